Background: an optimization exercise with open tools, aiming at small area. Do not read the settings as production practice.
RTL that was checked went through simulation tests only; none was proved equivalent to the original.
Runs are listed by start time; runs that overlapped did not see each other's results, and the first one shown may already differ from the original design.
Some runs may be left out. An edit can pass the tests and still lose a function that they never use.
For run 1, only the layout was checked, not whether the RTL still works.
No driver is modelled on the clock port, so clocking that relies on it looks cheaper here than on a real chip.
No activity file was given, so power comes from the tool's default toggle rates.

===== flow/run.sh =====
#!/bin/bash
# synth_recipe.tcl (not shown) runs the flow's synth.tcl, then flattens the netlist and writes it again
# the make line also repeats each setting of config.mk as NAME=value (left out here)
make -C /OpenROAD-flow-scripts/flow DESIGN_CONFIG=/design/flow/config.mk WORK_HOME=/design/flow/orfs CLKGATE_MAP_FILE= SYNTH_SCRIPT=/design/flow/synth_recipe.tcl finish

===== flow/config.mk =====
export PLATFORM = sky130hd
export DESIGN_NAME = stage_wb
export DESIGN_NICKNAME = stage_wb
export VERILOG_FILES = /design/flow/design.v
export SDC_FILE = /design/flow/constraint.sdc
export NUM_CORES = 8
export LEC_CHECK = 0
export CAP_MARGIN = 30
export CORE_MARGIN = 2
export CORE_UTILIZATION = 30
export SLEW_MARGIN = 20

===== flow/constraint.sdc =====
create_clock -name core_clock -period 10.0 [get_ports {clk}]
set_input_delay 2.0000 -clock core_clock [delete_from_list [all_inputs] [get_ports {clk}]]
set_output_delay 2.0000 -clock core_clock [all_outputs]
set_load 0.01 [all_outputs]

===== flow/design.v =====
module stage_wb #(
  parameter  int REG_NUM = 32,
  parameter  int CNT_W   = 32,
  localparam int AW      = $clog2(REG_NUM)
) (
  input  logic             clk,
  input  logic             rst_n,
  input  logic             wb_stall,
  input  logic             wb_flush,
  input  logic             wb_i_valid,
  input  logic             wb_i_rfwe,
  input  logic [AW-1:0]    wb_i_rfwa,
  input  logic [31:0]      wb_i_res,
  input  logic [31:0]      wb_i_pc,
  input  logic [AW-1:0]    id_raddr1,
  input  logic [AW-1:0]    id_raddr2,
  output logic [31:0]      id_rdata1,
  output logic [31:0]      id_rdata2,
  output logic             wb_o_rfwe,
  output logic [AW-1:0]    wb_o_rfwa,
  output logic [31:0]      wb_o_res,
  output logic [31:0]      wb_o_pc,
  output logic             wb_o_valid,
  output logic [CNT_W-1:0] retire_cnt
);
  logic             valid_q, valid_d;
  logic             rfwe_q, rfwe_d;
  logic [AW-1:0]    rfwa_q, rfwa_d;
  logic [31:0]      res_q, res_d;
  logic [31:0]      pc_q, pc_d;
  logic [CNT_W-1:0] cnt_q, cnt_d;
  logic             rf_we;
  logic [31:0]      rf_q [1:REG_NUM-1];
  always_comb begin
    valid_d = valid_q;
    rfwe_d  = rfwe_q;
    rfwa_d  = rfwa_q;
    res_d   = res_q;
    pc_d    = pc_q;
    if (wb_flush) begin
      valid_d = 1'b0;
      rfwe_d  = 1'b0;
      rfwa_d  = '0;
      res_d   = '0;
      pc_d    = '0;
    end else if (!wb_stall) begin
      valid_d = wb_i_valid;
      rfwe_d  = wb_i_rfwe;
      rfwa_d  = wb_i_rfwa;
      res_d   = wb_i_res;
      pc_d    = wb_i_pc;
    end
  end
  assign cnt_d = cnt_q + CNT_W'(valid_q && !wb_stall);
  assign rf_we = valid_q && rfwe_q && (rfwa_q != '0);
  always_ff @(posedge clk) begin
    if (!rst_n) begin
      valid_q <= 1'b0;
      rfwe_q  <= 1'b0;
      rfwa_q  <= '0;
      res_q   <= '0;
      pc_q    <= '0;
      cnt_q   <= '0;
    end else begin
      valid_q <= valid_d;
      rfwe_q  <= rfwe_d;
      rfwa_q  <= rfwa_d;
      res_q   <= res_d;
      pc_q    <= pc_d;
      cnt_q   <= cnt_d;
    end
  end
  genvar gi;
  generate
    for (gi = 1; gi < REG_NUM; gi++) begin : g_rf
      always_ff @(posedge clk) begin
        if (!rst_n) begin
          rf_q[gi] <= '0;
        end else if (rf_we && (rfwa_q == AW'(gi))) begin
          rf_q[gi] <= res_q;
        end
      end
    end
  endgenerate
  logic [AW-1:0] raddr [2];
  logic [31:0]   rdata [2];
  assign raddr[0]  = id_raddr1;
  assign raddr[1]  = id_raddr2;
  assign id_rdata1 = rdata[0];
  assign id_rdata2 = rdata[1];
  generate
    for (gi = 0; gi < 2; gi++) begin : g_rd
      always_comb begin
        rdata[gi] = '0;
        if (raddr[gi] == '0) begin
          rdata[gi] = '0;
        end else if (valid_q && rfwe_q && (raddr[gi] == rfwa_q)) begin
          rdata[gi] = res_q;
        end else begin
          rdata[gi] = rf_q[raddr[gi]];
        end
      end
    end
  endgenerate
  assign wb_o_valid = valid_q;
  assign wb_o_rfwe  = rfwe_q;
  assign wb_o_rfwa  = rfwa_q;
  assign wb_o_res   = res_q;
  assign wb_o_pc    = pc_q;
  assign retire_cnt = cnt_q;
endmodule

==> flow_summary_export.csv, run 1 <==
group,metric,value,unit
worst_setup_path,reg2reg_depth,7,
worst_setup_path,arrival,6.69,ns
timing,tightest_slew,1.23,ns
timing,fin_crit_sh,0.869,
power_and_ir_drop,p_leak,0.0204,µW
timing,rsz0062_at_grt,"false",
cts,h-tree-depth,4,
timing,tns,0,ns
timing,fin_ws,1.31,ns
yosys,synth_cell_type_count,75,
min_path,hold_start,"rf_q[1][0]",
global_route,grt_pass1_vias,55500,
drt,ant_nets,0,
timing,slew_violations,0,
global_route,antenna_found_initial,31,
cts,hold_buffers,0,
placed_design,io_buffers,251,
cts,clockRootBuffer,"clkbuf_16",
worst_setup_path,cpMostUsedCell,"clkdlybuf4s50_1",
layout,drive_above_1_share,0.0911,
power_and_ir_drop,peakVddDrop,0.000169,V
timing,max-slew-margin-rel,0.178,
drt,wl_per_cell,37.9,µm
worst_setup_path,r2r_end,"rf_q[25][20]",
cts,cts_tree,"built",
outcome,status,"finished clean",
yosys,yosysWarningCount,36,
worst_setup_path,cp_cell_sequence,"clkdlybuf4s50_1, nand3b_2, nor2_4, buf_4, a22oi_1, nand2_1, nor4_1, a21oi_1, a22o_1, clkdlybuf4s50_1",
die,pin_count,252,
cts,ctsResizeCount,0,
global_route,grt_pass1_wl,469000,µm
worst_setup_path,critPathSlowestCell,"nor2_4",
layout,fin_nets,6908,
die,dieArea,183000,µm²
cts,cts.sinks,1095,
worst_setup_path,r2r-start,"rfwa_q[0]",
yosys,syn_area,54000,µm²
timing,skew,0.0453,ns
drt,dr.pass1.iters,11,
yosys,yosysTopAreaCellShare,0.406,
placed_design,dp_slack,1.63,ns
cts,clock_insertion_delay_worst_skew,0.84,ns
worst_setup_path,max_stage_delay,1.05,ns
worst_setup_path,cp-start-kind,"input port",
timing,layout_min_cycle_time,8.69,ns
global_route,grt_max_degree,191,
cts,cts_buffers,133,
yosys,syn_nets,6950,
placed_design,dpl.hpwl,209000,µm
die,initial_utilization,0.302,
power_and_ir_drop,power.density,157,nW/µm²
die,rows,155,
drt,drt_first_iter_violations,13400,
yosys,synth.ff_latch_count,1095,
yosys,synth_top_area_cell,"dfxtp_1",
die,die_h,428,µm
worst_setup_path,crit_required,8.00,ns
global_route,grtUsageTotal,0.365,
cts,cts_buffer_depth,3,
min_path,hold_path_end,"rf_q[1][0]",
worst_setup_path,rrSetupSlack,6.06,ns
placed_design,dpl_cell_area,59500,µm²
worst_setup_path,path_class,"in -> out",
min_path,holdPathStages,2,
yosys,syn_area_per_cell,7.87,µm²
drt,drc_errors,0,
min_path,hold_class,"reg -> reg",
cts,clk_pin_slew,0.06,ns
timing,hold_violations,0,
yosys,syn_inst,6863,
yosys,seq_area_frac_synth,0.406,
timing,fmax,115,MHz
layout,area.growth.synth_to_final,19.3,%
placed_design,place.gp.congestion,1.03,
worst_setup_path,critPathCaptureType,"output pin",
worst_setup_path,path_max_fanout,16,
job,maxCapViolCount,0,
global_route,overflow,0,
cts,postCtsSetupBuffers,0,
drt,drt_wl_total,353000,µm
layout,final_area,64400,µm²
yosys,synth.area.top_cells,"dfxtp_1 41%, nand2_1 15%, a21boi_0 14%",
drt,dr_total_vias,62000,
yosys,yosysMostFrequentCell,"nand2_1",
yosys,synth_common_cells,"2156 x nand2_1, 1095 x dfxtp_1, 988 x a21boi_0, 473 x clkbuf_1, 421 x a22oi_1",
die,core_area,179000,µm²
timing,setup-violations-final,0,
die,die_width,428,µm
yosys,ys.flop_type,"dfxtp_1",
drt,vias_per_cell,6.66,
yosys,async_flop_share,0,
yosys,synth_edf_count,0,
flip-flops by register name (all words and copies together) (netlist names):
signal	count
rfwe_q	1
rf_q	992
rfwa_q	5
res_q	32
valid_q	1
cnt_q	32
pc_q	32
how the worst max path moves through the flow:
stage / from / to / depth (start not counted)
finish: id_raddr2[2] / id_rdata2[12] / 10
CTS: id_raddr1[1] / id_rdata1[14] / 12
global route: id_raddr2[2] / id_rdata2[12] / 11
global placement: id_raddr1[1] / id_rdata1[14] / 11
floorplan: id_raddr1[4] / id_rdata1[11] / 10
detailed placement: id_raddr1[1] / id_rdata1[14] / 12
cells in the final DEF, fill, tap and decap left out, types with 19 or more instances in the layout:
master,netlist,routed
nand2_1,2156,2140
dfxtp_1,1095,1095
a21boi_0,988,988
a22oi_1,421,421
clkdlybuf4s50_1,0,242
buf_4,32,226
a22o_1,215,215
a221oi_1,212,212
clkbuf_16,0,137
nand4_1,134,134
nor2_1,184,118
mux2i_1,87,87
nor2_4,6,85
nand3_1,95,84
o21ai_0,69,69
a21oi_1,62,61
o21ai_1,60,60
nor3_1,54,51
and2_1,34,34
diode_2,0,33
xnor2_1,28,28
clkbuf_1,473,28
clkbuf_8,0,23
clkinv_2,0,21
nor4_1,20,20
and3_1,21,19
buf_16,0,19
kinds of logic (layout without fill, tap and decap cells):
logic type      after synthesis  in the layout  synth area share
mux                          90             90            0.0172
flops                      1095           1095             0.406
simple gates               2815           2815             0.218
compound gates             2124           2124             0.298
buf+inv                     702            764            0.0557
other cells                   0             33                 0
fa+ha+maj                     2              2          0.000463
xor+xnor                     35             35           0.00568
cell type report:
type | instances | area, µm²
Sequential cell | 1095 | 21900
Inverter | 12 | 45.0
Tap cell | 2355 | 2950
Clock buffer | 188 | 3850
Antenna cell | 33 | 82.6
Fill cell | 18200 | 114000
Multi-Input combinational cell | 5066 | 29900
Clock inverter | 51 | 676
Timing Repair Buffer | 513 | 5030
stage by stage:
| step | power, µW | cells | hold slack, ns | util |
|---|---|---|---|---|
| 3_3_place_gp | 5030 | 9008 | 0.461 | 0.331 |
| 2_1_floorplan | 4750 | 6863 | 0.447 | - |
| 6_report | 10100 | 9313 | 0.481 | 0.361 |
| 4_1_cts | 10100 | 9264 | 0.479 | 0.358 |
| 3_5_place_dp | 5030 | 9025 | 0.472 | 0.333 |
| 5_1_grt | 10300 | 9288 | 0.495 | 0.360 |
worst max-delay path: cells and delay by family:
kind	cells	cell delay, ns
AO/OA/AOI/OAI	3	0.86
buffers and inverters	3	2.04
AND/OR/NAND/NOR	4	1.74
per-layer routing:
layer / vias up / GRT usage / share of wire
met5: - / 0.00937 / 0.00064
met3: 2110 / 0.169 / 0.16
met1: 29400 / 0.444 / 0.36
met2: 6456 / 0.496 / 0.39
li1: 24100 / - / -
met4: 16 / 0.272 / 0.092
power breakdown:
part           switching, µW  internal [µW]  total, µW
combinational            425            184        609
clock                   2190           2950       5140
sequential              7.40           4370       4380
total                   2620           7500      10100
==> run 2: changes to the inputs <==
==> flow/design.v (replaced) <==
module stage_wb #(
  parameter  int REG_NUM = 32,
  parameter  int CNT_W   = 32,
  localparam int AW      = $clog2(REG_NUM)
) (
  input  logic             clk,
  input  logic             rst_n,
  input  logic             wb_stall,
  input  logic             wb_flush,
  input  logic             wb_i_valid,
  input  logic             wb_i_rfwe,
  input  logic [AW-1:0]    wb_i_rfwa,
  input  logic [31:0]      wb_i_res,
  input  logic [31:0]      wb_i_pc,
  input  logic [AW-1:0]    id_raddr1,
  input  logic [AW-1:0]    id_raddr2,
  output logic [31:0]      id_rdata1,
  output logic [31:0]      id_rdata2,
  output logic             wb_o_rfwe,
  output logic [AW-1:0]    wb_o_rfwa,
  output logic [31:0]      wb_o_res,
  output logic [31:0]      wb_o_pc,
  output logic             wb_o_valid,
  output logic [CNT_W-1:0] retire_cnt
);
  localparam int NR = REG_NUM - 1;    
  logic             valid_q, rfwe_q;
  logic [AW-1:0]    rfwa_q;
  logic [31:0]      res_q, pc_q;
  logic [CNT_W-1:0] cnt_q;
  logic             tog_q;
  logic clr, ld, hold;
  assign clr  = !rst_n || wb_flush;
  assign ld   = !clr && !wb_stall;
  assign hold = !clr && wb_stall;
  always_ff @(posedge clk) begin
    valid_q <= (ld & wb_i_valid) | (hold & valid_q);
    rfwe_q  <= (ld & wb_i_rfwe)  | (hold & rfwe_q);
    rfwa_q  <= ({AW{ld}} & wb_i_rfwa) | ({AW{hold}} & rfwa_q);
    res_q   <= ({32{ld}} & wb_i_res)  | ({32{hold}} & res_q);
    pc_q    <= ({32{ld}} & wb_i_pc)   | ({32{hold}} & pc_q);
  end
  always_ff @(posedge clk) begin
    if (!rst_n) cnt_q <= '0;
    else        cnt_q <= cnt_q + CNT_W'(valid_q && !wb_stall);
  end
  always_ff @(posedge clk) begin
    tog_q <= rst_n & ~tog_q;
  end
  logic        wr;
  logic [31:0] wcol;
  logic [31:0] rf_q [1:NR];
  logic [31:0] rf_d [1:NR];
  assign wr   = ld && wb_i_valid && wb_i_rfwe;
  assign wcol = wb_i_res ^ {32{tog_q}};
  genvar gi, gb;
  generate
    for (gi = 1; gi <= NR; gi++) begin : g_rf
      logic we, keep_n, load_n;
      assign we     = wr && (wb_i_rfwa == AW'(gi));
      assign keep_n = !we;             
      assign load_n = we || !rst_n;    
      for (gb = 0; gb < 32; gb++) begin : g_b
        stage_wb_oai22 u_nx (.a(keep_n), .b(wcol[gb]), .c(load_n), .d(rf_q[gi][gb]), .y(rf_d[gi][gb]));
      end
      always_ff @(posedge clk) rf_q[gi] <= rf_d[gi];
    end
  endgenerate
  logic [AW-1:0] raddr [2];
  logic [31:0]   rdata [2];
  assign raddr[0]  = id_raddr1;
  assign raddr[1]  = id_raddr2;
  assign id_rdata1 = rdata[0];
  assign id_rdata2 = rdata[1];
  generate
    for (gi = 0; gi < 2; gi++) begin : g_rd
      logic [NR:1] sel;
      logic        tz;
      for (genvar r = 1; r <= NR; r++) begin : g_sel
        assign sel[r] = (raddr[gi] == AW'(r));
      end
      assign tz = tog_q && (raddr[gi] != '0);
      for (gb = 0; gb < 32; gb++) begin : g_b
        logic [9:0] y;
        for (genvar k = 0; k < 10; k++) begin : g_t
          stage_wb_aoi222 u_t (
            .a1(sel[3*k+1]), .a2(rf_q[3*k+1][gb]),
            .b1(sel[3*k+2]), .b2(rf_q[3*k+2][gb]),
            .c1(sel[3*k+3]), .c2(rf_q[3*k+3][gb]),
            .y(y[k]));
        end
        assign rdata[gi][gb] = ~(&y & !(sel[31] & rf_q[31][gb])) ^ tz;
      end
    end
  endgenerate
  assign wb_o_valid = valid_q;
  assign wb_o_rfwe  = rfwe_q;
  assign wb_o_rfwa  = rfwa_q;
  assign wb_o_res   = res_q;
  assign wb_o_pc    = pc_q;
  assign retire_cnt = cnt_q;
endmodule
module stage_wb_oai22 (
  input  logic a, b, c, d,
  output logic y
);
  assign y = ~((a | b) & (c | d));
endmodule
module stage_wb_aoi222 (
  input  logic a1, a2, b1, b2, c1, c2,
  output logic y
);
  assign y = ~((a1 & a2) | (b1 & b2) | (c1 & c2));
endmodule
--- a/flow/config.mk
+++ b/flow/config.mk
@@ -9,3 +9,4 @@
 export CORE_MARGIN = 2
 export CORE_UTILIZATION = 30
 export SLEW_MARGIN = 20
+export SYNTH_HIERARCHICAL = 1
==> flow_summary_export.csv, run 2 <==
group,metric,value,unit
yosys,yosysMostFrequentCell,"dfxtp_1",
layout,layout_common_cells,"1095 x dfxtp_1, 992 x o22ai_1, 640 x a222oi_1",
yosys,syn_area_per_cell,11.2,µm²
worst_setup_path,r2r-start,"tog_q",
timing,fmax,116,MHz
placed_design,io_buffers,251,
yosys,seq_area_frac_synth,0.556,
drt,drt_wl_total,195000,µm
yosys,synth.area.top_cells,"dfxtp_1 56%, a222oi_1 16%, o22ai_1 16%",
cts,clockRootBuffer,"clkbuf_16",
worst_setup_path,path_class,"in -> out",
drt,drc_errors,0,
worst_setup_path,reg2reg_depth,4,
global_route,grtUsageTotal,0.272,
timing,hold_ws,0.466,ns
placed_design,place.gp.congestion,0.940,
yosys,yosysWarningCount,14,
die,rows,133,
timing,max-slew-margin-rel,0.261,
layout,final_cells,5858,
cts,hold_buffers,0,
timing,tns,0,ns
worst_setup_path,cp-start-kind,"input port",
worst_setup_path,max_stage_delay,0.84,ns
placed_design,dp_slack,1.52,ns
worst_setup_path,critPathCaptureType,"output pin",
yosys,synth_edf_count,0,
die,die_h,367,µm
yosys,synth_common_cells,"1096 x dfxtp_1, 992 x o22ai_1, 640 x a222oi_1, 141 x nand2_1, 138 x nand4_1",
cts,cts_buffers,111,
cts,clock_insertion_delay_worst_skew,0.77,ns
cts,postCtsSetupBuffers,0,
die,initial_utilization,0.301,
power_and_ir_drop,finalPower,10600,µW
layout,top_register,"rf_q",
cts,clk_pin_slew,0.06,ns
global_route,grt_pass1_wl,275000,µm
worst_setup_path,critPathSlowestCell,"a2111oi_0",
layout,fillers,12700,
outcome,status,"finished clean",
job,maxCapViolCount,0,
worst_setup_path,r2r_end,"rf_q[20][13]",
worst_setup_path,cp.depth,9,
layout,largest_register_ffs,992,
cts,ctsResizeCount,0,
yosys,ys.flop_type,"dfxtp_1",
cts,h-tree-depth,3,
power_and_ir_drop,power.density,211,nW/µm²
global_route,grt_max_degree,60,
timing,setup-violations-final,0,
die,die_width,367,µm
die,pin_count,252,
layout,drive_above_1_share,0.119,
timing,fin_crit_sh,0.860,
power_and_ir_drop,peakVddDrop,0.000151,V
yosys,async_flop_share,0,
cts,cts_buffer_depth,3,
yosys,syn_inst,3513,
layout,multi_input_area,18100,µm²
worst_setup_path,crit_required,8.00,ns
worst_setup_path,path_max_fanout,22,
yosys,syn_area,39500,µm²
drt,drt_first_iter_violations,9412,
min_path,hold_class,"reg -> reg",
drt,ant_nets,0,
worst_setup_path,critical_path_buf_inv_count,3,
timing,fin_ws,1.40,ns
drt,vias_per_cell,7.13,
global_route,overflow,0,
layout,final_common_cell,"dfxtp_1",
global_route,grt_pass1_vias,38600,
layout,area.growth.synth_to_final,27.5,%
power_and_ir_drop,p_leak,0.0174,µW
timing,hold_violations,0,
yosys,synth_top_area_cell,"dfxtp_1",
worst_setup_path,cp-endpoint,"id_rdata1[11]",
placed_design,dpl.hpwl,117000,µm
worst_setup_path,crit_start,"id_raddr1[1]",
timing,tightest_slew,1.11,ns
worst_setup_path,cpMostUsedCell,"clkdlybuf4s50_1",
worst_setup_path,cp_cell_sequence,"clkdlybuf4s50_1, nand2b_1, nor2_2, buf_4, a222oi_1, nand4_1, a2111oi_0, xor2_1, clkdlybuf4s50_1",
layout,register_area,21900,µm²
yosys,syn_nets,3600,
timing,skew,0.0618,ns
global_route,antenna_found_initial,11,
yosys,yosysTopAreaCellShare,0.556,
layout,fin_nets,4097,
yosys,synth.ff_latch_count,1096,
timing,slew_violations,0,
worst_setup_path,arrival,6.60,ns
timing,rsz0062_at_grt,"false",
worst_setup_path,rrSetupSlack,7.15,ns
cts,cts_tree,"built",
die,core_area,131000,µm²
cts,cts.sinks,1096,
timing,layout_min_cycle_time,8.60,ns
drt,dr.pass1.iters,14,
drt,dr_total_vias,41800,
drt,wl_per_cell,33.2,µm
worst_setup_path,cp_top_family,"buffers and inverters",
die,dieArea,134000,µm²
placed_design,dp.cells,5638,
yosys,synth_cell_type_count,40,
-- run 2: changes by cell type after synthesis, sizes merged, moves of 128 or more --
cell / change
a21boi: -996
a221oi: -214
a222oi: +638
a22o: -145
a22oi: -421
buf: -205
clkbuf: -429
nand2: -2017
nor2: -128
o22ai: +978
-- run 2: layout make-up --
cell class                      instances  area share
Tap cell                             1755      0.0436
Multi-Input combinational cell       2355       0.359
Antenna cell                            4    0.000199
Sequential cell                      1096       0.436
Inverter                                6    0.000448
Clock inverter                         39      0.0123
Timing Repair Buffer                  440      0.0821
Clock buffer                          163      0.0661
-- run 2: Yosys stat by module (local to each module, per instance) --
module | flip-flops and latches | copies in the design | area [µm²]
stage_wb | 1096 | 1 | 26800
stage_wb_aoi222 | 0 | 640 | 10.0
stage_wb_oai22 | 0 | 992 | 6.26
-- run 2: how the worst min path moves through the flow --
stage	cells after the start	from	slack, ns	end
floorplan	1	rf_q[31][0]	0.44	rf_q[31][0]
global placement	2	rfwa_q[4]	0.44	rfwa_q[4]
detailed placement	1	rf_q[20][6]	0.46	rf_q[20][6]
CTS	1	rf_q[31][24]	0.47	rf_q[31][24]
finish	2	rfwa_q[4]	0.47	rfwa_q[4]
global route	1	rf_q[20][0]	0.48	rf_q[20][0]
-- run 2: where the power goes --
part	switching [µW]	internal, µW	total (µW)	leakage (µW)
registers	239	4670	4910	0.00917
clock network	1870	2590	4470	0.00193
logic	797	438	1240	0.00631
total	2910	7710	10600	0.0174
-- run 2: per-layer routing --
| layer | vias to the layer above | part of all wire | global-route usage |
|---|---|---|---|
| met3 | 710 | 0.17 | 0.108 |
| li1 | 17000 | - | - |
| met5 | - | 0.00041 | 0 |
| met1 | 20200 | 0.37 | 0.352 |
| met4 | 14 | 0.068 | 0.162 |
| met2 | 3847 | 0.39 | 0.377 |
-- run 2: tightest hold or removal path, stage by stage, from the launching register on --
cell and delay (ns):
dfxtp_1 0.33, nand2_1 0.05, o21ai_0 0.06
-- run 2: kinds of logic after synthesis --
| logic type | after synthesis | synth area share |
|---|---|---|
| AOI/OAI and AO/OA | 1806 | 0.356 |
| xor gates and xnor gates | 106 | 0.0235 |
| adders and majority gates | 2 | 0.000634 |
| buffers and inverters | 62 | 0.00615 |
| DFF | 1096 | 0.556 |
| muxes | 1 | 0.000254 |
| and+or+nand+nor | 440 | 0.0577 |
-- run 2: metrics by stage --
stage                util  instance area, µm²
finish              0.384               50300
global route        0.384               50300
CTS                 0.382               50100
detailed placement  0.352               46100
global placement    0.351               46000
floorplan               -               39500
==> run 3: changes to the inputs <==
==> flow/flow/run.sh (new file) <==
#!/bin/bash
# Own layout flow: the standard ORFS flow (standard.sh, unchanged synthesis),
# with single-drive port buffers and a clock tree built without dummy loads.
set -euo pipefail
CTS="-sink_clustering_enable -repair_clock_nets -dont_use_dummy_load -buf_list sky130_fd_sc_hd__clkbuf_8"
bash standard.sh \
  "BUFFER_PORTS_ARGS=-buffer_cell sky130_fd_sc_hd__buf_1" \
  "CTS_ARGS=$CTS" \
  finish > make_finish.log 2>&1
==> flow/standard.sh (new file) <==
#!/bin/bash
# synth_recipe.tcl (not shown) runs the flow's synth.tcl, then flattens the netlist and writes it again
# the make line also repeats each setting of config.mk as NAME=value (left out here)
make -C /OpenROAD-flow-scripts/flow DESIGN_CONFIG=/design/flow/config.mk WORK_HOME=/design/flow/orfs CLKGATE_MAP_FILE= SYNTH_SCRIPT=/design/flow/synth_recipe.tcl "${@:-finish}"
--- a/flow/config.mk
+++ b/flow/config.mk
@@ -8,5 +8,6 @@
 export CAP_MARGIN = 30
 export CORE_MARGIN = 2
 export CORE_UTILIZATION = 30
+export CTS_BUF_LIST = sky130_fd_sc_hd__clkbuf_8
 export SLEW_MARGIN = 20
 export SYNTH_HIERARCHICAL = 1
removed: flow/run.sh
==> flow_summary_export.csv, run 3 <==
group,metric,value,unit
outcome,status,"finished clean",
worst_setup_path,cpMostUsedCell,"buf_1",
layout,final_common_cell,"dfxtp_1",
layout,fin_nets,4158,
timing,tns,0,ns
global_route,grt_max_degree,60,
layout,final_core_util,0.363,
yosys,synth_edf_count,0,
timing,skew,0.120,ns
yosys,ys.flop_type,"dfxtp_1",
yosys,yosysWarningCount,14,
layout,area.growth.synth_to_final,20.3,%
min_path,holdPathStages,2,
drt,drt_wl_total,196000,µm
drt,drc_errors,0,
yosys,syn_area,39500,µm²
cts,cts_buffer_depth,3,
yosys,seq_area_frac_synth,0.556,
layout,layout_common_cells,"1095 x dfxtp_1, 992 x o22ai_1, 640 x a222oi_1",
layout,top_register,"rf_q",
yosys,syn_inst,3513,
placed_design,dpl.hpwl,114000,µm
worst_setup_path,path_max_fanout,17,
cts,cts_tree,"built",
power_and_ir_drop,peakVddDrop,0.000117,V
worst_setup_path,r2r-start,"tog_q",
min_path,hold_class,"reg -> reg",
worst_setup_path,cp_cell_sequence,"buf_1, nand2b_1, nor2_4, buf_16, a222oi_1, nand2_1, a2111oi_0, xor2_1, buf_1",
die,rows,133,
worst_setup_path,rrSetupSlack,7.42,ns
timing,fin_crit_sh,0.798,
yosys,syn_area_per_cell,11.2,µm²
yosys,synth.ff_latch_count,1096,
die,die_width,367,µm
layout,drive_above_1_share,0.117,
die,pin_count,252,
worst_setup_path,path_class,"in -> out",
drt,vias_per_cell,7.19,
timing,setup-violations-final,0,
yosys,yosysTopAreaCellShare,0.556,
worst_setup_path,crit_required,8.00,ns
die,die_h,367,µm
power_and_ir_drop,finalPower,9250,µW
min_path,hold_path_end,"rfwa_q[4]",
timing,rsz0062_at_grt,"false",
cts,clockRootBuffer,"clkbuf_8",
drt,ant_nets,0,
power_and_ir_drop,power_switching_share,0.292,
worst_setup_path,r2r_end,"rf_q[25][30]",
cts,hold_buffers,0,
yosys,synth_common_cells,"1096 x dfxtp_1, 992 x o22ai_1, 640 x a222oi_1, 141 x nand2_1, 138 x nand4_1",
global_route,grtUsageTotal,0.274,
drt,wl_per_cell,33.5,µm
timing,layout_min_cycle_time,7.98,ns
yosys,synth_cell_type_count,40,
yosys,synth.area.top_cells,"dfxtp_1 56%, a222oi_1 16%, o22ai_1 16%",
cts,cts.sinks,1096,
placed_design,place.gp.congestion,0.951,
die,core_area,131000,µm²
drt,dr_total_vias,41900,
timing,tightest_slew,1.06,ns
die,dieArea,134000,µm²
yosys,syn_nets,3600,
yosys,synth_top_area_cell,"dfxtp_1",
placed_design,io_buffers,251,
power_and_ir_drop,p_leak,0.0161,µW
placed_design,dp_slack,2.30,ns
global_route,grt_pass1_vias,38800,
power_and_ir_drop,p_comb_frac,0.123,
drt,drt_first_iter_violations,10200,
cts,cts_buffers,176,
power_and_ir_drop,power.share.clock,0.346,
timing,max-slew-margin-rel,0.275,
worst_setup_path,max_stage_delay,0.93,ns
drt,dr.pass1.iters,14,
placed_design,dp.cells,5636,
cts,h-tree-depth,4,
layout,largest_register_ffs,992,
timing,fmax,125,MHz
cts,ctsResizeCount,0,
cts,postCtsSetupBuffers,0,
power_and_ir_drop,intPower,6550,µW
yosys,yosysMostFrequentCell,"dfxtp_1",
timing,hold_violations,0,
min_path,hold_start,"rfwa_q[4]",
global_route,grt_pass1_wl,276000,µm
worst_setup_path,critPathSlowestCell,"a2111oi_0",
job,maxCapViolCount,0,
global_route,overflow,0,
worst_setup_path,reg2reg_depth,4,
worst_setup_path,critPathCaptureType,"output pin",
worst_setup_path,cp-start-kind,"input port",
power_and_ir_drop,seq_power_share,0.531,
power_and_ir_drop,p_sw,2700,µW
die,initial_utilization,0.301,
timing,slew_violations,0,
power_and_ir_drop,power.density,195,nW/µm²
layout,final_cells,5832,
timing,fin_ws,2.02,ns
worst_setup_path,arrival,5.98,ns
yosys,async_flop_share,0,
cts,clk_pin_slew,0.06,ns
cts,clock_insertion_delay_worst_skew,0.93,ns
global_route,antenna_found_initial,12,
## run 3: cell counts after synthesis
Identical to the previous run, type by type.
## run 3: per-module statistics from Yosys (local to each module, per instance)
module | cell area (µm²) | flops+latches | copies in the design | cells
stage_wb_aoi222 | 10.0 | 0 | 640 | 1
stage_wb | 26800 | 1096 | 1 | 1881
stage_wb_oai22 | 6.26 | 0 | 992 | 1
## run 3: worst max path at each step
stage	from	to	slack (ns)	depth (start not counted)
global route	id_raddr2[4]	id_rdata2[8]	2.09	9
finish	id_raddr2[4]	id_rdata2[8]	2.02	9
CTS	id_raddr2[4]	id_rdata2[2]	2.29	9
global placement	id_raddr2[4]	id_rdata2[2]	1.93	9
floorplan	id_raddr1[0]	id_rdata1[1]	3.77	6
detailed placement	id_raddr2[4]	id_rdata2[2]	2.30	9
## run 3: cell type report
class	instances	area [µm²]
well taps	1755	2200
repair buffers	436	2770
fillers	13100	83500
multi-input cells	2355	18100
inverters	6	22.5
clock buffers	176	2420
diodes	8	20.0
flip-flops and latches	1096	21900
## run 3: critical path, delay by kind of cell
kind / cells / cell delay [ns]
AO/OA/AOI/OAI: 2 / 1.30
XOR/XNOR: 1 / 0.22
buffers and inverters: 3 / 0.87
AND/OR/NAND/NOR: 3 / 1.56
## run 3: power groups by stage
stage	sequential (µW)	combinational (µW)	clock [µW]
floorplan	4930	534	0
global placement	4980	1040	0
detailed placement	4990	1080	0
CTS	4900	1080	3210
global route	4950	1170	3390
finish	4920	1140	3200
## run 3: cell families (layout without fill, tap and decap cells)
logic type                 count (synthesis)  count (layout)  share of synthesized area
and+or+nand+nor                          440             440                     0.0577
buffers and inverters                     62             618                    0.00615
xor gates and xnor gates                 106             106                     0.0235
other                                      0               8                          0
muxes                                      1               1                   0.000254
AOI/OAI and AO/OA                       1806            1806                      0.356
adders and majority gates                  2               2                   0.000634
DFF                                     1096            1096                      0.556
## run 3: routing by layer
layer / track usage / vias to the layer above / part of all wire / routed length (µm)
met5: 0.0103 / - / 0.0013 / 255
met1: 0.346 / 20200 / 0.37 / 71500
met4: 0.169 / 16 / 0.071 / 13900
met3: 0.120 / 817 / 0.17 / 32800
li1: - / 17100 / - / -
met2: 0.377 / 3875 / 0.39 / 77200
## run 3: through the flow
step,hold slack [ns],cell area [µm²]
after floorplan,0.438,39500
after global placement,0.444,44300
after detailed placement,0.450,44800
after CTS,0.464,47200
after global routing,0.480,47500
final,0.458,47500
==> run 4: changes to the inputs <==
==> flow/run.sh (new file) <==
#!/bin/bash
# synth_recipe.tcl (not shown) runs the flow's synth.tcl, then flattens the netlist and writes it again
# the make line also repeats each setting of config.mk as NAME=value (left out here)
make -C /OpenROAD-flow-scripts/flow DESIGN_CONFIG=/design/flow/config.mk WORK_HOME=/design/flow/orfs CLKGATE_MAP_FILE= SYNTH_SCRIPT=/design/flow/synth_recipe.tcl finish
removed: flow/flow/run.sh
removed: flow/standard.sh
==> flow_summary_export.csv, run 4 <==
group,metric,value,unit
power_and_ir_drop,seq_power_share,0.480,
yosys,synth_edf_count,0,
power_and_ir_drop,peakVddDrop,0.000120,V
power_and_ir_drop,intPower,7260,µW
yosys,syn_inst,3513,
worst_setup_path,critPathCaptureType,"output pin",
yosys,synth_common_cells,"1096 x dfxtp_1, 992 x o22ai_1, 640 x a222oi_1, 141 x nand2_1, 138 x nand4_1",
die,core_area,131000,µm²
worst_setup_path,path_class,"in -> out",
global_route,overflow,0,
worst_setup_path,path_max_fanout,22,
placed_design,dpl.hpwl,117000,µm
layout,largest_register_ffs,992,
yosys,synth.ff_latch_count,1096,
yosys,async_flop_share,0,
timing,fmax,116,MHz
cts,clockRootBuffer,"clkbuf_8",
layout,final_cells,5972,
cts,cts_buffers,177,
layout,top_register,"rf_q",
worst_setup_path,cp.depth,9,
drt,dr_total_vias,42300,
yosys,synth_cell_type_count,40,
drt,ant_nets,0,
layout,fin_nets,4164,
timing,rsz0062_at_grt,"false",
power_and_ir_drop,p_leak,0.0176,µW
worst_setup_path,arrival,6.62,ns
placed_design,place.gp.congestion,0.940,
drt,wl_per_cell,32.9,µm
outcome,status,"finished clean",
layout,area.growth.synth_to_final,26.9,%
cts,clk_pin_slew,0.06,ns
die,die_h,367,µm
timing,tightest_slew,1.14,ns
worst_setup_path,cp_cell_sequence,"clkdlybuf4s50_1, nand2b_1, nor2_2, buf_4, a222oi_1, nand4_1, a2111oi_0, xor2_1, clkdlybuf4s50_1",
timing,fin_ws,1.38,ns
placed_design,dp_slack,1.52,ns
drt,drt_wl_total,196000,µm
yosys,synth.area.top_cells,"dfxtp_1 56%, a222oi_1 16%, o22ai_1 16%",
yosys,ys.flop_type,"dfxtp_1",
placed_design,dpl_cell_area,46100,µm²
global_route,grt_pass1_wl,277000,µm
global_route,antenna_found_initial,14,
timing,fin_crit_sh,0.862,
cts,cts_tree,"built",
yosys,syn_nets,3600,
layout,fillers,12800,
min_path,hold_class,"reg -> reg",
drt,drt_first_iter_violations,9727,
cts,ctsResizeCount,0,
global_route,grt_max_degree,60,
cts,cts.sinks,1096,
job,maxCapViolCount,0,
worst_setup_path,cpMostUsedCell,"clkdlybuf4s50_1",
yosys,synth_top_area_cell,"dfxtp_1",
cts,h-tree-depth,4,
placed_design,dp.cells,5638,
yosys,seq_area_frac_synth,0.556,
yosys,syn_area,39500,µm²
placed_design,io_buffers,251,
power_and_ir_drop,power_switching_share,0.291,
worst_setup_path,reg2reg_depth,4,
die,dieArea,134000,µm²
cts,hold_buffers,0,
worst_setup_path,cp_top_family,"buffers and inverters",
drt,drc_errors,0,
cts,postCtsSetupBuffers,0,
die,rows,133,
worst_setup_path,critical_path_buf_inv_count,3,
layout,final_common_cell,"dfxtp_1",
power_and_ir_drop,p_sw,2970,µW
cts,cts_buffer_depth,3,
layout,final_area,50100,µm²
timing,max-slew-margin-rel,0.223,
min_path,holdPathStages,2,
cts,clock_insertion_delay_worst_skew,0.91,ns
worst_setup_path,critPathSlowestCell,"a2111oi_0",
drt,dr.pass1.iters,13,
yosys,yosysMostFrequentCell,"dfxtp_1",
global_route,grtUsageTotal,0.274,
yosys,syn_area_per_cell,11.2,µm²
layout,drive_above_1_share,0.135,
power_and_ir_drop,p_comb_frac,0.121,
global_route,grt_pass1_vias,39100,
die,initial_utilization,0.301,
yosys,yosysWarningCount,14,
die,pin_count,252,
worst_setup_path,crit_required,8.00,ns
yosys,yosysTopAreaCellShare,0.556,
layout,layout_common_cells,"1095 x dfxtp_1, 992 x o22ai_1, 640 x a222oi_1",
worst_setup_path,max_stage_delay,0.83,ns
worst_setup_path,cp-start-kind,"input port",
timing,setup-violations-final,0,
timing,tns,0,ns
die,die_width,367,µm
drt,vias_per_cell,7.08,
timing,skew,0.0663,ns
power_and_ir_drop,finalPower,10200,µW
power_and_ir_drop,power.density,204,nW/µm²
timing,hold_violations,0,
power_and_ir_drop,power.share.clock,0.399,
timing,layout_min_cycle_time,8.62,ns
timing,slew_violations,0,
==> run 4: power groups by stage <==
stage                     logic, µW  clock network, µW  registers, µW
after CTS                      1170               4120           4900
final                          1240               4090           4910
after global routing           1270               4310           4940
after detailed placement       1170                  0           4990
after global placement         1140                  0           4980
after floorplan                 534                  0           4930
==> run 4: worst paths after layout <==
path | from | to | slack (ns)
worst min register to register | rfwa_q[4] | rfwa_q[4] | 0.47
worst max-delay path | id_raddr1[1] | id_rdata1[11] | 1.38
worst max register to register | tog_q | rf_q[27][13] | 7.16
worst min-delay path | rfwa_q[4] | rfwa_q[4] | 0.47
==> run 4: cell families (layout without fill, tap and decap cells) <==
group,after synthesis,in the layout,synth area share
buffers and inverters,62,762,0.00615
AOI/OAI and AO/OA,1806,1806,0.356
muxes,1,1,0.000254
xor gates and xnor gates,106,106,0.0235
adders and majority gates,2,2,0.000634
and+or+nand+nor,440,440,0.0577
DFF,1096,1096,0.556
other,0,4,0
==> run 4: modules after synthesis, one instance, submodules excluded <==
module	flops+latches	cell area, µm²	cells
stage_wb_oai22	0	6.26	1
stage_wb_aoi222	0	10.0	1
stage_wb	1096	26800	1881
==> run 4: final cells by class <==
class	instances	area [µm²]	share of cell area
timing repair buffer	441	4160	0.0830
clock inverter	93	639	0.0128
tap	1755	2200	0.0438
inverter	6	22.5	0.000450
clock buffer	222	3060	0.0610
multi-input combinational	2355	18100	0.361
antenna	4	10.0	0.000200
sequential	1096	21900	0.438
==> run 4: worst reg2reg max path, cell delays in order (launching register included) <==
cell     delay, ns
dfxtp_4       0.90
buf_4         0.69
xor2_2        0.48
buf_4         0.44
o22ai_1       0.18
==> run 4: stage by stage <==
step                hold WS (ns)   util
finish                     0.465  0.382
global route               0.481  0.382
CTS                        0.471  0.380
detailed placement         0.458  0.352
global placement           0.444  0.351
floorplan                  0.438      -
==> run 4: per-layer routing <==
metal  GRT usage  vias to the layer above  share of wire
li1            -                    17200              -
met1       0.352                    20400           0.37
met2       0.380                     3934           0.40
met3       0.117                      735           0.17
met4       0.157                       10          0.066
met5     0.00356                        -        0.00053
==> run 5: changes to the inputs <==
==> flow/flow/run.sh (new file) <==
#!/bin/bash
# Own layout flow: the standard ORFS flow (standard.sh, unchanged synthesis),
# with single-drive port buffers and a clock tree of small buffers built without
# dummy loads. make's full output goes to make_finish.log; ORFS keeps each step's
# log under orfs/logs.
set -euo pipefail
CTS="-sink_clustering_enable -repair_clock_nets -dont_use_dummy_load"
CTS="$CTS -buf_list sky130_fd_sc_hd__clkbuf_4 -sink_clustering_size 8 -sink_clustering_max_diameter 30"
bash standard.sh \
  "BUFFER_PORTS_ARGS=-buffer_cell sky130_fd_sc_hd__buf_1" \
  "CTS_ARGS=$CTS" \
  finish > make_finish.log 2>&1
==> flow/standard.sh (new file) <==
#!/bin/bash
# synth_recipe.tcl (not shown) runs the flow's synth.tcl, then flattens the netlist and writes it again
# the make line also repeats each setting of config.mk as NAME=value (left out here)
make -C /OpenROAD-flow-scripts/flow DESIGN_CONFIG=/design/flow/config.mk WORK_HOME=/design/flow/orfs CLKGATE_MAP_FILE= SYNTH_SCRIPT=/design/flow/synth_recipe.tcl "${@:-finish}"
==> flow/config.mk (replaced) <==
export PLATFORM = sky130hd
export DESIGN_NAME = stage_wb
export DESIGN_NICKNAME = stage_wb
export VERILOG_FILES = /design/flow/design.v
export SDC_FILE = /design/flow/constraint.sdc
export NUM_CORES = 8
export LEC_CHECK = 0
export CAP_MARGIN = 10
export CORE_MARGIN = 2
export CORE_UTILIZATION = 50
export SLEW_MARGIN = 10
export SYNTH_HIERARCHICAL = 1
removed: flow/run.sh
==> flow_summary_export.csv, run 5 <==
group,metric,value,unit
placed_design,dpl.hpwl,119000,µm
worst_setup_path,cp_cell_sequence,"buf_1, nand2b_1, nor2_2, buf_4, a222oi_1, nand4_1, a2111oi_0, xor2_1, buf_1",
die,dieArea,81200,µm²
layout,largest_register_ffs,992,
yosys,synth_cell_type_count,40,
drt,drc_errors,0,
cts,cts_tree,"built",
yosys,synth_common_cells,"1096 x dfxtp_1, 992 x o22ai_1, 640 x a222oi_1, 141 x nand2_1, 138 x nand4_1",
cts,clk_pin_slew,0.07,ns
timing,max-slew-margin-rel,0.123,
yosys,synth_edf_count,0,
timing,tightest_slew,1.31,ns
cts,cts.sinks,1096,
die,die_h,285,µm
worst_setup_path,critPathSlowestCell,"a2111oi_0",
job,maxCapViolCount,0,
yosys,synth.ff_latch_count,1096,
timing,fin_crit_sh,0.794,
cts,clock_insertion_delay_worst_skew,1.20,ns
layout,fillers,6821,
layout,area.growth.synth_to_final,14.0,%
yosys,syn_area,39500,µm²
yosys,synth.area.top_cells,"dfxtp_1 56%, a222oi_1 16%, o22ai_1 16%",
layout,final_cells,5141,
worst_setup_path,cpMostUsedCell,"buf_1",
power_and_ir_drop,peakVddDrop,0.000104,V
drt,dr.pass1.iters,14,
global_route,overflow,0,
yosys,syn_inst,3513,
timing,setup-violations-final,0,
drt,drt_first_iter_violations,10800,
layout,drive_above_1_share,0.120,
die,initial_utilization,0.502,
worst_setup_path,arrival,5.94,ns
timing,slew_violations,0,
layout,top_register,"rf_q",
yosys,seq_area_frac_synth,0.556,
layout,fin_nets,4163,
worst_setup_path,max_stage_delay,0.86,ns
placed_design,dp.cells,4913,
timing,tns,0,ns
worst_setup_path,cp-start-kind,"input port",
placed_design,io_buffers,251,
global_route,antenna_found_initial,20,
cts,cts_buffer_depth,3,
worst_setup_path,cp_top_family,"simple AND/OR/NAND/NOR gates",
cts,hold_buffers,0,
global_route,grt_pass1_wl,289000,µm
timing,hold_violations,0,
yosys,async_flop_share,0,
drt,vias_per_cell,8.58,
drt,drt_wl_total,205000,µm
min_path,hold_class,"reg -> reg",
outcome,status,"finished clean",
global_route,grtUsageTotal,0.481,
worst_setup_path,critical_path_buf_inv_count,3,
cts,ctsResizeCount,0,
cts,cts_buffers,211,
placed_design,place.gp.congestion,1.01,
yosys,syn_area_per_cell,11.2,µm²
cts,postCtsSetupBuffers,0,
worst_setup_path,critPathCaptureType,"output pin",
timing,layout_min_cycle_time,7.94,ns
drt,ant_nets,0,
worst_setup_path,path_max_fanout,17,
worst_setup_path,crit_required,8.00,ns
die,die_width,285,µm
cts,clockRootBuffer,"clkbuf_4",
die,rows,103,
global_route,grt_max_degree,67,
layout,layout_common_cells,"1095 x dfxtp_1, 992 x o22ai_1, 640 x a222oi_1",
die,core_area,78600,µm²
timing,rsz0062_at_grt,"false",
yosys,synth_top_area_cell,"dfxtp_1",
timing,hold_ws,0.472,ns
layout,final_common_cell,"dfxtp_1",
worst_setup_path,path_class,"in -> out",
global_route,grt_pass1_vias,42000,
power_and_ir_drop,p_leak,0.0155,µW
yosys,yosysWarningCount,14,
power_and_ir_drop,power.density,189,nW/µm²
yosys,yosysMostFrequentCell,"dfxtp_1",
cts,h-tree-depth,4,
yosys,syn_nets,3600,
die,pin_count,252,
yosys,ys.flop_type,"dfxtp_1",
drt,dr_total_vias,44100,
yosys,yosysTopAreaCellShare,0.556,
timing,skew,0.165,ns
timing,fmax,126,MHz
layout,final_core_util,0.572,
drt,wl_per_cell,39.9,µm
## run 5: routing by layer
layer,vias to the layer above,GRT usage,part of all wire
li1,17100,-,-
met1,21000,0.572,0.34
met2,4672,0.673,0.40
met3,1274,0.253,0.18
met4,32,0.302,0.078
met5,-,0.0703,0.0044
## run 5: path summary, 6_finish.rpt
path | startpoint | endpoint | slack, ns | cells past startpoint
max | id_raddr1[1] | id_rdata1[22] | 2.06 | 9
min | cnt_q[31] | cnt_q[31] | 0.47 | 2
max reg2reg | tog_q | rf_q[28][7] | 7.26 | 3
min reg2reg | cnt_q[31] | cnt_q[31] | 0.47 | 2
## run 5: per-module statistics from Yosys (local to each module, per instance)
| module | times used | flops+latches |
|---|---|---|
| stage_wb | 1 | 1096 |
| stage_wb_oai22 | 992 | 0 |
| stage_wb_aoi222 | 640 | 0 |
## run 5: report_power, final
part	switching, µW	total (µW)	leakage [µW]	internal [µW]
clock	1550	2510	0.000971	953
sequential	244	4910	0.00917	4670
combinational	790	1090	0.00540	298
## run 5: area by class of cell
type	instances	area [µm²]	share of cell area
Timing Repair Buffer	406	2110	0.0468
Antenna cell	17	42.5	0.000946
Inverter	6	22.5	0.000501
Multi-Input combinational cell	2355	18000	0.399
Sequential cell	1096	21900	0.488
Tap cell	1050	1310	0.0292
Clock buffer	211	1580	0.0352
## run 5: metrics by stage
step                area [µm²]  power, µW  worst slack (ns)
detailed placement       43300       6010              2.41
finish                   45000       8510              2.06
global route             45000       8730              2.18
CTS                      44900       8410              2.40
floorplan                39500       5470              3.77
global placement         43300       5960              2.29
## run 5: tightest hold or removal path, cell delays in order, from the launching register on
cell and delay (ns):
dfxtp_1 0.32, nand2_1 0.06, mux2i_1 0.05
## run 5: cells by family (layout without fill, tap and decap cells)
logic type / Yosys count / count (layout) / share of synthesized area
AO/OA/AOI/OAI: 1806 / 1806 / 0.356
other: 0 / 17 / 0
adder cells (fa/ha/maj): 2 / 2 / 0.000634
XOR/XNOR: 106 / 106 / 0.0235
multiplexers: 1 / 1 / 0.000254
buffers and inverters: 62 / 623 / 0.00615
AND/OR/NAND/NOR: 440 / 440 / 0.0577
flip-flops: 1096 / 1096 / 0.556
==> run 6: changes to the inputs <==
==> flow/flow/run.sh (replaced) <==
#!/bin/bash
# Own layout flow: the standard ORFS flow (standard.sh, unchanged synthesis),
# with single-drive port buffers, the resizer's buffering kept to small buffers
# during placement (flow/hook_dontuse.tcl), and a clock tree of small buffers
# built without dummy loads. make's full output goes to make_finish.log; ORFS
# keeps each step's log under orfs/logs.
set -euo pipefail
HOOK="$(pwd)/flow/hook_dontuse.tcl"
CTS="-sink_clustering_enable -repair_clock_nets -dont_use_dummy_load"
CTS="$CTS -buf_list sky130_fd_sc_hd__clkbuf_4 -sink_clustering_size 10 -sink_clustering_max_diameter 30"
bash standard.sh \
  "BUFFER_PORTS_ARGS=-buffer_cell sky130_fd_sc_hd__buf_1" \
  "PRE_GLOBAL_PLACE_TCL=$HOOK" \
  "PRE_RESIZE_TCL=$HOOK" \
  "CTS_ARGS=$CTS" \
  finish > make_finish.log 2>&1
==> flow/flow/hook_dontuse.tcl (new file) <==
# Keep the resizer's buffering to the small buffers.
set_dont_use {sky130_fd_sc_hd__buf_4 sky130_fd_sc_hd__buf_6 sky130_fd_sc_hd__buf_8 sky130_fd_sc_hd__buf_12 sky130_fd_sc_hd__buf_16 sky130_fd_sc_hd__bufbuf_8 sky130_fd_sc_hd__bufbuf_16 sky130_fd_sc_hd__clkbuf_4 sky130_fd_sc_hd__clkbuf_8 sky130_fd_sc_hd__clkbuf_16 sky130_fd_sc_hd__clkdlybuf4s15_1 sky130_fd_sc_hd__clkdlybuf4s15_2 sky130_fd_sc_hd__clkdlybuf4s18_1 sky130_fd_sc_hd__clkdlybuf4s18_2 sky130_fd_sc_hd__clkdlybuf4s25_1 sky130_fd_sc_hd__clkdlybuf4s25_2 sky130_fd_sc_hd__clkdlybuf4s50_1 sky130_fd_sc_hd__clkdlybuf4s50_2 sky130_fd_sc_hd__dlymetal6s2s_1 sky130_fd_sc_hd__dlymetal6s4s_1 sky130_fd_sc_hd__dlymetal6s6s_1}
==> flow_summary_export.csv, run 6 <==
group,metric,value,unit
worst_setup_path,cp-start-kind,"input port",
placed_design,dp.cells,4999,
die,core_area,78600,µm²
drt,drt_wl_total,198000,µm
drt,dr_total_vias,43400,
die,rows,103,
power_and_ir_drop,p_leak,0.0154,µW
yosys,synth.ff_latch_count,1096,
cts,cts_buffer_depth,3,
drt,drt_first_iter_violations,10400,
timing,layout_min_cycle_time,8.12,ns
cts,clock_insertion_delay_worst_skew,1.11,ns
layout,fillers,6804,
timing,max-slew-margin-rel,0.0375,
cts,cts.sinks,1096,
drt,dr.pass1.iters,17,
drt,drc_errors,0,
yosys,yosysMostFrequentCell,"dfxtp_1",
worst_setup_path,critPathSlowestCell,"a2111oi_0",
cts,postCtsSetupBuffers,0,
die,pin_count,252,
global_route,grt_pass1_wl,281000,µm
worst_setup_path,path_max_fanout,19,
die,initial_utilization,0.502,
placed_design,io_buffers,251,
yosys,yosysTopAreaCellShare,0.556,
global_route,grt_pass1_vias,40800,
power_and_ir_drop,p_comb_frac,0.130,
cts,cts_buffers,203,
layout,drive_above_1_share,0.102,
yosys,synth_edf_count,0,
die,die_width,285,µm
power_and_ir_drop,power.density,189,nW/µm²
worst_setup_path,arrival,6.12,ns
global_route,grt_max_degree,32,
yosys,yosysWarningCount,14,
outcome,status,"finished clean",
worst_setup_path,cpMostUsedCell,"buf_1",
timing,rsz0062_at_grt,"false",
cts,cts_tree,"built",
placed_design,place.gp.congestion,0.988,
global_route,antenna_found_initial,24,
timing,fmax,123,MHz
yosys,syn_area,39500,µm²
timing,skew,0.0825,ns
drt,wl_per_cell,37.8,µm
power_and_ir_drop,power.share.clock,0.290,
layout,final_common_cell,"dfxtp_1",
yosys,synth_cell_type_count,40,
timing,setup-violations-final,0,
worst_setup_path,cp_cell_sequence,"buf_1, nand2b_1, nor2_2, buf_2, a222oi_1, nand4_1, a2111oi_0, xor2_1, buf_1",
cts,ctsResizeCount,0,
timing,tightest_slew,1.44,ns
job,maxCapViolCount,0,
drt,ant_nets,0,
layout,layout_common_cells,"1095 x dfxtp_1, 992 x o22ai_1, 640 x a222oi_1",
worst_setup_path,crit_required,8.00,ns
power_and_ir_drop,finalPower,8480,µW
worst_setup_path,max_stage_delay,1.09,ns
drt,vias_per_cell,8.32,
cts,clk_pin_slew,0.05,ns
yosys,ys.flop_type,"dfxtp_1",
worst_setup_path,path_class,"in -> out",
power_and_ir_drop,seq_power_share,0.580,
yosys,seq_area_frac_synth,0.556,
power_and_ir_drop,power_switching_share,0.306,
yosys,syn_nets,3600,
yosys,syn_inst,3513,
placed_design,dpl.hpwl,131000,µm
yosys,synth_top_area_cell,"dfxtp_1",
cts,clockRootBuffer,"clkbuf_4",
layout,top_register,"rf_q",
cts,hold_buffers,0,
timing,tns,0,ns
timing,fin_crit_sh,0.812,
die,dieArea,81200,µm²
die,die_h,285,µm
layout,fin_nets,4243,
timing,slew_violations,0,
layout,area.growth.synth_to_final,13.6,%
cts,h-tree-depth,4,
min_path,hold_class,"reg -> reg",
power_and_ir_drop,p_sw,2600,µW
power_and_ir_drop,intPower,5880,µW
yosys,synth.area.top_cells,"dfxtp_1 56%, a222oi_1 16%, o22ai_1 16%",
layout,largest_register_ffs,992,
power_and_ir_drop,peakVddDrop,0.000127,V
timing,hold_violations,0,
yosys,async_flop_share,0,
global_route,overflow,0,
worst_setup_path,critPathCaptureType,"output pin",
yosys,syn_area_per_cell,11.2,µm²
layout,final_cells,5222,
yosys,synth_common_cells,"1096 x dfxtp_1, 992 x o22ai_1, 640 x a222oi_1, 141 x nand2_1, 138 x nand4_1",
global_route,grtUsageTotal,0.462,
## run 6: final timing paths
path,from,end,slack [ns],depth (start not counted)
max reg2reg,tog_q,rf_q[29][19],5.50,6
min,rf_q[17][0],rf_q[17][0],0.47,1
max,id_raddr2[1],id_rdata2[22],1.88,9
min reg2reg,rf_q[17][0],rf_q[17][0],0.47,1
## run 6: metal layers
metal	routed length, µm	GRT usage	share of wire	up-vias
met5	253	0.0215	0.0013	-
met3	34400	0.194	0.17	1013
li1	-	-	-	17300
met1	69400	0.586	0.35	20600
met4	16700	0.322	0.084	12
met2	76800	0.629	0.39	4480
## run 6: logic make-up (layout without fill, tap and decap cells)
logic type | after synthesis | in the layout | share of synthesized area
buffers and inverters | 62 | 703 | 0.00615
xor gates and xnor gates | 106 | 106 | 0.0235
DFF | 1096 | 1096 | 0.556
and+or+nand+nor | 440 | 440 | 0.0577
adders and majority gates | 2 | 2 | 0.000634
AOI/OAI and AO/OA | 1806 | 1806 | 0.356
other | 0 | 18 | 0
muxes | 1 | 1 | 0.000254
## run 6: worst max-delay path: cells and delay by family
family / cells / cell delay [ns]
AOI/OAI and AO/OA: 2 / 1.60
and+or+nand+nor: 3 / 1.37
buffers and inverters: 3 / 0.93
xor gates and xnor gates: 1 / 0.19
## run 6: power groups by stage
stage / Clock, µW / Sequential (µW) / Combinational (µW)
floorplan: 0 / 4930 / 534
global placement: 0 / 4980 / 1000
detailed placement: 0 / 4990 / 1030
CTS: 2460 / 4900 / 1030
global route: 2650 / 4940 / 1110
finish: 2460 / 4920 / 1100
## run 6: through the flow
stage	hold WS (ns)	cell area, µm²	util	worst slack, ns
2_1_floorplan	0.438	39500	-	3.77
3_3_place_gp	0.447	43200	0.550	2.19
3_5_place_dp	0.457	43200	0.550	2.18
4_1_cts	0.473	44700	0.569	2.15
5_1_grt	0.480	44800	0.570	1.96
6_report	0.474	44800	0.570	1.88
## run 6: final cells by class
class / count / area (µm²) / area share
Multi-Input combinational cell: 2355 / 18000 / 0.401
Antenna cell: 18 / 45.0 / 0.00101
Inverter: 6 / 22.5 / 0.000503
Clock buffer: 203 / 1520 / 0.0340
Tap cell: 1050 / 1310 / 0.0293
Sequential cell: 1096 / 21900 / 0.490
Timing Repair Buffer: 494 / 2000 / 0.0446
## run 6: per-module statistics from Yosys (local to each module, per instance)
module	copies in the design	cells inside	flops+latches
stage_wb_oai22	992	1	0
stage_wb_aoi222	640	1	0
stage_wb	1	1881	1096
==> run 7: changes to the inputs <==
==> flow/flow/run.sh (replaced) <==
#!/bin/bash
# Own layout flow: the standard ORFS flow (standard.sh, unchanged synthesis),
# with single-drive port buffers, the resizer's buffering kept to small buffers
# during placement (flow/hook_dontuse.tcl), a clock tree of small buffers built
# without dummy loads, and the clock buffers of slow clusters upsized after CTS
# (flow/hook_cts_post.tcl); gates with timing slack to spare are downsized after
# global routing (RECOVER_POWER). make's full output goes to make_finish.log; ORFS
# keeps each step's log under orfs/logs.
set -euo pipefail
FLOW="$(pwd)/flow"
CTS="-sink_clustering_enable -repair_clock_nets -dont_use_dummy_load"
CTS="$CTS -buf_list sky130_fd_sc_hd__clkbuf_4 -sink_clustering_size 8 -sink_clustering_max_diameter 60"
bash standard.sh \
  "BUFFER_PORTS_ARGS=-buffer_cell sky130_fd_sc_hd__buf_1" \
  "PRE_GLOBAL_PLACE_TCL=$FLOW/hook_dontuse.tcl" \
  "PRE_RESIZE_TCL=$FLOW/hook_dontuse.tcl" \
  "CTS_ARGS=$CTS" \
  "POST_CTS_TCL=$FLOW/hook_cts_post.tcl" \
  "RECOVER_POWER=100" \
  finish > make_finish.log 2>&1
==> flow/flow/hook_cts_post.tcl (new file) <==
estimate_parasitics -placement
set upsized 0
foreach inst [[ord::get_db_block] getInsts] {
  if {[[$inst getMaster] getName] ne "sky130_fd_sc_hd__clkbuf_4"} continue
  set onet ""
  foreach it [$inst getITerms] {
    if {[$it isOutputSignal]} { set onet [$it getNet] }
  }
  if {$onet eq "" || $onet eq "NULL"} continue
  set worst 0.0
  foreach it [$onet getITerms] {
    if {[$it isInputSignal]} {
      set p [get_pins [[$it getInst] getName]/[[$it getMTerm] getName]]
      set s [get_property $p slew_max]
      if {$s > $worst} { set worst $s }
    }
  }
  if {$worst > 0.095} {
    replace_cell [get_cells [$inst getName]] sky130_fd_sc_hd__clkbuf_8
    incr upsized
  }
}
puts "clock buffers upsized for slew: $upsized"
if {$upsized > 0} {
  detailed_placement
  check_placement -verbose
  estimate_parasitics -placement
}
--- a/flow/config.mk
+++ b/flow/config.mk
@@ -5,8 +5,8 @@
 export SDC_FILE = /design/flow/constraint.sdc
 export NUM_CORES = 8
 export LEC_CHECK = 0
-export CAP_MARGIN = 10
+export CAP_MARGIN = 25
 export CORE_MARGIN = 2
 export CORE_UTILIZATION = 50
-export SLEW_MARGIN = 10
+export SLEW_MARGIN = 25
 export SYNTH_HIERARCHICAL = 1
==> flow_summary_export.csv, run 7 <==
group,metric,value,unit
outcome,status,"complete, but fails checks",
outcome,so_faults,"max-capacitance violations, max-slew violations",
drt,ant_nets,0,
drt,drt_first_iter_violations,10800,
yosys,synth_top_area_cell,"dfxtp_1",
timing,fin_crit_sh,0.878,
yosys,synth.area.top_cells,"dfxtp_1 56%, a222oi_1 16%, o22ai_1 16%",
worst_setup_path,arrival,6.78,ns
timing,layout_min_cycle_time,8.78,ns
yosys,seq_area_frac_synth,0.556,
drt,dr_total_vias,43400,
timing,hold_ws,0.477,ns
yosys,synth_common_cells,"1096 x dfxtp_1, 992 x o22ai_1, 640 x a222oi_1, 141 x nand2_1, 138 x nand4_1",
worst_setup_path,critPathCaptureType,"output pin",
yosys,syn_area_per_cell,11.2,µm²
yosys,syn_nets,3600,
timing,max-slew-margin-rel,-0.348,
power_and_ir_drop,p_leak,0.0152,µW
drt,drc_errors,0,
yosys,ys.flop_type,"dfxtp_1",
global_route,grtUsageTotal,0.463,
global_route,grt_pass1_wl,282000,µm
layout,area.growth.synth_to_final,12.9,%
layout,largest_register_ffs,992,
die,initial_utilization,0.502,
timing,setup-violations-final,0,
die,die_h,285,µm
yosys,yosysTopAreaCellShare,0.556,
worst_setup_path,path_class,"in -> out",
layout,layout_common_cells,"1095 x dfxtp_1, 992 x o22ai_1, 640 x a222oi_1",
drt,drt_wl_total,198000,µm
timing,slew_violations,248,
die,rows,103,
yosys,syn_inst,3513,
layout,top_register,"rf_q",
yosys,yosysWarningCount,14,
min_path,hold_path_end,"rf_q[31][28]",
timing,skew,0.130,ns
placed_design,dp.cells,5002,
min_path,hold_start,"rf_q[31][28]",
global_route,grt_pass1_vias,40600,
drt,wl_per_cell,38.3,µm
layout,drive_above_1_share,0.0871,
cts,cts.sinks,1096,
cts,clock_insertion_delay_worst_skew,0.90,ns
die,dieArea,81200,µm²
global_route,overflow,0,
timing,rsz0062_at_grt,"false",
layout,fin_nets,4201,
layout,final_cells,5173,
power_and_ir_drop,power.density,187,nW/µm²
global_route,grt_max_degree,32,
worst_setup_path,reg2reg_depth,6,
layout,fillers,6836,
worst_setup_path,rrSetupSlack,5.47,ns
die,pin_count,252,
timing,fin_ws,1.22,ns
min_path,holdPathStages,1,
yosys,synth.ff_latch_count,1096,
placed_design,dp_slack,2.28,ns
worst_setup_path,path_max_fanout,19,
placed_design,dpl.hpwl,131000,µm
global_route,antenna_found_initial,26,
timing,tightest_slew,2.01,ns
placed_design,place.gp.congestion,0.988,
worst_setup_path,r2r-start,"tog_q",
power_and_ir_drop,finalPower,8340,µW
worst_setup_path,cp-start-kind,"input port",
placed_design,io_buffers,251,
yosys,yosysMostFrequentCell,"dfxtp_1",
yosys,async_flop_share,0,
timing,fmax,114,MHz
die,core_area,78600,µm²
power_and_ir_drop,peakVddDrop,0.000130,V
job,maxCapViolCount,13,
timing,hold_violations,0,
yosys,synth_cell_type_count,40,
worst_setup_path,crit_required,8.00,ns
worst_setup_path,r2r_end,"rf_q[8][19]",
cts,clk_pin_slew,0.10,ns
min_path,hold_class,"reg -> reg",
drt,vias_per_cell,8.38,
cts,cts_tree,"built",
die,die_width,285,µm
yosys,synth_edf_count,0,
yosys,syn_area,39500,µm²
timing,tns,0,ns
drt,dr.pass1.iters,15,
layout,final_common_cell,"dfxtp_1",
## run 7: cell counts after synthesis
No cell type changed its count.
## run 7: worst max-delay path by stage
| stage | startpoint | end | slack, ns | cells past startpoint |
|---|---|---|---|---|
| after detailed placement | id_raddr2[1] | id_rdata2[22] | 2.28 | 9 |
| after global placement | id_raddr1[1] | id_rdata1[9] | 2.19 | 9 |
| after floorplan | id_raddr1[0] | id_rdata1[1] | 3.77 | 6 |
| after global routing | id_raddr2[1] | id_rdata2[14] | 1.31 | 9 |
| final | id_raddr2[1] | id_rdata2[6] | 1.22 | 9 |
## run 7: critical path: stages
cell and delay (ns):
clkbuf_1 0.30, nand2b_1 0.56, nor2_1 0.52, clkbuf_1 0.68, a222oi_1 0.53, nand4_1 0.32
a2111oi_0 1.48, xor2_1 0.21, buf_1 0.17
## run 7: per-stage QoR
step	cell area, µm²	util
floorplan	39500	-
global placement	43200	0.550
detailed placement	43300	0.551
global route	44500	0.566
finish	44500	0.567
## run 7: logic make-up after synthesis
family | synth area share
AOI/OAI and AO/OA | 0.356
DFF | 0.556
and+or+nand+nor | 0.0577
xor gates and xnor gates | 0.0235
buffers and inverters | 0.00615
adders and majority gates | 0.000634
muxes | 0.000254
## run 7: final cells by class
class / count / area, µm² / area share
repair buffers: 499 / 2020 / 0.0453
clock buffers: 156 / 1290 / 0.0290
inverters: 6 / 22.5 / 0.000506
multi-input cells: 2355 / 17900 / 0.402
diodes: 11 / 27.5 / 0.000618
flip-flops and latches: 1096 / 21900 / 0.493
well taps: 1050 / 1310 / 0.0295
## run 7: layer usage
metal  track usage  routed length [µm]  vias up
li1              -                   -    17200
met5        0.0110                 194        -
met4         0.292               15600       16
met3         0.186               33600      986
met1         0.596               70600    20700
met2         0.643               78200     4463
## run 7: where the power goes
part / internal (µW) / total (µW) / switching [µW]
sequential: 4670 / 4910 / 247
clock: 800 / 2330 / 1530
combinational: 293 / 1100 / 806
total: 5760 / 8340 / 2580
## run 7: per-module statistics from Yosys, one instance, submodules excluded
module | flops+latches | cell area [µm²] | cells
stage_wb | 1096 | 26800 | 1881
stage_wb_aoi222 | 0 | 10.0 | 1
stage_wb_oai22 | 0 | 6.26 | 1
==> run 8: changes to the inputs <==
--- a/flow/flow/run.sh
+++ b/flow/flow/run.sh
@@ -3,8 +3,7 @@
 # with single-drive port buffers, the resizer's buffering kept to small buffers
 # during placement (flow/hook_dontuse.tcl), a clock tree of small buffers built
 # without dummy loads, and the clock buffers of slow clusters upsized after CTS
-# (flow/hook_cts_post.tcl); gates with timing slack to spare are downsized after
-# global routing (RECOVER_POWER). make's full output goes to make_finish.log; ORFS
+# (flow/hook_cts_post.tcl). make's full output goes to make_finish.log; ORFS
 # keeps each step's log under orfs/logs.
 set -euo pipefail
 FLOW="$(pwd)/flow"
@@ -16,5 +15,4 @@
   "PRE_RESIZE_TCL=$FLOW/hook_dontuse.tcl" \
   "CTS_ARGS=$CTS" \
   "POST_CTS_TCL=$FLOW/hook_cts_post.tcl" \
-  "RECOVER_POWER=100" \
   finish > make_finish.log 2>&1
==> flow_summary_export.csv, run 8 <==
group,metric,value,unit
timing,max-slew-margin-rel,0.0880,
die,initial_utilization,0.502,
die,rows,103,
outcome,status,"finished clean",
min_path,hold_path_end,"rf_q[31][20]",
yosys,ys.flop_type,"dfxtp_1",
worst_setup_path,path_class,"in -> out",
yosys,synth.area.top_cells,"dfxtp_1 56%, a222oi_1 16%, o22ai_1 16%",
yosys,syn_nets,3600,
placed_design,dp.cells,5002,
yosys,yosysTopAreaCellShare,0.556,
worst_setup_path,max_stage_delay,0.84,ns
drt,vias_per_cell,8.36,
die,die_width,285,µm
yosys,synth_top_area_cell,"dfxtp_1",
yosys,async_flop_share,0,
worst_setup_path,cp_cell_sequence,"buf_1, nand2b_1, nor2_4, buf_2, a222oi_1, nand4_1, a2111oi_0, xor2_1, buf_1",
timing,tns,0,ns
cts,cts_tree,"built",
drt,dr_total_vias,43300,
timing,fmax,123,MHz
yosys,syn_area_per_cell,11.2,µm²
worst_setup_path,critPathSlowestCell,"a2111oi_0",
timing,layout_min_cycle_time,8.13,ns
layout,layout_common_cells,"1095 x dfxtp_1, 992 x o22ai_1, 640 x a222oi_1",
worst_setup_path,r2r-start,"tog_q",
worst_setup_path,r2r_end,"rf_q[9][19]",
die,die_h,285,µm
timing,hold_violations,0,
job,maxCapViolCount,0,
global_route,overflow,0,
global_route,grt_pass1_wl,282000,µm
die,dieArea,81200,µm²
yosys,yosysMostFrequentCell,"dfxtp_1",
placed_design,io_buffers,251,
yosys,synth.ff_latch_count,1096,
drt,wl_per_cell,38.3,µm
layout,drive_above_1_share,0.0985,
cts,clock_insertion_delay_worst_skew,0.90,ns
cts,cts.sinks,1096,
worst_setup_path,cp_top_family,"simple AND/OR/NAND/NOR gates",
worst_setup_path,critPathCaptureType,"output pin",
global_route,grtUsageTotal,0.463,
worst_setup_path,arrival,6.13,ns
timing,skew,0.127,ns
timing,fin_crit_sh,0.813,
min_path,holdPathStages,1,
yosys,synth_common_cells,"1096 x dfxtp_1, 992 x o22ai_1, 640 x a222oi_1, 141 x nand2_1, 138 x nand4_1",
min_path,hold_class,"reg -> reg",
yosys,synth_comb_area_leader,"compound AO/OA/AOI/OAI gates",
worst_setup_path,reg2reg_depth,6,
worst_setup_path,rrSetupSlack,5.53,ns
drt,ant_nets,0,
placed_design,dpl_cell_area,43300,µm²
worst_setup_path,cp-start-kind,"input port",
cts,clk_pin_slew,0.09,ns
power_and_ir_drop,peakVddDrop,0.000131,V
layout,final_cells,5173,
global_route,grt_max_degree,32,
power_and_ir_drop,power.density,187,nW/µm²
yosys,synthSimpleGateAreaFrac,0.0577,
power_and_ir_drop,p_leak,0.0153,µW
die,core_area,78600,µm²
layout,top_register,"rf_q",
layout,area.growth.synth_to_final,13.2,%
yosys,synth_compound_area_frac,0.356,
timing,hold_ws,0.478,ns
min_path,hold_start,"rf_q[31][20]",
worst_setup_path,cpMostUsedCell,"buf_1",
timing,tightest_slew,1.36,ns
yosys,synth_xor_area_frac,0.0235,
yosys,synthAdderAreaFrac,0.000634,
placed_design,place.gp.congestion,0.988,
yosys,syn_inst,3513,
layout,final_area,44700,µm²
yosys,seq_area_frac_synth,0.556,
yosys,synth_edf_count,0,
timing,rsz0062_at_grt,"false",
worst_setup_path,critical_path_buf_inv_count,3,
layout,final_common_cell,"dfxtp_1",
global_route,grt_pass1_vias,40600,
worst_setup_path,path_max_fanout,18,
yosys,syn_area,39500,µm²
yosys,yosysWarningCount,14,
timing,setup-violations-final,0,
worst_setup_path,crit_required,8.00,ns
drt,drc_errors,0,
drt,drt_wl_total,198000,µm
yosys,synth_mux_area_frac,0.000254,
die,pin_count,252,
timing,slew_violations,0,
drt,dr.pass1.iters,17,
layout,largest_register_ffs,992,
global_route,antenna_found_initial,25,
yosys,synth_cell_type_count,40,
drt,drt_first_iter_violations,11000,
layout,fin_nets,4201,
placed_design,dpl.hpwl,131000,µm
run 8: final cells by class:
class | instances | area [µm²]
multi-input cells | 2355 | 18000
flip-flops and latches | 1096 | 21900
diodes | 11 | 27.5
well taps | 1050 | 1310
clock buffers | 156 | 1290
repair buffers | 499 | 2070
inverters | 6 | 22.5
fillers | 6800 | 33900
run 8: per-layer routing:
layer  share of wire  global-route usage  wire (µm)  up-vias
li1                -                   -          -    17200
met4           0.081               0.292      16100       18
met3            0.17               0.186      34000      978
met5          0.0011              0.0110        224        -
met1            0.35               0.596      70000    20600
met2            0.39               0.643      77900     4424
run 8: worst max-delay path by stage:
stage                            start       endpoint  depth (start not counted)
final                     id_raddr1[1]  id_rdata1[27]                          9
after global placement    id_raddr1[1]   id_rdata1[9]                          9
after floorplan           id_raddr1[0]   id_rdata1[1]                          6
after detailed placement  id_raddr2[1]  id_rdata2[22]                          9
after global routing      id_raddr2[1]  id_rdata2[14]                          9
run 8: kinds of logic after synthesis:
logic type / Yosys count
simple gates: 440
mux: 1
buf+inv: 62
fa+ha+maj: 2
compound gates: 1806
flops: 1096
xor+xnor: 106
run 8: metrics by stage:
step | utilization | total power [µW] | setup slack, ns
final | 0.568 | 8340 | 1.87
after global routing | 0.568 | 8560 | 1.76
after detailed placement | 0.551 | 6020 | 2.28
after global placement | 0.550 | 5980 | 2.19
after floorplan | - | 5470 | 3.77
run 8: worst register-to-register path, delay by kind of cell (launching register included):
kind / cells / cell delay [ns]
AOI/OAI and AO/OA: 1 / 0.19
xor gates and xnor gates: 1 / 0.82
buffers and inverters: 4 / 2.79
DFF: 1 / 0.56
run 8: modules after synthesis, one instance, submodules excluded:
module           flip-flops and latches  cell area [µm²]
stage_wb                           1096            26800
stage_wb_aoi222                       0             10.0
stage_wb_oai22                        0             6.26
run 8: power breakdown:
group / switching, µW / total [µW] / internal (µW) / leakage, µW
clock network: 1520 / 2320 / 800 / 0.000767
registers: 247 / 4910 / 4670 / 0.00917
logic: 808 / 1100 / 293 / 0.00539
total: 2570 / 8340 / 5760 / 0.0153
==> run 9: changes to the inputs <==
==> flow/flow/run.sh (replaced) <==
#!/bin/bash
# Own layout flow: the standard ORFS flow (standard.sh, unchanged synthesis),
# with single-drive port buffers, a clock tree of small buffers built
# without dummy loads, and the clock buffers of slow clusters upsized after CTS
# (flow/hook_cts_post.tcl). make's full output goes to make_finish.log; ORFS
# keeps each step's log under orfs/logs.
set -euo pipefail
FLOW="$(pwd)/flow"
CTS="-sink_clustering_enable -repair_clock_nets -dont_use_dummy_load"
CTS="$CTS -buf_list sky130_fd_sc_hd__clkbuf_4 -sink_clustering_size 8 -sink_clustering_max_diameter 60"
bash standard.sh \
  "BUFFER_PORTS_ARGS=-buffer_cell sky130_fd_sc_hd__buf_1" \
  "CTS_ARGS=$CTS" \
  "POST_CTS_TCL=$FLOW/hook_cts_post.tcl" \
  finish > make_finish.log 2>&1
removed: flow/flow/hook_dontuse.tcl
==> flow_summary_export.csv, run 9 <==
group,metric,value,unit
cts,clk_pin_slew,0.09,ns
timing,skew,0.144,ns
worst_setup_path,crit_required,8.00,ns
die,rows,103,
yosys,synth_edf_count,0,
worst_setup_path,max_stage_delay,0.91,ns
min_path,hold_class,"reg -> reg",
layout,fin_nets,4117,
yosys,yosysMostFrequentCell,"dfxtp_1",
drt,dr.pass1.iters,15,
yosys,syn_area,39500,µm²
worst_setup_path,cpMostUsedCell,"buf_1",
yosys,syn_nets,3600,
yosys,async_flop_share,0,
worst_setup_path,critPathSlowestCell,"a2111oi_0",
power_and_ir_drop,peakVddDrop,0.000110,V
drt,drc_errors,0,
worst_setup_path,cp_cell_sequence,"buf_1, nand2b_1, nor2_2, buf_4, a222oi_1, nand4_1, a2111oi_0, xor2_1, buf_1",
placed_design,io_buffers,251,
worst_setup_path,cp_top_family,"compound AO/OA/AOI/OAI gates",
die,die_width,285,µm
timing,setup-violations-final,0,
drt,ant_nets,0,
cts,cts.sinks,1096,
yosys,synth_compound_area_frac,0.356,
cts,cts_tree,"built",
layout,area.growth.synth_to_final,13.8,%
layout,final_common_cell,"dfxtp_1",
global_route,overflow,0,
drt,dr_total_vias,43600,
yosys,yosysTopAreaCellShare,0.556,
worst_setup_path,critPathCaptureType,"output pin",
worst_setup_path,reg2reg_depth,4,
yosys,syn_inst,3513,
yosys,synth.ff_latch_count,1096,
timing,hold_violations,0,
layout,largest_register_ffs,992,
global_route,grt_pass1_wl,290000,µm
power_and_ir_drop,p_leak,0.0154,µW
yosys,synthSimpleGateAreaFrac,0.0577,
yosys,synth_mux_area_frac,0.000254,
job,maxCapViolCount,0,
layout,top_register,"rf_q",
yosys,synth_comb_area_leader,"compound AO/OA/AOI/OAI gates",
drt,drt_first_iter_violations,11000,
worst_setup_path,arrival,5.96,ns
cts,clock_insertion_delay_worst_skew,0.90,ns
die,initial_utilization,0.502,
worst_setup_path,cp.depth,9,
yosys,synth_top_area_cell,"dfxtp_1",
drt,wl_per_cell,40.5,µm
yosys,synth_xor_area_frac,0.0235,
yosys,synth_common_cells,"1096 x dfxtp_1, 992 x o22ai_1, 640 x a222oi_1, 141 x nand2_1, 138 x nand4_1",
yosys,yosysWarningCount,14,
layout,layout_common_cells,"1095 x dfxtp_1, 992 x o22ai_1, 640 x a222oi_1",
worst_setup_path,path_class,"in -> out",
die,dieArea,81200,µm²
drt,vias_per_cell,8.58,
placed_design,place.gp.congestion,1.01,
global_route,grt_max_degree,67,
timing,fmax,126,MHz
worst_setup_path,critical_path_buf_inv_count,3,
layout,fillers,6797,
worst_setup_path,cp-start-kind,"input port",
yosys,seq_area_frac_synth,0.556,
layout,drive_above_1_share,0.109,
placed_design,dpl.hpwl,120000,µm
outcome,status,"finished clean",
global_route,antenna_found_initial,14,
timing,slew_violations,0,
die,pin_count,252,
die,core_area,78600,µm²
yosys,synth.area.top_cells,"dfxtp_1 56%, a222oi_1 16%, o22ai_1 16%",
global_route,grt_pass1_vias,41500,
yosys,synth_cell_type_count,40,
yosys,syn_area_per_cell,11.2,µm²
worst_setup_path,path_max_fanout,32,
layout,register_area,21900,µm²
timing,tightest_slew,1.12,ns
yosys,synthAdderAreaFrac,0.000634,
layout,multi_input_area,18000,µm²
timing,tns,0,ns
timing,max-slew-margin-rel,0.231,
timing,fin_crit_sh,0.796,
drt,drt_wl_total,206000,µm
power_and_ir_drop,power.density,186,nW/µm²
die,die_h,285,µm
power_and_ir_drop,finalPower,8330,µW
yosys,ys.flop_type,"dfxtp_1",
global_route,grtUsageTotal,0.483,
min_path,holdPathStages,2,
timing,layout_min_cycle_time,7.96,ns
timing,rsz0062_at_grt,"false",
run 9: cell counts after synthesis:
No cell type changed its count.
run 9: cell families (layout without fill, tap and decap cells):
group | after synthesis | in the layout
buffers and inverters | 62 | 577
adders and majority gates | 2 | 2
AOI/OAI and AO/OA | 1806 | 1806
other | 0 | 7
xor gates and xnor gates | 106 | 106
muxes | 1 | 1
and+or+nand+nor | 440 | 440
DFF | 1096 | 1096
run 9: final timing paths:
path / start / endpoint / slack, ns
worst min-delay path: cnt_q[31] / cnt_q[31] / 0.48
worst max-delay path: id_raddr1[4] / id_rdata1[1] / 2.04
worst max register to register: tog_q / rf_q[20][10] / 7.30
worst min register to register: cnt_q[31] / cnt_q[31] / 0.48
run 9: area by class of cell:
cell class | instances | area share
flip-flops and latches | 1096 | 0.489
multi-input cells | 2355 | 0.401
repair buffers | 416 | 0.0520
well taps | 1050 | 0.0293
clock buffers | 155 | 0.0284
inverters | 6 | 0.000502
diodes | 7 | 0.000390
run 9: modules after synthesis (local to each module, per instance):
module / area, µm² / cells inside / copies in the design
stage_wb_aoi222: 10.0 / 1 / 640
stage_wb: 26800 / 1881 / 1
stage_wb_oai22: 6.26 / 1 / 992
run 9: metrics by stage:
step	cell area, µm²	util	hold slack (ns)	instances	setup slack [ns]
after global routing	44900	0.571	0.485	5079	2.08
final	44900	0.571	0.478	5085	2.04
after floorplan	39500	-	0.438	3513	3.77
after global placement	43300	0.551	0.447	4913	2.29
after detailed placement	43400	0.552	0.459	4916	2.38
run 9: tightest hold or removal path, stage by stage (launching register included):
cell and delay [ns]:
dfxtp_1 0.33, nand2_1 0.06, mux2i_1 0.05
run 9: per-layer routing:
layer  share of wire  vias to the layer above  track usage
met2            0.40                     4656        0.675
met5          0.0013                        -       0.0128
met4           0.077                       18        0.288
met1            0.34                    20800        0.591
met3            0.18                     1189        0.246
li1                -                    17000            -
run 9: report_power, final:
part	internal [µW]	switching [µW]	total [µW]
logic	313	795	1110
clock network	791	1520	2310
registers	4670	243	4910
==> run 10: changes to the inputs <==
==> flow/flow/run.sh (replaced) <==
#!/bin/bash
# Own layout flow: the standard ORFS flow (standard.sh, unchanged synthesis),
# with single-drive port buffers, the resizer kept to small buffers and cells
# during placement and global routing (flow/hook_dontuse.tcl), a clock tree of small buffers built
# without dummy loads, and the clock buffers of slow clusters upsized after CTS
# (flow/hook_cts_post.tcl). make's full output goes to make_finish.log; ORFS
# keeps each step's log under orfs/logs.
set -euo pipefail
FLOW="$(pwd)/flow"
CTS="-sink_clustering_enable -repair_clock_nets -dont_use_dummy_load"
CTS="$CTS -buf_list sky130_fd_sc_hd__clkbuf_4 -sink_clustering_size 8 -sink_clustering_max_diameter 60"
bash standard.sh \
  "BUFFER_PORTS_ARGS=-buffer_cell sky130_fd_sc_hd__buf_1" \
  "PRE_GLOBAL_PLACE_TCL=$FLOW/hook_dontuse.tcl" \
  "PRE_RESIZE_TCL=$FLOW/hook_dontuse.tcl" \
  "PRE_GLOBAL_ROUTE_TCL=$FLOW/hook_dontuse.tcl" \
  "CTS_ARGS=$CTS" \
  "POST_CTS_TCL=$FLOW/hook_cts_post.tcl" \
  finish > make_finish.log 2>&1
==> flow/flow/hook_dontuse.tcl (new file) <==
# Keep the resizer to small buffers and to the drive strengths the synthesis
# gave the gates: nets it cannot drive are buffered instead of upsized.
set_dont_use {sky130_fd_sc_hd__buf_4 sky130_fd_sc_hd__buf_6 sky130_fd_sc_hd__buf_8 sky130_fd_sc_hd__buf_12 sky130_fd_sc_hd__buf_16 sky130_fd_sc_hd__bufbuf_8 sky130_fd_sc_hd__bufbuf_16 sky130_fd_sc_hd__clkbuf_4 sky130_fd_sc_hd__clkbuf_8 sky130_fd_sc_hd__clkbuf_16 sky130_fd_sc_hd__clkdlybuf4s15_1 sky130_fd_sc_hd__clkdlybuf4s15_2 sky130_fd_sc_hd__clkdlybuf4s18_1 sky130_fd_sc_hd__clkdlybuf4s18_2 sky130_fd_sc_hd__clkdlybuf4s25_1 sky130_fd_sc_hd__clkdlybuf4s25_2 sky130_fd_sc_hd__clkdlybuf4s50_1 sky130_fd_sc_hd__clkdlybuf4s50_2 sky130_fd_sc_hd__dlymetal6s2s_1 sky130_fd_sc_hd__dlymetal6s4s_1 sky130_fd_sc_hd__dlymetal6s6s_1 sky130_fd_sc_hd__xor2_2 sky130_fd_sc_hd__xor2_4 sky130_fd_sc_hd__nor2_4 sky130_fd_sc_hd__nand2_4 sky130_fd_sc_hd__xnor2_2 sky130_fd_sc_hd__xnor2_4 sky130_fd_sc_hd__nor2_8 sky130_fd_sc_hd__nand2_8 sky130_fd_sc_hd__clkbuf_2 sky130_fd_sc_hd__clkbuf_1}
==> flow_summary_export.csv, run 10 <==
group,metric,value,unit
outcome,status,"finished clean",
yosys,synth_top_area_cell,"dfxtp_1",
yosys,yosysWarningCount,14,
worst_setup_path,cp-start-kind,"input port",
placed_design,place.gp.congestion,1.02,
die,pin_count,252,
yosys,syn_area_per_cell,11.2,µm²
placed_design,dpl.hpwl,130000,µm
timing,setup-violations-final,0,
drt,wl_per_cell,38.4,µm
layout,final_area,44100,µm²
min_path,hold_start,"rf_q[7][13]",
die,die_width,285,µm
min_path,hold_class,"reg -> reg",
yosys,synth_common_cells,"1096 x dfxtp_1, 992 x o22ai_1, 640 x a222oi_1, 141 x nand2_1, 138 x nand4_1",
cts,clk_pin_slew,0.07,ns
yosys,synth_cell_type_count,40,
yosys,syn_nets,3600,
timing,slew_violations,0,
layout,area.growth.synth_to_final,11.7,%
die,initial_utilization,0.502,
drt,drc_errors,0,
yosys,syn_inst,3513,
yosys,synth.ff_latch_count,1096,
yosys,yosysMostFrequentCell,"dfxtp_1",
cts,cts.sinks,1096,
yosys,synth.area.top_cells,"dfxtp_1 56%, a222oi_1 16%, o22ai_1 16%",
yosys,synth_edf_count,0,
global_route,grt_max_degree,32,
die,die_h,285,µm
timing,tns,0,ns
drt,vias_per_cell,8.41,
layout,drive_above_1_share,0.0952,
power_and_ir_drop,p_leak,0.0153,µW
timing,fin_crit_sh,0.809,
drt,drt_first_iter_violations,10100,
timing,hold_violations,0,
yosys,syn_area,39500,µm²
job,maxCapViolCount,0,
die,core_area,78600,µm²
drt,ant_nets,0,
global_route,overflow,0,
worst_setup_path,crit_start,"id_raddr1[1]",
die,dieArea,81200,µm²
worst_setup_path,path_max_fanout,21,
global_route,grt_pass1_vias,40900,
placed_design,dpl_cell_area,42700,µm²
layout,layout_common_cells,"1095 x dfxtp_1, 992 x o22ai_1, 640 x a222oi_1",
global_route,grt_pass1_wl,282000,µm
layout,top_register,"rf_q",
power_and_ir_drop,peakVddDrop,0.000132,V
layout,final_common_cell,"dfxtp_1",
yosys,seq_area_frac_synth,0.556,
timing,rsz0062_at_grt,"false",
worst_setup_path,path_class,"in -> out",
yosys,yosysTopAreaCellShare,0.556,
layout,largest_register_ffs,992,
timing,fmax,124,MHz
timing,max-slew-margin-rel,0.167,
drt,drt_wl_total,198000,µm
cts,cts_tree,"built",
worst_setup_path,crit_required,8.00,ns
drt,dr.pass1.iters,15,
drt,dr_total_vias,43400,
placed_design,io_buffers,251,
global_route,antenna_found_initial,18,
die,rows,103,
timing,skew,0.124,ns
worst_setup_path,r2r-start,"tog_q",
global_route,grtUsageTotal,0.464,
cts,clock_insertion_delay_worst_skew,0.87,ns
timing,layout_min_cycle_time,8.09,ns
yosys,async_flop_share,0,
worst_setup_path,critPathCaptureType,"output pin",
timing,tightest_slew,1.25,ns
power_and_ir_drop,power.density,188,nW/µm²
worst_setup_path,arrival,6.09,ns
yosys,ys.flop_type,"dfxtp_1",
layout,fin_nets,4187,
## run 10: changes by cell type in the layout (fill, tap and decap cells not counted), sizes merged
cell / previous run / this run
diode: 7 / 10
clkbuf: 156 / 155
inv: 6 / 5
buf: 415 / 486
clkinv: 0 / 1
## run 10: final cells by class
cell class / count / area, µm²
Antenna cell: 10 / 25.0
Clock buffer: 155 / 1290
Fill cell: 6895 / 34500
Inverter: 6 / 22.5
Multi-Input combinational cell: 2355 / 17500
Sequential cell: 1096 / 21900
Tap cell: 1050 / 1310
Timing Repair Buffer: 486 / 2010
## run 10: routing by layer
metal | GRT usage | vias up | wire, µm
li1 | - | 17200 | -
met1 | 0.573 | 20800 | 68600
met2 | 0.655 | 4351 | 79800
met3 | 0.198 | 976 | 33500
met4 | 0.312 | 8 | 16100
met5 | 0 | - | 46
## run 10: modules after synthesis, one instance, submodules excluded
| module | area, µm² | cells | copies in the design | flip-flops and latches |
|---|---|---|---|---|
| stage_wb_oai22 | 6.26 | 1 | 992 | 0 |
| stage_wb_aoi222 | 10.0 | 1 | 640 | 0 |
| stage_wb | 26800 | 1881 | 1 | 1096 |
## run 10: power breakdown
part / internal, µW / switching, µW / leakage [µW]
clock network: 801 / 1510 / 0.000765
logic: 287 / 798 / 0.00535
registers: 4670 / 248 / 0.00917
total: 5760 / 2550 / 0.0153
## run 10: logic make-up after synthesis
| group | synth area share |
|---|---|
| DFF | 0.556 |
| buffers and inverters | 0.00615 |
| and+or+nand+nor | 0.0577 |
| xor gates and xnor gates | 0.0235 |
| muxes | 0.000254 |
| adders and majority gates | 0.000634 |
| AOI/OAI and AO/OA | 0.356 |
## run 10: per-stage QoR
step                      total power (µW)   util  cells  setup slack [ns]  hold WS (ns)
final                                 8310  0.561   5158              1.91         0.477
after global routing                  8540  0.561   5153              1.99         0.490
after global placement                5960  0.543   4978              2.20         0.447
after detailed placement              6000  0.543   4984              2.23         0.458
after floorplan                       5470      -   3513              3.77         0.438
## run 10: final timing paths
check	endpoint	slack (ns)	cells past startpoint
worst max-delay path	id_rdata1[25]	1.91	9
worst min-delay path	rf_q[7][13]	0.48	1
worst max register to register	rf_q[12][11]	5.99	5
worst min register to register	rf_q[7][13]	0.48	1
## run 10: worst max-delay path: stages
cell,delay [ns]
buf_1,0.15
nand2b_1,0.59
nor2_2,0.32
buf_2,0.41
a222oi_1,0.81
nand4_1,0.37
a2111oi_0,0.63
xor2_1,0.59
buf_1,0.22
==> run 11: changes to the inputs <==
==> flow/design.v (replaced) <==
module stage_wb #(
  parameter  int REG_NUM = 32,
  parameter  int CNT_W   = 32,
  localparam int AW      = $clog2(REG_NUM)
) (
  input  logic             clk,
  input  logic             rst_n,
  input  logic             wb_stall,
  input  logic             wb_flush,
  input  logic             wb_i_valid,
  input  logic             wb_i_rfwe,
  input  logic [AW-1:0]    wb_i_rfwa,
  input  logic [31:0]      wb_i_res,
  input  logic [31:0]      wb_i_pc,
  input  logic [AW-1:0]    id_raddr1,
  input  logic [AW-1:0]    id_raddr2,
  output logic [31:0]      id_rdata1,
  output logic [31:0]      id_rdata2,
  output logic             wb_o_rfwe,
  output logic [AW-1:0]    wb_o_rfwa,
  output logic [31:0]      wb_o_res,
  output logic [31:0]      wb_o_pc,
  output logic             wb_o_valid,
  output logic [CNT_W-1:0] retire_cnt
);
  localparam int NR = REG_NUM - 1;    
  localparam int PW = 2 + AW + 64;    
  logic             tog_q;
  logic [PW-1:0]    pipe_q, pipe_d, pipe_i;
  logic [CNT_W-1:0] cnt_q, cnt_d;
  logic clr, ld, hold;
  assign clr  = !rst_n || wb_flush;
  assign ld   = !clr && !wb_stall;
  assign hold = !clr && wb_stall;
  assign pipe_i = {wb_i_valid, wb_i_rfwe, wb_i_rfwa, wb_i_res, wb_i_pc};
  genvar gb;
  generate
    for (gb = 0; gb < PW; gb++) begin : g_pipe
      stage_wb_g_ao22 u_d (.a1(ld), .a2(pipe_i[gb]), .b1(hold), .b2(pipe_q[gb]), .y(pipe_d[gb]));
    end
  endgenerate
  always_ff @(posedge clk) pipe_q <= pipe_d;
  logic             valid_q, rfwe_q;
  logic [AW-1:0]    rfwa_q;
  logic [31:0]      res_q, pc_q;
  assign {valid_q, rfwe_q, rfwa_q, res_q, pc_q} = pipe_q;
  logic [CNT_W/2:0]   cy;
  logic [CNT_W/2-1:0] cyn;
  logic               rst;
  assign cy[0] = valid_q && !wb_stall;
  assign rst   = !rst_n;
  generate
    for (gb = 0; gb < CNT_W / 2; gb++) begin : g_cnt
      stage_wb_g_xnor_nor u_s0 (.a(cnt_q[2*gb]),   .b(cy[gb]),  .r(rst), .y(cnt_d[2*gb]));
      stage_wb_g_nand2    u_c0 (.a(cnt_q[2*gb]),   .b(cy[gb]),  .y(cyn[gb]));
      stage_wb_g_xor_nor  u_s1 (.a(cnt_q[2*gb+1]), .b(cyn[gb]), .r(rst), .y(cnt_d[2*gb+1]));
      stage_wb_g_and3     u_c1 (.a(cy[gb]), .b(cnt_q[2*gb]), .c(cnt_q[2*gb+1]), .y(cy[gb+1]));
    end
  endgenerate
  always_ff @(posedge clk) cnt_q <= cnt_d;
  always_ff @(posedge clk) tog_q <= rst_n & ~tog_q;
  logic        wr;
  logic [3:0]  wlo;
  logic [7:0]  whi;
  logic [31:0] wcol;
  logic [31:0] rf_q [1:NR];
  logic [31:0] rf_d [1:NR];
  assign wr = ld && wb_i_valid && wb_i_rfwe;
  always_comb begin
    for (int i = 0; i < 4; i++) wlo[i] = wr && (wb_i_rfwa[1:0] == 2'(i));
    for (int j = 0; j < 8; j++) whi[j] = (wb_i_rfwa[4:2] == 3'(j));
  end
  generate
    for (gb = 0; gb < 32; gb++) begin : g_wc
      stage_wb_g_xor2 u_x (.a(wb_i_res[gb]), .b(tog_q), .y(wcol[gb]));
    end
  endgenerate
  genvar gi;
  generate
    for (gi = 1; gi <= NR; gi++) begin : g_rf
      logic keep_n, load_n;    
      stage_wb_g_nand2 u_k (.a(wlo[gi % 4]), .b(whi[gi / 4]), .y(keep_n));
      stage_wb_g_nand2 u_l (.a(keep_n), .b(rst_n), .y(load_n));
      for (gb = 0; gb < 32; gb++) begin : g_b
        stage_wb_g_oai22 u_nx (.a(keep_n), .b(wcol[gb]), .c(load_n), .d(rf_q[gi][gb]), .y(rf_d[gi][gb]));
      end
      always_ff @(posedge clk) rf_q[gi] <= rf_d[gi];
    end
  endgenerate
  logic [AW-1:0] raddr [2];
  logic [31:0]   rdata [2];
  assign raddr[0]  = id_raddr1;
  assign raddr[1]  = id_raddr2;
  assign id_rdata1 = rdata[0];
  assign id_rdata2 = rdata[1];
  generate
    for (gi = 0; gi < 2; gi++) begin : g_rd
      logic [3:0]  lo_n;    
      logic [7:0]  hi_n;    
      logic [NR:1] sel;
      logic        tz;
      always_comb begin
        for (int i = 0; i < 4; i++) lo_n[i] = (raddr[gi][1:0] != 2'(i));
        for (int j = 0; j < 8; j++) hi_n[j] = (raddr[gi][4:2] != 3'(j));
      end
      for (genvar r = 1; r <= NR; r++) begin : g_sel
        stage_wb_g_nor2 u_s (.a(lo_n[r % 4]), .b(hi_n[r / 4]), .y(sel[r]));
      end
      assign tz = tog_q && (raddr[gi] != '0);
      for (gb = 0; gb < 32; gb++) begin : g_b
        logic [9:0] y;        
        logic [2:0] h;        
        logic       n31;      
        logic       any;      
        for (genvar k = 0; k < 10; k++) begin : g_t
          stage_wb_g_aoi222 u_t (
            .a1(sel[3*k+1]), .a2(rf_q[3*k+1][gb]),
            .b1(sel[3*k+2]), .b2(rf_q[3*k+2][gb]),
            .c1(sel[3*k+3]), .c2(rf_q[3*k+3][gb]),
            .y(y[k]));
        end
        stage_wb_g_nand4 u_h0 (.a(y[0]), .b(y[1]), .c(y[2]), .d(y[3]), .y(h[0]));
        stage_wb_g_nand4 u_h1 (.a(y[4]), .b(y[5]), .c(y[6]), .d(y[7]), .y(h[1]));
        stage_wb_g_nand2 u_n  (.a(sel[31]), .b(rf_q[31][gb]), .y(n31));
        stage_wb_g_nand3 u_h2 (.a(y[8]), .b(y[9]), .c(n31), .y(h[2]));
        stage_wb_g_or3   u_o  (.a(h[0]), .b(h[1]), .c(h[2]), .y(any));
        stage_wb_g_xor2  u_x  (.a(any), .b(tz), .y(rdata[gi][gb]));
      end
    end
  endgenerate
  assign wb_o_valid = valid_q;
  assign wb_o_rfwe  = rfwe_q;
  assign wb_o_rfwa  = rfwa_q;
  assign wb_o_res   = res_q;
  assign wb_o_pc    = pc_q;
  assign retire_cnt = cnt_q;
endmodule
module stage_wb_g_nand2 (input logic a, b, output logic y);
  assign y = ~(a & b);
endmodule
module stage_wb_g_nand3 (input logic a, b, c, output logic y);
  assign y = ~(a & b & c);
endmodule
module stage_wb_g_nand4 (input logic a, b, c, d, output logic y);
  assign y = ~(a & b & c & d);
endmodule
module stage_wb_g_nor2 (input logic a, b, output logic y);
  assign y = ~(a | b);
endmodule
module stage_wb_g_and3 (input logic a, b, c, output logic y);
  assign y = a & b & c;
endmodule
module stage_wb_g_or3 (input logic a, b, c, output logic y);
  assign y = a | b | c;
endmodule
module stage_wb_g_xor2 (input logic a, b, output logic y);
  assign y = a ^ b;
endmodule
module stage_wb_g_xor_nor (input logic a, b, r, output logic y);
  assign y = ~((a ^ b) | r);
endmodule
module stage_wb_g_xnor_nor (input logic a, b, r, output logic y);
  assign y = ~(~(a ^ b) | r);
endmodule
module stage_wb_g_ao22 (input logic a1, a2, b1, b2, output logic y);
  assign y = (a1 & a2) | (b1 & b2);
endmodule
module stage_wb_g_oai22 (input logic a, b, c, d, output logic y);
  assign y = ~((a | b) & (c | d));
endmodule
module stage_wb_g_aoi222 (input logic a1, a2, b1, b2, c1, c2, output logic y);
  assign y = ~((a1 & a2) | (b1 & b2) | (c1 & c2));
endmodule
==> flow_summary_export.csv, run 11 <==
group,metric,value,unit
yosys,syn_nets,3569,
drt,wl_per_cell,36.5,µm
drt,dr.pass1.iters,30,
layout,drive_above_1_share,0.0890,
power_and_ir_drop,peakVddDrop,0.000128,V
timing,fin_ws,2.35,ns
drt,drt_wl_total,189000,µm
yosys,yosysMostFrequentCell,"dfxtp_1",
timing,hold_violations,0,
die,initial_utilization,0.505,
drt,vias_per_cell,8.27,
timing,layout_min_cycle_time,7.65,ns
yosys,synth_top_area_cell,"dfxtp_1",
outcome,status,"finished clean",
layout,top_register,"rf_q",
global_route,grt_pass1_wl,274000,µm
worst_setup_path,max_stage_delay,0.87,ns
die,die_h,284,µm
worst_setup_path,cp_cell_sequence,"buf_1, or3b_2, nor2_2, buf_1, a222oi_1, nand4_1, or3_1, xor2_1, buf_1",
placed_design,io_buffers,251,
worst_setup_path,cp_top_family,"simple AND/OR/NAND/NOR gates",
layout,largest_register_ffs,992,
die,rows,102,
cts,cts_tree,"built",
timing,fin_crit_sh,0.765,
yosys,yosysWarningCount,13,
job,maxCapViolCount,0,
cts,clock_insertion_delay_worst_skew,0.89,ns
layout,reg.largest.list,"rf_q (992), pipe_q (71), cnt_q (32)",
timing,rsz0062_at_grt,"false",
worst_setup_path,path_max_fanout,17,
yosys,syn_inst,3484,
placed_design,dpl.hpwl,127000,µm
cts,cts.sinks,1096,
worst_setup_path,critical_path_buf_inv_count,3,
timing,tns,0,ns
yosys,synth_common_cells,"1096 x dfxtp_1, 992 x o22ai_1, 640 x a222oi_1, 149 x nand2_1, 128 x nand4_1",
placed_design,dp_slack,2.56,ns
die,core_area,77500,µm²
timing,fmax,131,MHz
worst_setup_path,cp-start-kind,"input port",
worst_setup_path,cpMostUsedCell,"buf_1",
power_and_ir_drop,power.density,188,nW/µm²
global_route,antenna_found_initial,18,
timing,max-slew-margin-rel,0.183,
worst_setup_path,cp.depth,9,
yosys,async_flop_share,0,
worst_setup_path,crit_required,8.00,ns
yosys,ys.flop_type,"dfxtp_1",
worst_setup_path,reg2reg_depth,19,
placed_design,place.gp.congestion,1.02,
drt,ant_nets,0,
global_route,grtUsageTotal,0.448,
worst_setup_path,arrival,5.65,ns
yosys,synth_cell_type_count,26,
yosys,seq_area_frac_synth,0.561,
timing,skew,0.117,ns
worst_setup_path,critPathCaptureType,"output pin",
die,dieArea,80500,µm²
worst_setup_path,critPathSlowestCell,"buf_1",
global_route,overflow,0,
drt,drt_first_iter_violations,10700,
min_path,holdPathStages,1,
power_and_ir_drop,finalPower,8280,µW
power_and_ir_drop,p_leak,0.0156,µW
layout,final_cells,5184,
placed_design,dp.cells,5013,
yosys,synth.ff_latch_count,1096,
yosys,synth.area.top_cells,"dfxtp_1 56%, a222oi_1 16%, o22ai_1 16%",
die,pin_count,252,
die,die_width,284,µm
worst_setup_path,path_class,"in -> out",
yosys,yosysTopAreaCellShare,0.561,
yosys,syn_area_per_cell,11.2,µm²
layout,layout_common_cells,"1095 x dfxtp_1, 992 x o22ai_1, 640 x a222oi_1",
timing,slew_violations,0,
drt,dr_total_vias,42900,
drt,drc_errors,0,
yosys,syn_area,39100,µm²
min_path,hold_class,"reg -> reg",
timing,setup-violations-final,0,
yosys,synth_edf_count,0,
global_route,grt_max_degree,29,
global_route,grt_pass1_vias,40600,
layout,area.growth.synth_to_final,12.4,%
layout,final_common_cell,"dfxtp_1",
cts,clk_pin_slew,0.08,ns
layout,fin_nets,4221,
timing,tightest_slew,1.22,ns
## run 11: routing by layer
metal,up-vias,wire length [µm],track usage
met3,956,29900,0.138
met4,14,15300,0.291
li1,17100,-,-
met5,-,108,0
met2,4406,77400,0.642
met1,20400,66500,0.583
## run 11: modules after synthesis, one instance, submodules excluded, a selection
| module | times used | cells | area (µm²) | flops+latches |
|---|---|---|---|---|
| stage_wb | 1 | 1146 | 22300 | 1096 |
| stage_wb_g_ao22 | 71 | 1 | 8.76 | 0 |
| stage_wb_g_aoi222 | 640 | 1 | 10.0 | 0 |
| stage_wb_g_nand2 | 142 | 1 | 3.75 | 0 |
| stage_wb_g_nand3 | 64 | 1 | 5.00 | 0 |
| stage_wb_g_nor2 | 62 | 1 | 3.75 | 0 |
| stage_wb_g_oai22 | 992 | 1 | 6.26 | 0 |
| stage_wb_g_or3 | 64 | 1 | 6.26 | 0 |
| stage_wb_g_xnor_nor | 16 | 2 | 12.5 | 0 |
| stage_wb_g_xor2 | 96 | 1 | 8.76 | 0 |
| stage_wb_g_xor_nor | 16 | 2 | 12.5 | 0 |
## run 11: path summary, 6_finish.rpt
path | startpoint | endpoint | slack (ns)
worst max-delay path | id_raddr1[2] | id_rdata1[8] | 2.35
worst min-delay path | pipe_q[31] | pipe_q[31] | 0.47
worst max register to register | pipe_q[70] | cnt_q[31] | 5.60
worst min register to register | pipe_q[31] | pipe_q[31] | 0.47
## run 11: per-stage QoR
stage / hold slack [ns] / util / area [µm²]
final: 0.475 / 0.567 / 43900
after global routing: 0.489 / 0.567 / 43900
after detailed placement: 0.451 / 0.550 / 42600
after global placement: 0.448 / 0.549 / 42500
after floorplan: 0.441 / - / 39100
## run 11: cells by family (layout without fill, tap and decap cells)
| logic type | Yosys count | count (layout) | synth area share |
|---|---|---|---|
| other | 0 | 10 | 0 |
| AO/OA/AOI/OAI | 1705 | 1705 | 0.339 |
| flip-flops | 1096 | 1096 | 0.561 |
| XOR/XNOR | 128 | 128 | 0.0287 |
| AND/OR/NAND/NOR | 552 | 552 | 0.0714 |
| buffers and inverters | 3 | 653 | 0.000288 |
## run 11: report_power, final
part	switching (µW)	internal (µW)
Combinational	750	298
Clock	1510	812
Sequential	251	4670
## run 11: layout make-up
class	count	area, µm²
repair buffers	495	2030
fillers	6858	33500
multi-input cells	2385	17300
flip-flops and latches	1096	21900
inverters	3	11.3
clock buffers	155	1310
well taps	1040	1300
diodes	10	25.0
==> run 12: changes to the inputs <==
--- a/flow/flow/hook_cts_post.tcl
+++ b/flow/flow/hook_cts_post.tcl
@@ -15,7 +15,7 @@
       if {$s > $worst} { set worst $s }
     }
   }
-  if {$worst > 0.095} {
+  if {$worst > 0.100} {
     replace_cell [get_cells [$inst getName]] sky130_fd_sc_hd__clkbuf_8
     incr upsized
   }
==> flow_summary_export.csv, run 12 <==
group,metric,value,unit
timing,rsz0062_at_grt,"false",
drt,dr.pass1.iters,14,
yosys,yosysWarningCount,13,
layout,area.growth.synth_to_final,12.2,%
cts,cts_tree,"built",
worst_setup_path,arrival,5.67,ns
worst_setup_path,cp-start-kind,"input port",
layout,final_core_util,0.567,
power_and_ir_drop,power.share.clock,0.277,
worst_setup_path,path_class,"in -> out",
yosys,syn_area,39100,µm²
global_route,grt_pass1_wl,274000,µm
timing,skew,0.130,ns
timing,tns,0,ns
die,core_area,77500,µm²
power_and_ir_drop,seq_power_share,0.596,
layout,reg.largest.list,"rf_q (992), pipe_q (71), cnt_q (32)",
drt,ant_nets,0,
yosys,synth.area.top_cells,"dfxtp_1 56%, a222oi_1 16%, o22ai_1 16%",
yosys,syn_inst,3484,
outcome,status,"finished clean",
global_route,grt_max_degree,29,
drt,dr_total_vias,42700,
placed_design,dp.cells,5013,
die,dieArea,80500,µm²
global_route,grt_pass1_vias,40600,
drt,wl_per_cell,36.6,µm
layout,final_area,43900,µm²
timing,max-slew-margin-rel,0.197,
layout,fin_nets,4220,
yosys,async_flop_share,0,
power_and_ir_drop,p_sw,2500,µW
layout,multi_input_area,17300,µm²
timing,tightest_slew,1.20,ns
cts,clk_pin_slew,0.08,ns
die,initial_utilization,0.505,
yosys,yosysTopAreaCellShare,0.561,
timing,fmax,130,MHz
yosys,seq_area_frac_synth,0.561,
drt,drc_errors,0,
yosys,ys.flop_type,"dfxtp_1",
layout,top_register,"rf_q",
layout,layout_common_cells,"1095 x dfxtp_1, 992 x o22ai_1, 640 x a222oi_1",
die,die_h,284,µm
timing,layout_min_cycle_time,7.67,ns
cts,clock_insertion_delay_worst_skew,0.88,ns
die,rows,102,
yosys,synth_edf_count,0,
power_and_ir_drop,p_comb_frac,0.127,
worst_setup_path,crit_required,8.00,ns
yosys,syn_nets,3569,
yosys,synth.ff_latch_count,1096,
placed_design,place.gp.congestion,1.02,
cts,cts.sinks,1096,
min_path,hold_class,"reg -> reg",
yosys,synth_top_area_cell,"dfxtp_1",
timing,setup-violations-final,0,
power_and_ir_drop,peakVddDrop,0.000127,V
placed_design,io_buffers,251,
job,maxCapViolCount,0,
timing,hold_ws,0.474,ns
placed_design,dpl.hpwl,127000,µm
yosys,yosysMostFrequentCell,"dfxtp_1",
layout,drive_above_1_share,0.0888,
power_and_ir_drop,power.density,188,nW/µm²
layout,final_cells,5180,
global_route,antenna_found_initial,18,
global_route,overflow,0,
drt,drt_first_iter_violations,11000,
yosys,syn_area_per_cell,11.2,µm²
yosys,synth_common_cells,"1096 x dfxtp_1, 992 x o22ai_1, 640 x a222oi_1, 149 x nand2_1, 128 x nand4_1",
power_and_ir_drop,intPower,5760,µW
die,die_width,284,µm
drt,drt_wl_total,190000,µm
layout,fillers,6861,
drt,vias_per_cell,8.25,
placed_design,dpl_cell_area,42600,µm²
layout,largest_register_ffs,992,
timing,fin_crit_sh,0.767,
timing,slew_violations,0,
yosys,synth_cell_type_count,26,
global_route,grtUsageTotal,0.448,
layout,register_area,21900,µm²
timing,hold_violations,0,
worst_setup_path,path_max_fanout,17,
die,pin_count,252,
power_and_ir_drop,p_leak,0.0156,µW
power_and_ir_drop,power_switching_share,0.303,
worst_setup_path,critPathCaptureType,"output pin",
layout,final_common_cell,"dfxtp_1",
run 12: cell count changes in the layout (fill, tap and decap cells not counted), sizes merged:
cell	before	now
diode	10	7
buf	495	494
run 12: final timing paths:
kind,from,to,slack [ns],depth (start not counted)
setup / recovery,id_raddr1[2],id_rdata1[8],2.33,9
hold / removal,pipe_q[31],pipe_q[31],0.47,1
setup reg to reg,pipe_q[70],cnt_q[31],5.52,19
hold reg to reg,pipe_q[31],pipe_q[31],0.47,1
run 12: area by class of cell:
class,instances,area share
sequential,1096,0.500
multi-input combinational,2385,0.395
timing repair buffer,494,0.0461
tap,1040,0.0296
clock buffer,155,0.0289
antenna,7,0.000399
inverter,3,0.000257
run 12: per-stage QoR:
step           worst slack [ns]  total power, µW
6_report                   2.33             8260
5_1_grt                    2.30             8500
3_5_place_dp               2.56             5990
3_3_place_gp               2.39             5950
2_1_floorplan              3.30             5470
run 12: critical path: stages:
cell	delay, ns
buf_1	0.25
or3b_2	0.59
nor2_2	0.70
buf_1	0.86
a222oi_1	0.30
nand4_1	0.37
or3_1	0.22
xor2_1	0.16
buf_1	0.20
run 12: per-layer routing:
layer	share of wire	vias up	GRT usage
met4	0.082	14	0.293
met2	0.41	4334	0.640
met1	0.35	20400	0.585
met3	0.16	957	0.136
met5	0.00050	-	0
li1	-	17100	-
run 12: kinds of logic (layout without fill, tap and decap cells):
kind of cell              after synthesis  count (layout)  synth area share
and+or+nand+nor                       552             552            0.0714
DFF                                  1096            1096             0.561
AOI/OAI and AO/OA                    1705            1705             0.339
xor gates and xnor gates              128             128            0.0287
buffers and inverters                   3             652          0.000288
other                                   0               7                 0
run 12: power groups by stage:
stage / Sequential, µW / Combinational [µW] / Clock (µW)
final: 4920 / 1050 / 2290
after global routing: 4950 / 1070 / 2480
after detailed placement: 5000 / 994 / 0
after global placement: 4980 / 971 / 0
after floorplan: 4940 / 535 / 0
run 12: per-module statistics from Yosys, one instance, submodules excluded:
module               cells inside  flip-flops and latches  area [µm²]  copies in the design
stage_wb                     1146                    1096       22300                     1
stage_wb_g_and3                 1                       0        6.26                    15
stage_wb_g_ao22                 1                       0        8.76                    71
stage_wb_g_aoi222               1                       0        10.0                   640
stage_wb_g_nand2                1                       0        3.75                   142
stage_wb_g_nand3                1                       0        5.00                    64
stage_wb_g_nand4                1                       0        6.26                   128
stage_wb_g_nor2                 1                       0        3.75                    62
stage_wb_g_oai22                1                       0        6.26                   992
stage_wb_g_or3                  1                       0        6.26                    64
stage_wb_g_xnor_nor             2                       0        12.5                    16
stage_wb_g_xor2                 1                       0        8.76                    96
stage_wb_g_xor_nor              2                       0        12.5                    16
==> run 13: changes to the inputs <==
--- a/flow/config.mk
+++ b/flow/config.mk
@@ -8,5 +8,6 @@
 export CAP_MARGIN = 25
 export CORE_MARGIN = 2
 export CORE_UTILIZATION = 50
+export PLACE_DENSITY = 0.72
 export SLEW_MARGIN = 25
 export SYNTH_HIERARCHICAL = 1
==> flow_summary_export.csv, run 13 <==
group,metric,value,unit
yosys,synth.ff_latch_count,1096,
yosys,yosysMostFrequentCell,"dfxtp_1",
timing,setup-violations-final,0,
placed_design,place.gp.congestion,1.02,
worst_setup_path,cpMostUsedCell,"buf_1",
die,rows,102,
timing,max-slew-margin-rel,0.181,
layout,layout_common_cells,"1095 x dfxtp_1, 992 x o22ai_1, 640 x a222oi_1",
die,pin_count,252,
die,core_area,77500,µm²
placed_design,dp.cells,5003,
worst_setup_path,path_class,"in -> out",
die,dieArea,80500,µm²
yosys,async_flop_share,0,
power_and_ir_drop,power.density,188,nW/µm²
timing,tns,0,ns
global_route,overflow,0,
power_and_ir_drop,peakVddDrop,0.000118,V
die,die_width,284,µm
worst_setup_path,crit_required,8.00,ns
drt,dr_total_vias,42700,
timing,rsz0062_at_grt,"false",
layout,fin_nets,4209,
drt,drc_errors,0,
power_and_ir_drop,p_comb_frac,0.128,
power_and_ir_drop,p_sw,2490,µW
drt,vias_per_cell,8.25,
drt,drt_wl_total,179000,µm
cts,cts_tree,"built",
layout,top_register,"rf_q",
layout,drive_above_1_share,0.0866,
power_and_ir_drop,power.share.clock,0.277,
drt,dr.pass1.iters,17,
layout,final_common_cell,"dfxtp_1",
global_route,grt_pass1_wl,257000,µm
drt,ant_nets,0,
yosys,synth_common_cells,"1096 x dfxtp_1, 992 x o22ai_1, 640 x a222oi_1, 149 x nand2_1, 128 x nand4_1",
global_route,antenna_found_initial,15,
timing,slew_violations,0,
layout,largest_register_ffs,992,
global_route,grt_max_degree,29,
drt,drt_first_iter_violations,11700,
yosys,yosysWarningCount,13,
yosys,syn_inst,3484,
yosys,ys.flop_type,"dfxtp_1",
placed_design,io_buffers,251,
power_and_ir_drop,p_leak,0.0156,µW
timing,fmax,130,MHz
layout,fillers,6880,
power_and_ir_drop,power_switching_share,0.302,
cts,clk_pin_slew,0.07,ns
timing,hold_violations,0,
yosys,synth_top_area_cell,"dfxtp_1",
yosys,synth_cell_type_count,26,
yosys,seq_area_frac_synth,0.561,
worst_setup_path,arrival,5.70,ns
job,maxCapViolCount,0,
placed_design,dpl.hpwl,115000,µm
worst_setup_path,critical_path_buf_inv_count,3,
worst_setup_path,critPathSlowestCell,"a222oi_1",
drt,wl_per_cell,34.7,µm
timing,tightest_slew,1.23,ns
cts,cts.sinks,1096,
outcome,status,"finished clean",
die,die_h,284,µm
worst_setup_path,path_max_fanout,11,
worst_setup_path,critPathCaptureType,"output pin",
layout,final_cells,5168,
min_path,hold_class,"reg -> reg",
worst_setup_path,cp-start-kind,"input port",
yosys,synth_edf_count,0,
timing,skew,0.0752,ns
power_and_ir_drop,seq_power_share,0.595,
timing,fin_crit_sh,0.770,
layout,reg.largest.list,"rf_q (992), pipe_q (71), cnt_q (32)",
cts,clock_insertion_delay_worst_skew,0.84,ns
yosys,syn_nets,3569,
power_and_ir_drop,intPower,5760,µW
yosys,synth.area.top_cells,"dfxtp_1 56%, a222oi_1 16%, o22ai_1 16%",
yosys,syn_area_per_cell,11.2,µm²
timing,hold_ws,0.470,ns
yosys,yosysTopAreaCellShare,0.561,
worst_setup_path,max_stage_delay,1.07,ns
die,initial_utilization,0.505,
layout,area.growth.synth_to_final,12.1,%
worst_setup_path,cp_top_family,"simple AND/OR/NAND/NOR gates",
global_route,grt_pass1_vias,38600,
yosys,syn_area,39100,µm²
global_route,grtUsageTotal,0.420,
worst_setup_path,cp_cell_sequence,"buf_1, nand2b_1, nor2_2, buf_1, a222oi_1, nand4_1, or3_1, xor2_1, buf_1",
timing,layout_min_cycle_time,7.70,ns
==> run 13: cell counts after synthesis <==
No cell type changed its count.
==> run 13: power groups by stage <==
stage                     clock network, µW  logic, µW  registers, µW
final                                  2290       1050           4910
after global routing                   2460       1070           4940
after detailed placement                  0        984           4990
after global placement                    0        964           4990
after floorplan                           0        535           4940
==> run 13: cell families after synthesis <==
group | count (synthesis) | synth area share
compound gates | 1705 | 0.339
flops | 1096 | 0.561
simple gates | 552 | 0.0714
xor+xnor | 128 | 0.0287
buf+inv | 3 | 0.000288
==> run 13: path summary, 6_finish.rpt <==
kind                                    from            end  slack, ns  cells after the start
worst max register to register         tog_q    rf_q[7][27]       5.44                      6
worst min register to register    pipe_q[28]     pipe_q[28]       0.47                      1
worst max-delay path            id_raddr2[1]  id_rdata2[26]       2.30                      9
worst min-delay path              pipe_q[28]     pipe_q[28]       0.47                      1
==> run 13: Yosys stat by module, one instance, submodules excluded, a selection <==
module,flip-flops and latches,cells,times used
stage_wb_g_ao22,0,1,71
stage_wb_g_nand3,0,1,64
stage_wb_g_aoi222,0,1,640
stage_wb_g_nor2,0,1,62
stage_wb_g_nand2,0,1,142
stage_wb_g_and3,0,1,15
stage_wb,1096,1146,1
stage_wb_g_nand4,0,1,128
stage_wb_g_xor2,0,1,96
stage_wb_g_or3,0,1,64
stage_wb_g_xnor_nor,0,2,16
==> run 13: layout make-up <==
cell class,count,area [µm²],share of cell area
clock buffers,156,1280,0.0291
multi-input cells,2385,17300,0.395
flip-flops and latches,1096,21900,0.500
inverters,3,11.3,0.000257
well taps,1040,1300,0.0297
repair buffers,482,1970,0.0449
diodes,6,15.0,0.000342
==> run 13: metal layers <==
layer | vias to the layer above | part of all wire | track usage
met5 | - | 0.00042 | 0.00476
met3 | 1068 | 0.18 | 0.173
met1 | 20000 | 0.34 | 0.533
met2 | 4536 | 0.40 | 0.585
li1 | 17100 | - | -
met4 | 6 | 0.085 | 0.272
==> run 13: per-stage QoR <==
step / area (µm²) / util / total power, µW / setup WS (ns)
final: 43800 / 0.566 / 8250 / 2.30
after floorplan: 39100 / - / 5470 / 3.30
after global placement: 42500 / 0.549 / 5950 / 2.78
after global routing: 43800 / 0.566 / 8470 / 2.48
after detailed placement: 42500 / 0.549 / 5970 / 2.77
==> run 14: changes to the inputs <==
--- a/flow/flow/run.sh
+++ b/flow/flow/run.sh
@@ -8,7 +8,7 @@
 set -euo pipefail
 FLOW="$(pwd)/flow"
 CTS="-sink_clustering_enable -repair_clock_nets -dont_use_dummy_load"
-CTS="$CTS -buf_list sky130_fd_sc_hd__clkbuf_4 -sink_clustering_size 8 -sink_clustering_max_diameter 60"
+CTS="$CTS -buf_list sky130_fd_sc_hd__clkbuf_4 -sink_clustering_size 9 -sink_clustering_max_diameter 60"
 bash standard.sh \
   "BUFFER_PORTS_ARGS=-buffer_cell sky130_fd_sc_hd__buf_1" \
   "PRE_GLOBAL_PLACE_TCL=$FLOW/hook_dontuse.tcl" \
==> flow_summary_export.csv, run 14 <==
group,metric,value,unit
layout,fin_nets,4195,
cts,cts.sinks,1096,
yosys,yosysMostFrequentCell,"dfxtp_1",
yosys,synth_top_area_cell,"dfxtp_1",
yosys,synth_common_cells,"1096 x dfxtp_1, 992 x o22ai_1, 640 x a222oi_1, 149 x nand2_1, 128 x nand4_1",
power_and_ir_drop,peakVddDrop,0.000107,V
global_route,antenna_found_initial,11,
global_route,grt_max_degree,29,
timing,tightest_slew,1.21,ns
die,die_width,284,µm
drt,drc_errors,0,
die,rows,102,
timing,fmax,131,MHz
yosys,syn_area,39100,µm²
drt,wl_per_cell,34.7,µm
worst_setup_path,rrSetupSlack,5.42,ns
layout,register_area,21900,µm²
timing,skew,0.126,ns
yosys,synth_cell_type_count,26,
yosys,syn_area_per_cell,11.2,µm²
yosys,yosysWarningCount,13,
min_path,hold_class,"reg -> reg",
yosys,syn_inst,3484,
power_and_ir_drop,finalPower,8180,µW
job,maxCapViolCount,0,
drt,wl_met3,32000,µm
placed_design,place.gp.congestion,1.02,
drt,drt_wl_total,179000,µm
layout,drive_above_1_share,0.0833,
cts,clk_pin_slew,0.06,ns
drt,dr.pass1.iters,15,
placed_design,io_buffers,251,
layout,area.growth.synth_to_final,11.9,%
yosys,yosysTopAreaCellShare,0.561,
yosys,async_flop_share,0,
layout,multi_input_area,17300,µm²
worst_setup_path,critPathCaptureType,"output pin",
layout,layout_common_cells,"1095 x dfxtp_1, 992 x o22ai_1, 640 x a222oi_1",
timing,slew_violations,0,
timing,layout_min_cycle_time,7.61,ns
cts,clock_insertion_delay_worst_skew,0.88,ns
layout,top_register,"rf_q",
timing,fin_crit_sh,0.761,
timing,rsz0062_at_grt,"false",
die,core_area,77500,µm²
die,dieArea,80500,µm²
yosys,synth.area.top_cells,"dfxtp_1 56%, a222oi_1 16%, o22ai_1 16%",
placed_design,dpl.hpwl,115000,µm
yosys,synth_edf_count,0,
timing,setup-violations-final,0,
global_route,overflow,0,
drt,dr_total_vias,42500,
die,die_h,284,µm
drt,topRoutingLayerUsed,"met5",
yosys,seq_area_frac_synth,0.561,
drt,drt_first_iter_violations,11600,
layout,fillers,6906,
worst_setup_path,cp-start-kind,"input port",
drt,met1_length,61000,µm
die,pin_count,252,
drt,ant_nets,0,
timing,hold_violations,0,
drt,vias_per_cell,8.24,
outcome,status,"finished clean",
worst_setup_path,path_class,"in -> out",
timing,max-slew-margin-rel,0.195,
layout,reg.largest.list,"rf_q (992), pipe_q (71), cnt_q (32)",
global_route,grt_pass1_vias,38500,
yosys,ys.flop_type,"dfxtp_1",
global_route,grt_pass1_wl,257000,µm
drt,wl_met2,70700,µm
worst_setup_path,arrival,5.61,ns
timing,tns,0,ns
layout,largest_register_ffs,992,
yosys,syn_nets,3569,
worst_setup_path,crit_required,8.00,ns
power_and_ir_drop,power.density,187,nW/µm²
yosys,synth.ff_latch_count,1096,
layout,final_common_cell,"dfxtp_1",
power_and_ir_drop,p_leak,0.0155,µW
cts,cts_tree,"built",
die,initial_utilization,0.505,
worst_setup_path,path_max_fanout,20,
global_route,grtUsageTotal,0.419,
## run 14: routing by layer
layer | track usage | up-vias
met5 | 0 | -
met4 | 0.271 | 6
met3 | 0.173 | 1062
met2 | 0.583 | 4606
met1 | 0.532 | 19800
li1 | - | 17000
## run 14: power by group
group | leakage, µW | switching (µW) | internal [µW]
combinational | 0.00565 | 758 | 297
sequential | 0.00917 | 245 | 4670
clock | 0.000708 | 1470 | 749
## run 14: worst paths after layout
path                 from             to  cells past startpoint
max          id_raddr1[3]  id_rdata1[22]                      9
min reg2reg     pipe_q[9]      pipe_q[9]                      1
max reg2reg         tog_q    rf_q[4][27]                      6
min             pipe_q[9]      pipe_q[9]                      1
## run 14: area by class of cell
| type | count | share of cell area |
|---|---|---|
| tap | 1040 | 0.0297 |
| antenna | 4 | 0.000229 |
| clock buffer | 141 | 0.0275 |
| timing repair buffer | 483 | 0.0450 |
| sequential | 1096 | 0.501 |
| multi-input combinational | 2385 | 0.396 |
| inverter | 3 | 0.000257 |
## run 14: worst max-delay path: stages
cell      delay [ns]
buf_1           0.32
or3b_1          0.53
nor2_2          0.84
buf_2           0.68
a222oi_1        0.23
nand4_1         0.37
or3_1           0.24
xor2_1          0.18
buf_1           0.19
## run 14: Yosys stat by module (local to each module, per instance)
module	flip-flops and latches	area [µm²]	copies in the design
stage_wb_g_xor2	0	8.76	96
stage_wb_g_and3	0	6.26	15
stage_wb_g_or3	0	6.26	64
stage_wb_g_xor_nor	0	12.5	16
stage_wb_g_xnor_nor	0	12.5	16
stage_wb_g_nand2	0	3.75	142
stage_wb_g_nand3	0	5.00	64
stage_wb_g_nor2	0	3.75	62
stage_wb_g_ao22	0	8.76	71
stage_wb_g_oai22	0	6.26	992
stage_wb_g_aoi222	0	10.0	640
stage_wb	1096	22300	1
stage_wb_g_nand4	0	6.26	128
## run 14: metrics by stage
| step | instances | instance area [µm²] | setup slack (ns) | hold WS, ns | util |
|---|---|---|---|---|---|
| 2_1_floorplan | 3484 | 39100 | 3.30 | 0.441 | - |
| 3_3_place_gp | 4998 | 42500 | 2.78 | 0.448 | 0.549 |
| 3_5_place_dp | 5003 | 42500 | 2.77 | 0.451 | 0.549 |
| 5_1_grt | 5149 | 43800 | 2.49 | 0.488 | 0.565 |
| 6_report | 5152 | 43800 | 2.39 | 0.473 | 0.565 |
## run 14: cells by family (layout without fill, tap and decap cells)
group,Yosys count,in the layout,share of synthesized area
and+or+nand+nor,552,552,0.0714
DFF,1096,1096,0.561
AOI/OAI and AO/OA,1705,1705,0.339
buffers and inverters,3,627,0.000288
other,0,4,0
xor gates and xnor gates,128,128,0.0287

## what the ideal ports hide
In the flow no input, the clock included, has a driving cell. The finished layouts below were timed again as built, in two steps.
Step 1 assumes that a clkbuf_16 drives the clock port and a buf_2 every other input.
Step 2 adds t to the input delays and takes it off the output delays; t is the mean of the earliest and latest rising clock arrival at the registers after step 1. Input paths then give back, and output paths get back, about the clock's delay inside the block.
Three values: ideal, step 1, step 2; two values: the first two.
| run | shift t [ns] | slack for setup (ns) | worst setup path after step 2 | worst register clock-pin slew, ns |
|---|---|---|---|---|
| run 1 | 0.913 | 1.307 / 1.130 / 1.130 | input to output | 0.07 / 0.07 |
| run 2 | 0.800 | 1.395 / 1.353 / 1.353 | input to output | 0.07 / 0.07 |
| run 3 | 0.934 | 2.016 / 1.990 / 1.990 | input to output | 0.07 / 0.07 |
| run 4 | 0.950 | 1.381 / 1.337 / 1.337 | input to output | 0.07 / 0.07 |
| run 5 | 1.190 | 2.063 / 2.014 / 2.014 | input to output | 0.09 / 0.09 |
| run 6 | 1.167 | 1.880 / 1.854 / 1.854 | input to output | 0.11 / 0.11 |
| run 7 | 0.877 | 1.217 / 1.179 / 1.179 | input to output | 0.10 / 0.10 |
| run 8 | 0.873 | 1.871 / 1.838 / 1.838 | input to output | 0.10 / 0.10 |
| run 9 | 0.908 | 2.043 / 1.993 / 1.993 | input to output | 0.10 / 0.10 |
| run 10 | 0.889 | 1.905 / 1.872 / 1.872 | input to output | 0.10 / 0.10 |
| run 11 | 0.913 | 2.355 / 2.273 / 2.273 | input to output | 0.10 / 0.10 |
| run 12 | 0.896 | 2.331 / 2.248 / 2.248 | input to output | 0.11 / 0.11 |
| run 13 | 0.870 | 2.304 / 2.249 / 2.249 | input to output | 0.10 / 0.10 |
| run 14 | 0.885 | 2.394 / 2.355 / 2.355 | input to output | 0.11 / 0.11 |
For run 1, which loses most, drivers alone change the setup slack by -0.177 ns; drivers and shift together by -0.177 ns.
